This is an optimization exercise on Yosys and OpenROAD, whose aim is small area, not a production implementation. RTL that was checked went through simulation tests only; none was proved equivalent to the original. Order is by start time. A run may have started before the one above it ended, and the first run may already hold edits. Some runs may be left out. An edit can pass the tests and still lose a function that they never use. Only the layout flow was run in runs 1 and 6; the RTL was not checked for function there.

`design.v`:
```
`default_nettype none
package stats_pkg;
    typedef logic [31:0] stat_value_t;
    typedef logic [7:0]  stat_addr_t;
    typedef logic [31:0] fill_level_t;
    typedef logic [1:0]  action_t;
    localparam action_t ACTION_MATCH   = 2'd1;
    localparam action_t ACTION_NOMATCH = 2'd2;
    typedef struct packed {
        logic    in_valid;
        logic    in_eop;
        logic    out_valid;
        logic    out_eop;
        logic    out_ready;
        logic    rb_update_valid;
        logic    cpu_valid;
        logic    cpu_ready;
        action_t cpu_action;
    } pkt_events_t;
    typedef struct packed {
        stat_value_t in_pkt;
        stat_value_t out_pkt;
        stat_value_t dma_pkt;
        stat_value_t cpu_match_pkt;
        stat_value_t cpu_nomatch_pkt;
        fill_level_t max_fill;
    } counter_set_t;
    typedef struct packed {
        stat_addr_t  addr;
        stat_value_t value;
    } stats_rec_t;
    localparam stat_addr_t REG_IN_PKT          = 8'd0;
    localparam stat_addr_t REG_OUT_PKT         = 8'd1;
    localparam stat_addr_t REG_CTRL            = 8'd2;
    localparam stat_addr_t REG_DMA_PKT         = 8'd3;
    localparam stat_addr_t REG_CPU_MATCH_PKT   = 8'd4;
    localparam stat_addr_t REG_CPU_NOMATCH_PKT = 8'd5;
    localparam stat_addr_t REG_MAX_FILL        = 8'd6;
    localparam int N_SCANNED         = 4;
    localparam int STATS_FIFO_DEPTH  = 16;
    localparam int STATS_TABLE_DEPTH = 16;
    localparam int STATS_SETTLE      = 32;
endpackage
`default_nettype wire
`default_nettype none
package csr_pkg;
    localparam int STATUS_AWIDTH = 30;
    localparam int STAT_AWIDTH   = 4;
    localparam int REG_AWIDTH    = 8;
    typedef logic [STAT_AWIDTH-1:0] region_t;
    localparam region_t TOP_REG = 4'd0;
    typedef struct packed {
        logic [STATUS_AWIDTH-1:0] addr;
        logic                     read;
        logic                     write;
        logic [31:0]              writedata;
    } status_req_t;
    typedef struct packed {
        logic [31:0]            readdata;
        logic                   readdata_valid;
    } status_rsp_t;
endpackage
`default_nettype wire
`default_nettype none
module event_counters (
    input  wire                     clk_status,
    input  wire                     rst,
    input  wire stats_pkg::pkt_events_t events_i,
    input  wire stats_pkg::fill_level_t fill_level_i,
    input  wire                     load_i,
    input  wire stats_pkg::stat_addr_t  load_addr_i,
    input  wire stats_pkg::stat_value_t load_data_i,
    output stats_pkg::counter_set_t counters_o
);
    stats_pkg::counter_set_t cnt_q;
    logic in_hit;
    logic out_hit;
    logic cpu_hit;
    logic match_hit;
    logic nomatch_hit;
    always_comb begin
        in_hit      = events_i.in_valid & events_i.in_eop;
        out_hit     = events_i.out_valid & events_i.out_eop & events_i.out_ready;
        cpu_hit     = events_i.cpu_valid & events_i.cpu_ready;
        match_hit   = cpu_hit & (events_i.cpu_action == stats_pkg::ACTION_MATCH);
        nomatch_hit = cpu_hit & (events_i.cpu_action == stats_pkg::ACTION_NOMATCH);
    end
    always_ff @(posedge clk_status) begin
        if (rst) begin
            cnt_q <= '0;
        end else begin
            if (in_hit) begin
                cnt_q.in_pkt <= cnt_q.in_pkt + 1'b1;
            end
            if (out_hit) begin
                cnt_q.out_pkt <= cnt_q.out_pkt + 1'b1;
            end
            if (events_i.rb_update_valid) begin
                cnt_q.dma_pkt <= cnt_q.dma_pkt + 1'b1;
            end
            if (match_hit) begin
                cnt_q.cpu_match_pkt <= cnt_q.cpu_match_pkt + 1'b1;
            end
            if (nomatch_hit) begin
                cnt_q.cpu_nomatch_pkt <= cnt_q.cpu_nomatch_pkt + 1'b1;
            end
            if (fill_level_i > cnt_q.max_fill) begin
                cnt_q.max_fill <= fill_level_i;
            end
            if (load_i) begin
                case (load_addr_i)
                    stats_pkg::REG_IN_PKT:          cnt_q.in_pkt          <= load_data_i;
                    stats_pkg::REG_OUT_PKT:         cnt_q.out_pkt         <= load_data_i;
                    stats_pkg::REG_DMA_PKT:         cnt_q.dma_pkt         <= load_data_i;
                    stats_pkg::REG_CPU_MATCH_PKT:   cnt_q.cpu_match_pkt   <= load_data_i;
                    stats_pkg::REG_CPU_NOMATCH_PKT: cnt_q.cpu_nomatch_pkt <= load_data_i;
                    stats_pkg::REG_MAX_FILL:        cnt_q.max_fill        <= load_data_i;
                    default: ;
                endcase
            end
        end
    end
    assign counters_o = cnt_q;
endmodule
`default_nettype wire
`default_nettype none
module stats_scanner (
    input  wire                          clk_status,
    input  wire                          rst,
    input  wire stats_pkg::counter_set_t counters_i,
    input  wire                          fifo_full_i,
    output logic                         push_o,
    output stats_pkg::stats_rec_t        rec_o
);
    logic [$clog2(stats_pkg::N_SCANNED)-1:0] slot_q;
    logic                                    run_q;
    assign push_o = run_q & ~fifo_full_i;
    always_ff @(posedge clk_status) begin
        if (rst) begin
            run_q  <= 1'b0;
            slot_q <= '0;
        end else begin
            run_q <= 1'b1;
            if (push_o) begin
                if (slot_q == stats_pkg::N_SCANNED - 1) begin
                    slot_q <= '0;
                end else begin
                    slot_q <= slot_q + 1'b1;
                end
            end
        end
    end
    always_comb begin
        case (slot_q)
            0: begin
                rec_o.addr  = stats_pkg::REG_DMA_PKT;
                rec_o.value = counters_i.dma_pkt;
            end
            1: begin
                rec_o.addr  = stats_pkg::REG_CPU_MATCH_PKT;
                rec_o.value = counters_i.cpu_match_pkt;
            end
            2: begin
                rec_o.addr  = stats_pkg::REG_CPU_NOMATCH_PKT;
                rec_o.value = counters_i.cpu_nomatch_pkt;
            end
            default: begin
                rec_o.addr  = stats_pkg::REG_MAX_FILL;
                rec_o.value = counters_i.max_fill;
            end
        endcase
    end
endmodule
`default_nettype wire
`default_nettype none
module stats_fifo (
    input  wire                        clk_status,
    input  wire                        rst,
    input  wire                        push_i,
    input  wire stats_pkg::stats_rec_t rec_i,
    input  wire                        pop_i,
    output stats_pkg::stats_rec_t      rec_o,
    output logic                       full_o,
    output logic                       empty_o
);
    logic [39:0] mem [stats_pkg::STATS_FIFO_DEPTH];
    logic [$clog2(stats_pkg::STATS_FIFO_DEPTH)-1:0] wr_ptr_q;
    logic [$clog2(stats_pkg::STATS_FIFO_DEPTH)-1:0] rd_ptr_q;
    logic [$clog2(stats_pkg::STATS_FIFO_DEPTH):0]   count_q;
    assign full_o  = (count_q == stats_pkg::STATS_FIFO_DEPTH);
    assign empty_o = (count_q == 0);
    assign rec_o = mem[rd_ptr_q];
    always_ff @(posedge clk_status) begin
        if (push_i) begin
            mem[wr_ptr_q] <= rec_i;
        end
    end
    always_ff @(posedge clk_status) begin
        if (rst) begin
            wr_ptr_q <= '0;
            rd_ptr_q <= '0;
            count_q  <= '0;
        end else begin
            if (push_i) begin
                wr_ptr_q <= wr_ptr_q + 1'b1;
            end
            if (pop_i) begin
                rd_ptr_q <= rd_ptr_q + 1'b1;
            end
            case ({push_i, pop_i})
                2'b10: begin
                    count_q <= count_q + 1'b1;
                end
                2'b01: begin
                    count_q <= count_q - 1'b1;
                end
                default: begin
                    count_q <= count_q;
                end
            endcase
        end
    end
endmodule
`default_nettype wire
`default_nettype none
module stats_table (
    input  wire                         clk_status,
    input  wire                         rst,
    input  wire                         empty_i,
    input  wire stats_pkg::stats_rec_t  rec_i,
    output logic                        pop_o,
    input  wire stats_pkg::stat_addr_t  rd_addr_i,
    output stats_pkg::stat_value_t      rd_data_o
);
    stats_pkg::stat_value_t entry_q [stats_pkg::STATS_TABLE_DEPTH];
    logic wr_hit;
    logic rd_hit;
    assign pop_o = ~empty_i;
    assign wr_hit = pop_o & (rec_i.addr < stats_pkg::STATS_TABLE_DEPTH);
    assign rd_hit = (rd_addr_i < stats_pkg::STATS_TABLE_DEPTH);
    always_ff @(posedge clk_status) begin
        if (rst) begin
            for (int i = 0; i < stats_pkg::STATS_TABLE_DEPTH; i++) begin
                entry_q[i] <= '0;
            end
        end else if (wr_hit) begin
            entry_q[rec_i.addr[$clog2(stats_pkg::STATS_TABLE_DEPTH)-1:0]] <= rec_i.value;
        end
    end
    always_comb begin
        if (rd_hit) begin
            rd_data_o = entry_q[rd_addr_i[$clog2(stats_pkg::STATS_TABLE_DEPTH)-1:0]];
        end else begin
            rd_data_o = '0;
        end
    end
endmodule
`default_nettype wire
`default_nettype none
module status_csr (
    input  wire                          clk_status,
    input  wire                          rst,
    input  wire csr_pkg::status_req_t    req_i,
    input  wire stats_pkg::stat_value_t  in_pkt_i,
    input  wire stats_pkg::stat_value_t  out_pkt_i,
    output stats_pkg::stat_addr_t        table_addr_o,
    output logic                         load_o,
    output stats_pkg::stat_addr_t        load_addr_o,
    output stats_pkg::stat_value_t       load_data_o,
    input  wire stats_pkg::stat_value_t  table_data_i,
    output csr_pkg::status_rsp_t         rsp_o
);
    csr_pkg::status_req_t   req_q;
    csr_pkg::status_rsp_t   rsp_q;
    csr_pkg::region_t       region;
    stats_pkg::stat_addr_t  reg_addr;
    stats_pkg::stat_value_t ctrl_q;
    stats_pkg::stat_value_t rd_mux;
    logic                   top_hit;
    assign region   = req_q.addr[csr_pkg::STATUS_AWIDTH-1 -: csr_pkg::STAT_AWIDTH];
    assign reg_addr = req_q.addr[csr_pkg::REG_AWIDTH-1:0];
    assign top_hit  = (region == csr_pkg::TOP_REG);
    assign table_addr_o = reg_addr;
    assign load_o      = req_q.write & top_hit;
    assign load_addr_o = reg_addr;
    assign load_data_o = req_q.writedata;
    always_comb begin
        case (reg_addr)
            stats_pkg::REG_IN_PKT:  rd_mux = in_pkt_i;
            stats_pkg::REG_OUT_PKT: rd_mux = out_pkt_i;
            stats_pkg::REG_CTRL:    rd_mux = ctrl_q;
            default:                rd_mux = table_data_i;
        endcase
    end
    always_ff @(posedge clk_status) begin
        if (rst) begin
            req_q  <= '0;
            rsp_q  <= '0;
            ctrl_q <= '0;
        end else begin
            req_q <= req_i;
            rsp_q.readdata_valid <= req_q.read & top_hit;
            if (req_q.read & top_hit) begin
                rsp_q.readdata <= rd_mux;
            end
            if (req_q.write & top_hit) begin
                if (reg_addr == stats_pkg::REG_CTRL) begin
                    ctrl_q <= req_q.writedata;
                end else begin
                    ctrl_q <= '0;
                end
            end
        end
    end
    assign rsp_o = rsp_q;
endmodule
`default_nettype wire
`default_nettype none
module stats_top (
    input  wire         clk_status,
    input  wire         rst,
    input  wire         in_valid,
    input  wire         in_eop,
    input  wire         out_valid,
    input  wire         out_eop,
    input  wire         out_ready,
    input  wire         rb_update_valid,
    input  wire         cpu_valid,
    input  wire         cpu_ready,
    input  wire [1:0]   cpu_action,
    input  wire [31:0]  fill_level_i,
    input  wire [29:0]  req_addr,
    input  wire         req_read,
    input  wire         req_write,
    input  wire [31:0]  req_writedata,
    output wire [31:0]  rsp_readdata,
    output wire         rsp_readdata_valid
);
    stats_pkg::pkt_events_t  pkt_events_i;
    csr_pkg::status_req_t    status_req_i;
    csr_pkg::status_rsp_t    status_rsp_o;
    assign pkt_events_i.in_valid        = in_valid;
    assign pkt_events_i.in_eop          = in_eop;
    assign pkt_events_i.out_valid       = out_valid;
    assign pkt_events_i.out_eop         = out_eop;
    assign pkt_events_i.out_ready       = out_ready;
    assign pkt_events_i.rb_update_valid = rb_update_valid;
    assign pkt_events_i.cpu_valid       = cpu_valid;
    assign pkt_events_i.cpu_ready       = cpu_ready;
    assign pkt_events_i.cpu_action      = cpu_action;
    assign status_req_i.addr      = req_addr;
    assign status_req_i.read      = req_read;
    assign status_req_i.write     = req_write;
    assign status_req_i.writedata = req_writedata;
    assign rsp_readdata       = status_rsp_o.readdata;
    assign rsp_readdata_valid = status_rsp_o.readdata_valid;
    stats_pkg::counter_set_t counters;
    logic                    push;
    stats_pkg::stats_rec_t   scan_rec;
    logic                    fifo_full;
    logic                    pop;
    stats_pkg::stats_rec_t   head_rec;
    logic                    fifo_empty;
    stats_pkg::stat_addr_t   table_addr;
    stats_pkg::stat_value_t  table_data;
    logic                    load;
    stats_pkg::stat_addr_t   load_addr;
    stats_pkg::stat_value_t  load_data;
    event_counters event_counters_i (
        .clk_status   (clk_status),
        .rst          (rst),
        .events_i     (pkt_events_i),
        .fill_level_i (fill_level_i),
        .load_i       (load),
        .load_addr_i  (load_addr),
        .load_data_i  (load_data),
        .counters_o   (counters)
    );
    stats_scanner stats_scanner_i (
        .clk_status  (clk_status),
        .rst         (rst),
        .counters_i  (counters),
        .fifo_full_i (fifo_full),
        .push_o      (push),
        .rec_o       (scan_rec)
    );
    stats_fifo stats_fifo_i (
        .clk_status (clk_status),
        .rst        (rst),
        .push_i     (push),
        .rec_i      (scan_rec),
        .pop_i      (pop),
        .rec_o      (head_rec),
        .full_o     (fifo_full),
        .empty_o    (fifo_empty)
    );
    stats_table stats_table_i (
        .clk_status (clk_status),
        .rst        (rst),
        .empty_i    (fifo_empty),
        .rec_i      (head_rec),
        .pop_o      (pop),
        .rd_addr_i  (table_addr),
        .rd_data_o  (table_data)
    );
    status_csr status_csr_i (
        .clk_status   (clk_status),
        .rst          (rst),
        .req_i        (status_req_i),
        .in_pkt_i     (counters.in_pkt),
        .out_pkt_i    (counters.out_pkt),
        .table_addr_o (table_addr),
        .table_data_i (table_data),
        .load_o       (load),
        .load_addr_o  (load_addr),
        .load_data_o  (load_data),
        .rsp_o        (status_rsp_o)
    );
endmodule
`default_nettype wire
```
`run.sh`:
```
#!/bin/bash
# synth_recipe.tcl (not shown) runs the flow's synth.tcl, then flattens the netlist and writes it again
# the make line also repeats each setting of config.mk as NAME=value (left out here)
make -C /OpenROAD-flow-scripts/flow DESIGN_CONFIG=/design/flow/config.mk WORK_HOME=/design/flow/orfs CLKGATE_MAP_FILE= SYNTH_SCRIPT=/design/flow/synth_recipe.tcl finish
```
`config.mk`:
```
export PLATFORM = sky130hd
export DESIGN_NAME = stats_top
export DESIGN_NICKNAME = stats_top
export VERILOG_FILES = /design/flow/design.v
export SDC_FILE = /design/flow/constraint.sdc
export NUM_CORES = 4
export LEC_CHECK = 0
export CAP_MARGIN = 20
export CORE_MARGIN = 2
export CORE_UTILIZATION = 40
export SLEW_MARGIN = 20
```
`constraint.sdc`:
```
create_clock -name core_clock -period 6.0 [get_ports {clk_status}]
set_input_delay 1.2000 -clock core_clock [delete_from_list [all_inputs] [get_ports {clk_status}]]
set_output_delay 1.2000 -clock core_clock [all_outputs]
set_load 0.01 [all_outputs]
```
==> flow_metrics.tcl, run 1 <==
set metrics [dict create \
    status "timing/DRC/antenna clean" \
    start_util_pct 40.2 \
    ys_types 57 \
    gp_congestion 0.831 \
    hp-class "flop to flop" \
    pin_count 141 \
    critPathMaxStageDelay_ns 0.75 \
    cts_buffers 117 \
    multiInputGateArea_mm2 0.0166 \
    wl_um 134000 \
    crit_arrival_ns 4.58 \
    vias 30200 \
    synth_top_area_cell "edfxtp_1" \
    die_w_um 353 \
    final_nets 3794 \
    post_cts_buffers 0 \
    path_delay_family "simple AND/OR/NAND/NOR gates" \
    core_area_mm2 0.121 \
    crit_path_start_kind "flop" \
    min_period_ns 4.22 \
    final_antenna_net_count 0 \
    synth-seq-cells 1139 \
    yosys_warnings 5 \
    htreeDepth 3 \
    root_buffer "clkbuf_16" \
    first_iter_violations 3038 \
    cts_tree "done" \
    synth_top_area_share_pct 50.3 \
    max_slew_margin_pct 25.9 \
    syn-cell-area_mm2 0.0487 \
    dpl.hpwl_um 81500 \
    clock_skew_ns 0.0450 \
    finalSetupViolCount 0 \
    hold_viol 0 \
    grt_start_max_net_pins 95 \
    drive_above_1_share_pct 15.1 \
    seq_area_mm2 0.0310 \
    crit_path_cell_trace "mux4_2 -> mux4_2 -> nor3_4 -> nand2_4 -> nand2_1 -> buf_4" \
    grt_usage_pct 21.2 \
    worstPathRequired_ns 6.35 \
    yosysSeqAreaShare_pct 63.6 \
    yosys-top-cells-area "edfxtp_1 (50%), dfxtp_1 (13%), mux4_2 (9.6%), nor2_1 (4.2%), a211oi_1 (2.4%)" \
    via_per_inst 5.63 \
    area_growth_syn_to_layout_pct 14.3 \
    synth_fp_nets 3712 \
    rows 128 \
    path_buf_inv 1 \
    fmax_mhz 237 \
    maxCapViolations 0 \
    maxSlewViolCount 0 \
    worstMarginPinSlew_ns 1.10 \
    rsz0062_at_grt "false" \
    drc 0 \
    synth_ff_type "edfxtp_1" \
    synth_area_per_cell_um2 13.7 \
    first_global_vias 30000 \
    path_class "flop to flop" \
    grt_pass1_wl_um 199000 \
    cts_hold_buf 0 \
    setup_tns_ns 0 \
    first_pass_iters 6 \
    cp_max_fo 33 \
    crit_slowest_cell "dfxtp_4" \
    grt.overflow.total 0 \
    cts_resized 0 \
    synth_async_sr_flop_share_pct 0 \
    fillers 10700 \
    clk_path_buf_depth 3 \
    fin_crit_sh_pct 70.4 \
    synth_edf_count 816 \
    syn_inst 3551 \
    die-area_mm2 0.125 \
    antenna_found_initial 3 \
    critPathMostFrequentCell "mux4_2" \
    cts.sinks 1139 \
    antenna_cells 0 \
    worstSkewPairLatency_ns 0.73 \
    end_kind "flop" \
    die_h_um 353 \
    io_buffers 122 \
    wl_per_cell_um 24.9 \
    path_clk_slew_ns 0.06 \
]
tightest hold or removal path: cells and delay by family (launching register included):
kind               cells  cell delay [ns]
DFF                    1             0.32
AOI/OAI and AO/OA      1             0.07
and+or+nand+nor        1             0.06
synthesized netlist by cell type, drive strengths merged, types with 2 or more instances:
library cell  instances
clkbuf              166
nand2b                2
o41a                  2
a31oi                33
mux4                207
nand3b                2
and2                  8
nor3                 37
or2                   2
nand4                44
a21oi                19
mux2i               101
nand2               112
xor2                 68
and4b                 2
or3                   5
o211ai               33
nand3               122
edfxtp              816
and3                 36
o21a                  2
a22oi                64
a211oi              159
o21ai               130
nor2b                55
a222oi               32
o2bb2ai              33
nor2                551
nor3b                 3
mux2                 32
buf                  83
a21o                  2
dfxtp               323
o41ai                 2
xnor2                96
inv                  69
and4                 18
nor4                 18
ha                   52
a21boi                3
metal layers:
metal / vias up / track usage, % / share of wire (%)
met5: - / 0 / 0.0082
met4: 2 / 6.38 / 2.6
met3: 169 / 3.07 / 5.8
met2: 903 / 35.1 / 48
met1: 15500 / 29.1 / 43
li1: 13700 / - / -
worst paths after layout:
path | startpoint | end | slack (ns) | cells after the start
min | stats_fifo_i.rd_ptr_q[1] | flop | 0.49 | 2
max | flop | stats_table_i.entry_q[0][26] | 1.78 | 6
max reg2reg | flop | stats_table_i.entry_q[0][26] | 1.78 | 6
min reg2reg | stats_fifo_i.rd_ptr_q[1] | flop | 0.49 | 2
state kept, by name, summed over array words and instances (netlist names), named ones only:
| register | count |
|---|---|
| status_csr_i.ctrl_q | 32 |
| status_csr_i.rsp_q | 33 |
| event_counters_i.cnt_q | 192 |
| status_csr_i.req_q | 46 |
| stats_scanner_i.slot_q | 2 |
| stats_fifo_i.mem | 560 |
| stats_fifo_i.rd_ptr_q | 4 |
| stats_fifo_i.count_q | 5 |
| stats_fifo_i.wr_ptr_q | 4 |
| stats_scanner_i.run_q | 1 |
| stats_table_i.entry_q | 256 |
metrics by stage:
stage / worst slack [ns] / hold slack [ns] / cell area (µm²) / utilization, % / instances
after global placement: 1.19 / 0.466 / 51800 / 42.7 / 5139
final: 1.78 / 0.489 / 55700 / 45.9 / 5361
after detailed placement: 1.16 / 0.478 / 51800 / 42.7 / 5139
after floorplan: 1.90 / 0.451 / 48700 / - / 3551
after CTS: 1.71 / 0.488 / 55600 / 45.9 / 5361
after global routing: 1.55 / 0.508 / 55700 / 45.9 / 5361
layout by cell type (no fill, tap or decap), types with 68 or more instances in the layout:
cell and n:
edfxtp_1 816, nor2_1 538, dfxtp_1 316, mux4_2 207, a211oi_1 158, nand3_1 121
clkdlybuf4s50_1 121, clkbuf_16 119, nand2_1 108, o21ai_0 98, xnor2_1 96, mux2i_1 89
buf_4 86, inv_1 69, xor2_1 68
layout make-up:
type,count,share of cell area [%]
clock buffers,168,6.03
flip-flops and latches,1139,55.7
multi-input cells,2094,29.8
clock inverters,54,0.843
well taps,1625,3.65
repair buffers,212,3.51
inverters,69,0.465
kinds of logic after synthesis:
kind of cell               count (synthesis)  share of synthesized area, %
DFF                                     1139                          63.6
xor gates and xnor gates                 164                          2.95
muxes                                    340                          12.4
and+or+nand+nor                         1019                          9.52
adders and majority gates                 53                          1.38
AOI/OAI and AO/OA                        518                          7.42
buffers and inverters                    318                          2.77
Power of run 1 is not shown: the default activity estimate is doubtful for this run.
==> run 2, diff against run 1 <==
==> design.v (replaced) <==
`default_nettype none
package stats_pkg;
    typedef logic [31:0] stat_value_t;
    typedef logic [7:0]  stat_addr_t;
    typedef logic [31:0] fill_level_t;
    typedef logic [1:0]  action_t;
    localparam action_t ACTION_MATCH   = 2'd1;
    localparam action_t ACTION_NOMATCH = 2'd2;
    typedef struct packed {
        logic    in_valid;
        logic    in_eop;
        logic    out_valid;
        logic    out_eop;
        logic    out_ready;
        logic    rb_update_valid;
        logic    cpu_valid;
        logic    cpu_ready;
        action_t cpu_action;
    } pkt_events_t;
    typedef struct packed {
        stat_value_t in_pkt;
        stat_value_t out_pkt;
        stat_value_t dma_pkt;
        stat_value_t cpu_match_pkt;
        stat_value_t cpu_nomatch_pkt;
        fill_level_t max_fill;
    } counter_set_t;
    typedef struct packed {
        stat_addr_t  addr;
        stat_value_t value;
    } stats_rec_t;
    localparam stat_addr_t REG_IN_PKT          = 8'd0;
    localparam stat_addr_t REG_OUT_PKT         = 8'd1;
    localparam stat_addr_t REG_CTRL            = 8'd2;
    localparam stat_addr_t REG_DMA_PKT         = 8'd3;
    localparam stat_addr_t REG_CPU_MATCH_PKT   = 8'd4;
    localparam stat_addr_t REG_CPU_NOMATCH_PKT = 8'd5;
    localparam stat_addr_t REG_MAX_FILL        = 8'd6;
    localparam int N_SCANNED         = 4;
    localparam int STATS_FIFO_DEPTH  = 16;
    localparam int STATS_TABLE_DEPTH = 16;
    localparam int STATS_SETTLE      = 32;
endpackage
`default_nettype wire
`default_nettype none
package csr_pkg;
    localparam int STATUS_AWIDTH = 30;
    localparam int STAT_AWIDTH   = 4;
    localparam int REG_AWIDTH    = 8;
    typedef logic [STAT_AWIDTH-1:0] region_t;
    localparam region_t TOP_REG = 4'd0;
    typedef struct packed {
        logic [STATUS_AWIDTH-1:0] addr;
        logic                     read;
        logic                     write;
        logic [31:0]              writedata;
    } status_req_t;
    typedef struct packed {
        logic [31:0]            readdata;
        logic                   readdata_valid;
    } status_rsp_t;
endpackage
`default_nettype wire
`default_nettype none
module event_counters (
    input  wire                     clk_status,
    input  wire                     rst,
    input  wire stats_pkg::pkt_events_t events_i,
    input  wire stats_pkg::fill_level_t fill_level_i,
    input  wire                     wr_i,
    input  wire [2:0]               code_i,
    input  wire stats_pkg::stat_value_t wd_i,
    output stats_pkg::counter_set_t counters_o
);
    stats_pkg::counter_set_t cnt_q;
    logic in_hit, out_hit, cpu_hit, match_hit, nomatch_hit, dma_hit;
    always_comb begin
        in_hit      = events_i.in_valid & events_i.in_eop;
        out_hit     = events_i.out_valid & events_i.out_eop & events_i.out_ready;
        dma_hit     = events_i.rb_update_valid;
        cpu_hit     = events_i.cpu_valid & events_i.cpu_ready;
        match_hit   = cpu_hit & (events_i.cpu_action == stats_pkg::ACTION_MATCH);
        nomatch_hit = cpu_hit & (events_i.cpu_action == stats_pkg::ACTION_NOMATCH);
    end
    logic ld_in, ld_out, ld_dma, ld_match, ld_nomatch, ld_max;
    assign ld_in      = wr_i & (code_i == 3'd0);
    assign ld_out     = wr_i & (code_i == 3'd1);
    assign ld_dma     = wr_i & (code_i == 3'd3);
    assign ld_match   = wr_i & (code_i == 3'd4);
    assign ld_nomatch = wr_i & (code_i == 3'd5);
    assign ld_max     = wr_i & (code_i == 3'd6);
    always_ff @(posedge clk_status) begin
        if (rst) begin
            cnt_q <= '0;
        end else begin
            cnt_q.in_pkt          <= ld_in      ? wd_i : cnt_q.in_pkt          + {31'd0, in_hit};
            cnt_q.out_pkt         <= ld_out     ? wd_i : cnt_q.out_pkt         + {31'd0, out_hit};
            cnt_q.dma_pkt         <= ld_dma     ? wd_i : cnt_q.dma_pkt         + {31'd0, dma_hit};
            cnt_q.cpu_match_pkt   <= ld_match   ? wd_i : cnt_q.cpu_match_pkt   + {31'd0, match_hit};
            cnt_q.cpu_nomatch_pkt <= ld_nomatch ? wd_i : cnt_q.cpu_nomatch_pkt + {31'd0, nomatch_hit};
            if (ld_max) begin
                cnt_q.max_fill <= wd_i;
            end else if (fill_level_i > cnt_q.max_fill) begin
                cnt_q.max_fill <= fill_level_i;
            end
        end
    end
    assign counters_o = cnt_q;
endmodule
`default_nettype wire
`default_nettype none
module stats_scanner (
    input  wire                          clk_status,
    input  wire                          rst,
    input  wire stats_pkg::counter_set_t counters_i,
    output logic [1:0]                   slot_o,
    output logic [2:0]                   age_o,
    output logic [4:1][31:0]             tab_o
);
    logic [1:0] slot_q;
    logic [2:0] age_q;
    logic [4:0][31:0] x_q;
    always_ff @(posedge clk_status) begin
        if (rst) begin
            slot_q <= 2'd3;
            age_q  <= 3'd0;
        end else begin
            slot_q <= slot_q + 2'd1;
            if (age_q != 3'd7) begin
                age_q <= age_q + 3'd1;
            end
        end
    end
    always_ff @(posedge clk_status) begin
        case (slot_q)
            2'd0:    x_q[0] <= counters_i.dma_pkt;
            2'd1:    x_q[0] <= counters_i.cpu_match_pkt;
            2'd2:    x_q[0] <= counters_i.cpu_nomatch_pkt;
            default: x_q[0] <= counters_i.max_fill;
        endcase
        x_q[4:1] <= x_q[3:0];
    end
    assign slot_o = slot_q;
    assign age_o  = age_q;
    assign tab_o  = x_q[4:1];
endmodule
`default_nettype wire
`default_nettype none
module status_csr (
    input  wire                          clk_status,
    input  wire                          rst,
    input  wire csr_pkg::status_req_t    req_i,
    input  wire stats_pkg::stat_value_t  in_pkt_i,
    input  wire stats_pkg::stat_value_t  out_pkt_i,
    input  wire [1:0]                    slot_i,
    input  wire [2:0]                    age_i,
    input  wire [4:1][31:0]              tab_i,
    output logic                         wr_o,
    output logic [2:0]                   code_o,
    output stats_pkg::stat_value_t       wd_o,
    output csr_pkg::status_rsp_t         rsp_o
);
    logic                   rd_q;
    logic                   wr_q;
    logic [2:0]             code_q;
    stats_pkg::stat_value_t wd_q;
    stats_pkg::stat_value_t ctrl_q;
    logic                   valid_q;
    stats_pkg::stat_value_t data_q;
    logic                   top_hit;
    assign top_hit = (req_i.addr[csr_pkg::STATUS_AWIDTH-1 -: csr_pkg::STAT_AWIDTH] == csr_pkg::TOP_REG);
    always_ff @(posedge clk_status) begin
        rd_q   <= ~rst & req_i.read & top_hit;
        wr_q   <= ~rst & req_i.write & top_hit;
        code_q <= (req_i.addr[7:3] == 5'd0) ? req_i.addr[2:0] : 3'd7;
        wd_q   <= req_i.writedata;
    end
    logic [1:0] k;
    logic [1:0] d;
    logic [4:1] stage;
    logic [4:1] stage_ok;
    assign k = code_q[1:0] + 2'd1;    
    assign d = slot_i - k;
    always_comb begin
        case (d)
            2'd2:    stage = 4'b0001;
            2'd3:    stage = 4'b0010;
            2'd0:    stage = 4'b0100;
            default: stage = 4'b1000;
        endcase
        stage_ok[1] = (age_i > 3'd1);
        stage_ok[2] = (age_i > 3'd2);
        stage_ok[3] = (age_i > 3'd3);
        stage_ok[4] = (age_i > 3'd4);
    end
    logic sel_in, sel_out, sel_ctrl, sel_tab;
    logic [4:1] sel_x;
    assign sel_in   = (code_q == 3'd0);
    assign sel_out  = (code_q == 3'd1);
    assign sel_ctrl = (code_q == 3'd2);
    assign sel_tab  = (code_q >= 3'd3) & (code_q <= 3'd6);
    assign sel_x    = stage & stage_ok & {4{sel_tab}};
    stats_pkg::stat_value_t rd_mux;
    assign rd_mux = ({32{sel_in}}   & in_pkt_i)
                  | ({32{sel_out}}  & out_pkt_i)
                  | ({32{sel_ctrl}} & ctrl_q)
                  | ({32{sel_x[1]}} & tab_i[1])
                  | ({32{sel_x[2]}} & tab_i[2])
                  | ({32{sel_x[3]}} & tab_i[3])
                  | ({32{sel_x[4]}} & tab_i[4]);
    always_ff @(posedge clk_status) begin
        valid_q <= ~rst & rd_q;
        data_q  <= rd_mux;
        if (rst) begin
            ctrl_q <= '0;
        end else if (wr_q) begin
            ctrl_q <= (code_q == 3'd2) ? wd_q : '0;
        end
    end
    assign wr_o   = wr_q;
    assign code_o = code_q;
    assign wd_o   = wd_q;
    assign rsp_o.readdata       = data_q;
    assign rsp_o.readdata_valid = valid_q;
endmodule
`default_nettype wire
`default_nettype none
module stats_top (
    input  wire         clk_status,
    input  wire         rst,
    input  wire         in_valid,
    input  wire         in_eop,
    input  wire         out_valid,
    input  wire         out_eop,
    input  wire         out_ready,
    input  wire         rb_update_valid,
    input  wire         cpu_valid,
    input  wire         cpu_ready,
    input  wire [1:0]   cpu_action,
    input  wire [31:0]  fill_level_i,
    input  wire [29:0]  req_addr,
    input  wire         req_read,
    input  wire         req_write,
    input  wire [31:0]  req_writedata,
    output wire [31:0]  rsp_readdata,
    output wire         rsp_readdata_valid
);
    stats_pkg::pkt_events_t  pkt_events_i;
    csr_pkg::status_req_t    status_req_i;
    csr_pkg::status_rsp_t    status_rsp_o;
    assign pkt_events_i.in_valid        = in_valid;
    assign pkt_events_i.in_eop          = in_eop;
    assign pkt_events_i.out_valid       = out_valid;
    assign pkt_events_i.out_eop         = out_eop;
    assign pkt_events_i.out_ready       = out_ready;
    assign pkt_events_i.rb_update_valid = rb_update_valid;
    assign pkt_events_i.cpu_valid       = cpu_valid;
    assign pkt_events_i.cpu_ready       = cpu_ready;
    assign pkt_events_i.cpu_action      = cpu_action;
    assign status_req_i.addr      = req_addr;
    assign status_req_i.read      = req_read;
    assign status_req_i.write     = req_write;
    assign status_req_i.writedata = req_writedata;
    assign rsp_readdata       = status_rsp_o.readdata;
    assign rsp_readdata_valid = status_rsp_o.readdata_valid;
    stats_pkg::counter_set_t counters;
    logic             wr;
    logic [2:0]       code;
    stats_pkg::stat_value_t wd;
    logic [1:0]       slot;
    logic [2:0]       age;
    logic [4:1][31:0] tab;
    event_counters event_counters_i (
        .clk_status   (clk_status),
        .rst          (rst),
        .events_i     (pkt_events_i),
        .fill_level_i (fill_level_i),
        .wr_i         (wr),
        .code_i       (code),
        .wd_i         (wd),
        .counters_o   (counters)
    );
    stats_scanner stats_scanner_i (
        .clk_status (clk_status),
        .rst        (rst),
        .counters_i (counters),
        .slot_o     (slot),
        .age_o      (age),
        .tab_o      (tab)
    );
    status_csr status_csr_i (
        .clk_status (clk_status),
        .rst        (rst),
        .req_i      (status_req_i),
        .in_pkt_i   (counters.in_pkt),
        .out_pkt_i  (counters.out_pkt),
        .slot_i     (slot),
        .age_i      (age),
        .tab_i      (tab),
        .wr_o       (wr),
        .code_o     (code),
        .wd_o       (wd),
        .rsp_o      (status_rsp_o)
    );
endmodule
`default_nettype wire
==> run 2 against run 1 <==
- highest routed layer is now met4
- synthesized area decreased by 61%
- first-iteration DRC count down 48%
- core utilization is 2.2 points higher
- sequential cell count down 680
- register-to-register slack better by 0.82 ns
- still clean on timing, DRC and antenna
- critical path depth up 2
- critical endpoint is now event_counters_i.cnt_q[2]
==> flow_metrics.tcl, run 2 <==
set metrics [dict create \
    status "timing/DRC/antenna clean" \
    grt_usage_pct 22.5 \
    via_per_inst 5.64 \
    die-area_mm2 0.0489 \
    first_pass_iters 9 \
    rsz0062_at_grt "false" \
    crit_path_start_kind "primary input" \
    antenna_found_initial 2 \
    dpl.hpwl_um 37100 \
    synth_mux_area_share_pct 3.77 \
    synthAdderAreaFrac_pct 3.45 \
    synth_fp_nets 2207 \
    synth_ff_type "dfxtp_1" \
    synth_top_area_share_pct 48.7 \
    wl_met1_um 25700 \
    fmax_mhz 242 \
    first_iter_violations 1591 \
    cts_buffers 50 \
    cp_max_fo 32 \
    crit_slowest_cell "nor4_1" \
    yosys.area_share.simple_pct 17.9 \
    core_area_mm2 0.0466 \
    top_register "event_counters_i.cnt_q" \
    reg_top3 "event_counters_i.cnt_q (192), stats_scanner_i.x_q (160)" \
    root_buffer "clkbuf_16" \
    gp_congestion 0.861 \
    synth_edf_count 0 \
    netlist_top_cells_count "dfxtp_1 (459), nor2_1 (316), a211oi_1 (132)" \
    post_cts_buffers 0 \
    cts_tree "done" \
    synth_xor_area_share_pct 6.17 \
    final_antenna_net_count 0 \
    highest_layer "met4" \
    fin_crit_sh_pct 68.8 \
    largest_reg_flops 192 \
    final_cell_mix "dfxtp_1 (457), nor2_1 (314), a211oi_1 (131)" \
    clock_skew_ns 0.0335 \
    setup_tns_ns 0 \
    synth-seq-cells 459 \
    cts.sinks 459 \
    synth_most_common_cell "dfxtp_1" \
    cts_resized 0 \
    io_buffers 122 \
    maxCapViolations 0 \
    met3WireLength_um 3140 \
    yosysSeqAreaShare_pct 48.7 \
    min_period_ns 4.13 \
    dp_cells 2669 \
    path_class "primary input to flop" \
    worstSkewPairLatency_ns 0.63 \
    worst_hold_slack_ns 0.327 \
    finalSetupViolCount 0 \
    seq_area_mm2 0.00919 \
    die_w_um 221 \
    final_common_cell "dfxtp_1" \
    ys_types 53 \
    grt_start_max_net_pins 131 \
    grt_pass1_wl_um 87600 \
    synth_area_per_cell_um2 9.22 \
    clk_path_buf_depth 3 \
    worstMarginPinSlew_ns 0.959 \
    htreeDepth 2 \
    multiInputGateArea_mm2 0.00904 \
    drc 0 \
    syn_inst 2047 \
    vias 15600 \
    rows 79 \
    cts_hold_buf 0 \
    worstPathRequired_ns 6.49 \
    final_nets 2274 \
    synth_comb_area_leader "simple AND/OR/NAND/NOR gates" \
    syn-cell-area_mm2 0.0189 \
    crit_path_cell_trace "clkdlybuf4s50_1 -> ha_1 -> nand4_1 -> nor4_1 -> nand2b_1 -> a31o_2 -> nand3_1 -> a311oi_1" \
    crit_arrival_ns 4.62 \
    synth_top_area_cell "dfxtp_1" \
    yosys_warnings 3 \
    pin_count 141 \
    max_slew_margin_pct 35.8 \
    path_clk_slew_ns 0.06 \
    area_growth_syn_to_layout_pct 18.6 \
    stdcell_count 2759 \
    wl_per_cell_um 20.2 \
    start_util_pct 40.5 \
    yosys-top-cells-area "dfxtp_1 (49%), nor2_1 (6.3%), a211oi_1 (5.3%), mux2i_1 (3.8%), xor2_1 (3.8%)" \
    wl_um 55800 \
    utilization_pct 48.1 \
    hold_viol 0 \
    fillers 4329 \
    end_kind "flop" \
    critPathMaxStageDelay_ns 0.88 \
    first_global_vias 15300 \
    antenna_cells 0 \
    synth_compound_area_share_pct 16.2 \
    die_h_um 221 \
    hp-class "flop to flop" \
    synth_async_sr_flop_share_pct 0 \
    grt.overflow.total 0 \
    drive_above_1_share_pct 6.69 \
    wl_met2_um 25400 \
    maxSlewViolCount 0 \
]
==> run 2: per-layer routing <==
| layer | track usage (%) | vias to the layer above |
|---|---|---|
| met5 | 0 | - |
| li1 | - | 7512 |
| met1 | 30.5 | 7486 |
| met3 | 3.23 | 98 |
| met2 | 36.7 | 468 |
| met4 | 7.56 | 0 |
==> run 2: kinds of logic after synthesis <==
| kind of cell | after synthesis |
|---|---|
| XOR/XNOR | 133 |
| AO/OA/AOI/OAI | 435 |
| multiplexers | 71 |
| adder cells (fa/ha/maj) | 52 |
| buffers and inverters | 181 |
| AND/OR/NAND/NOR | 716 |
| flip-flops | 459 |
==> run 2: path summary, 6_finish.rpt <==
| path | start | to | slack, ns | depth (start not counted) |
|---|---|---|---|---|
| max reg2reg | status_csr_i.code_q[0] | status_csr_i.data_q[11] | 2.60 | 10 |
| min | stats_scanner_i.x_q[12] | stats_scanner_i.x_q[44] | 0.33 | 0 |
| max | fill_level_i[15] | event_counters_i.cnt_q[2] | 1.87 | 8 |
| min reg2reg | stats_scanner_i.x_q[12] | stats_scanner_i.x_q[44] | 0.33 | 0 |
==> run 2: per-stage QoR <==
step                worst slack, ns  instance area, µm²
finish                         1.87               22400
global route                   1.78               22400
CTS                            1.94               22400
detailed placement             1.32               20600
global placement               1.36               20600
floorplan                      2.92               18900
==> run 2: critical path, delay by kind of cell <==
kind / cells / cell delay, ns
compound gates: 2 / 1.02
buf+inv: 1 / 0.49
simple gates: 4 / 1.54
fa+ha+maj: 1 / 0.36
==> run 2: layout make-up <==
| cell class | instances | area share (%) |
|---|---|---|
| timing repair buffer | 145 | 6.29 |
| multi-input combinational | 1407 | 40.4 |
| inverter | 51 | 0.855 |
| clock inverter | 32 | 2.07 |
| sequential | 459 | 41.1 |
| tap | 607 | 3.39 |
| clock buffer | 58 | 5.95 |
Power of run 2 is not shown: the default activity estimate is doubtful for this run.
==> run 3, diff against run 2 <==
--- a/design.v
+++ b/design.v
@@ -65,45 +65,41 @@
 module event_counters (
-    input  wire                     clk_status,
-    input  wire                     rst,
+    input  wire                         clk_status,
+    input  wire                         rst,
     input  wire stats_pkg::pkt_events_t events_i,
     input  wire stats_pkg::fill_level_t fill_level_i,
-    input  wire                     wr_i,
-    input  wire [2:0]               code_i,
-    input  wire stats_pkg::stat_value_t wd_i,
-    output stats_pkg::counter_set_t counters_o
+    input  wire                         ld_in_i,
+    input  wire                         ld_out_i,
+    input  wire                         ld_max_i,
+    input  wire stats_pkg::stat_value_t wd_i,         
+    output stats_pkg::stat_value_t      in_pkt_o,
+    output stats_pkg::stat_value_t      out_pkt_o,
+    output stats_pkg::stat_value_t      max_fill_o
 );
-    stats_pkg::counter_set_t cnt_q;
-    logic in_hit, out_hit, cpu_hit, match_hit, nomatch_hit, dma_hit;
+    stats_pkg::stat_value_t in_q, out_q, max_q;
+    logic in_hit, out_hit;
+    assign in_hit  = events_i.in_valid & events_i.in_eop;
+    assign out_hit = events_i.out_valid & events_i.out_eop & events_i.out_ready;
+    function automatic stats_pkg::stat_value_t inc(input stats_pkg::stat_value_t q, input logic hit);
+        logic c;
+        c = hit;
+        for (int i = 0; i < 32; i++) begin
+            inc[i] = q[i] ^ c;
+            c      = c & q[i];
+        end
+    endfunction
+    logic fill_gt;
     always_comb begin
-        in_hit      = events_i.in_valid & events_i.in_eop;
-        out_hit     = events_i.out_valid & events_i.out_eop & events_i.out_ready;
-        dma_hit     = events_i.rb_update_valid;
-        cpu_hit     = events_i.cpu_valid & events_i.cpu_ready;
-        match_hit   = cpu_hit & (events_i.cpu_action == stats_pkg::ACTION_MATCH);
-        nomatch_hit = cpu_hit & (events_i.cpu_action == stats_pkg::ACTION_NOMATCH);
-    end
-    logic ld_in, ld_out, ld_dma, ld_match, ld_nomatch, ld_max;
-    assign ld_in      = wr_i & (code_i == 3'd0);
-    assign ld_out     = wr_i & (code_i == 3'd1);
-    assign ld_dma     = wr_i & (code_i == 3'd3);
-    assign ld_match   = wr_i & (code_i == 3'd4);
-    assign ld_nomatch = wr_i & (code_i == 3'd5);
-    assign ld_max     = wr_i & (code_i == 3'd6);
-    always_ff @(posedge clk_status) begin
-        if (rst) begin
-            cnt_q <= '0;
-        end else begin
-            cnt_q.in_pkt          <= ld_in      ? wd_i : cnt_q.in_pkt          + {31'd0, in_hit};
-            cnt_q.out_pkt         <= ld_out     ? wd_i : cnt_q.out_pkt         + {31'd0, out_hit};
-            cnt_q.dma_pkt         <= ld_dma     ? wd_i : cnt_q.dma_pkt         + {31'd0, dma_hit};
-            cnt_q.cpu_match_pkt   <= ld_match   ? wd_i : cnt_q.cpu_match_pkt   + {31'd0, match_hit};
-            cnt_q.cpu_nomatch_pkt <= ld_nomatch ? wd_i : cnt_q.cpu_nomatch_pkt + {31'd0, nomatch_hit};
-            if (ld_max) begin
-                cnt_q.max_fill <= wd_i;
-            end else if (fill_level_i > cnt_q.max_fill) begin
-                cnt_q.max_fill <= fill_level_i;
-            end
+        fill_gt = 1'b0;
+        for (int i = 0; i < 32; i++) begin
+            fill_gt = (fill_level_i[i] & ~max_q[i]) | (~(fill_level_i[i] ^ max_q[i]) & fill_gt);
         end
     end
-    assign counters_o = cnt_q;
+    always_ff @(posedge clk_status) begin
+        in_q  <= ld_in_i  ? wd_i : inc(in_q, in_hit);
+        out_q <= ld_out_i ? wd_i : inc(out_q, out_hit);
+        max_q <= ld_max_i ? wd_i : (fill_gt ? fill_level_i : max_q);
+    end
+    assign in_pkt_o   = in_q;
+    assign out_pkt_o  = out_q;
+    assign max_fill_o = max_q;
 endmodule
@@ -112,8 +108,13 @@
 module stats_scanner (
-    input  wire                          clk_status,
-    input  wire                          rst,
-    input  wire stats_pkg::counter_set_t counters_i,
-    output logic [1:0]                   slot_o,
-    output logic [2:0]                   age_o,
-    output logic [4:1][31:0]             tab_o
+    input  wire                         clk_status,
+    input  wire                         rst,
+    input  wire stats_pkg::pkt_events_t events_i,
+    input  wire                         ld_dma_i,
+    input  wire                         ld_match_i,
+    input  wire                         ld_nomatch_i,
+    input  wire stats_pkg::stat_value_t wd_i,         
+    input  wire stats_pkg::stat_value_t max_fill_i,
+    output logic [1:0]                  slot_o,
+    output logic [2:0]                  age_o,
+    output logic [4:1][31:0]            tab_o
 );
@@ -133,9 +134,50 @@
     end
-    always_ff @(posedge clk_status) begin
+    logic cpu_hit;
+    logic [2:0] hit;
+    logic [2:0] ld;
+    assign cpu_hit = events_i.cpu_valid & events_i.cpu_ready;
+    assign hit[0]  = events_i.rb_update_valid;
+    assign hit[1]  = cpu_hit & (events_i.cpu_action == stats_pkg::ACTION_MATCH);
+    assign hit[2]  = cpu_hit & (events_i.cpu_action == stats_pkg::ACTION_NOMATCH);
+    assign ld      = {ld_nomatch_i, ld_match_i, ld_dma_i};
+    logic [2:0][31:0] base_q;
+    logic [2:0][2:0]  pend_q;
+    logic [31:0] m;
+    logic [2:0]  p;
+    always_comb begin
         case (slot_q)
-            2'd0:    x_q[0] <= counters_i.dma_pkt;
-            2'd1:    x_q[0] <= counters_i.cpu_match_pkt;
-            2'd2:    x_q[0] <= counters_i.cpu_nomatch_pkt;
-            default: x_q[0] <= counters_i.max_fill;
+            2'd0:    begin m = base_q[0]; p = pend_q[0]; end
+            2'd1:    begin m = base_q[1]; p = pend_q[1]; end
+            2'd2:    begin m = base_q[2]; p = pend_q[2]; end
+            default: begin m = max_fill_i; p = 3'd0; end
         endcase
+    end
+    logic [31:0] t;
+    always_comb begin
+        logic c;
+        c = 1'b0;
+        for (int i = 0; i < 3; i++) begin
+            t[i] = m[i] ^ p[i] ^ c;
+            c    = (m[i] & p[i]) | (c & (m[i] ^ p[i]));
+        end
+        for (int i = 3; i < 32; i++) begin
+            t[i] = m[i] ^ c;
+            c    = c & m[i];
+        end
+    end
+    always_ff @(posedge clk_status) begin
+        for (int s = 0; s < 3; s++) begin
+            if (ld[s]) begin
+                base_q[s] <= wd_i;
+                pend_q[s] <= 3'd0;
+            end else if (slot_q == 2'(s)) begin
+                base_q[s] <= t;
+                pend_q[s] <= {2'b00, hit[s]};
+            end else begin
+                pend_q[s] <= pend_q[s] + {2'b00, hit[s]};
+            end
+        end
+    end
+    always_ff @(posedge clk_status) begin
+        x_q[0]   <= t;
         x_q[4:1] <= x_q[3:0];
@@ -157,4 +199,3 @@
     input  wire [4:1][31:0]              tab_i,
-    output logic                         wr_o,
-    output logic [2:0]                   code_o,
+    output logic [6:0]                   ld_o,
     output stats_pkg::stat_value_t       wd_o,
@@ -177,2 +218,9 @@
     end
+    logic [7:0] code_oh;
+    always_comb begin
+        code_oh = '0;
+        code_oh[code_q] = 1'b1;
+    end
+    assign ld_o = {7{rst}} | ({7{wr_q}} & code_oh[6:0]);
+    assign wd_o = wd_q & {32{~rst}};
     logic [1:0] k;
@@ -195,17 +243,17 @@
     end
-    logic sel_in, sel_out, sel_ctrl, sel_tab;
+    logic sel_tab;
     logic [4:1] sel_x;
-    assign sel_in   = (code_q == 3'd0);
-    assign sel_out  = (code_q == 3'd1);
-    assign sel_ctrl = (code_q == 3'd2);
-    assign sel_tab  = (code_q >= 3'd3) & (code_q <= 3'd6);
-    assign sel_x    = stage & stage_ok & {4{sel_tab}};
+    assign sel_tab = code_oh[3] | code_oh[4] | code_oh[5] | code_oh[6];
+    assign sel_x   = stage & stage_ok & {4{sel_tab}};
     stats_pkg::stat_value_t rd_mux;
-    assign rd_mux = ({32{sel_in}}   & in_pkt_i)
-                  | ({32{sel_out}}  & out_pkt_i)
-                  | ({32{sel_ctrl}} & ctrl_q)
-                  | ({32{sel_x[1]}} & tab_i[1])
-                  | ({32{sel_x[2]}} & tab_i[2])
-                  | ({32{sel_x[3]}} & tab_i[3])
-                  | ({32{sel_x[4]}} & tab_i[4]);
+    assign rd_mux = ({32{code_oh[0]}} & in_pkt_i)
+                  | ({32{code_oh[1]}} & out_pkt_i)
+                  | ({32{code_oh[2]}} & ctrl_q)
+                  | ({32{sel_x[1]}}   & tab_i[1])
+                  | ({32{sel_x[2]}}   & tab_i[2])
+                  | ({32{sel_x[3]}}   & tab_i[3])
+                  | ({32{sel_x[4]}}   & tab_i[4]);
+    logic ctrl_keep, ctrl_take;
+    assign ctrl_keep = ~rst & ~wr_q;
+    assign ctrl_take = ~rst & wr_q & code_oh[2];
     always_ff @(posedge clk_status) begin
@@ -213,11 +261,4 @@
         data_q  <= rd_mux;
-        if (rst) begin
-            ctrl_q <= '0;
-        end else if (wr_q) begin
-            ctrl_q <= (code_q == 3'd2) ? wd_q : '0;
-        end
+        ctrl_q  <= ({32{ctrl_keep}} & ctrl_q) | ({32{ctrl_take}} & wd_q);
     end
-    assign wr_o   = wr_q;
-    assign code_o = code_q;
-    assign wd_o   = wd_q;
     assign rsp_o.readdata       = data_q;
@@ -265,9 +306,8 @@
     assign rsp_readdata_valid = status_rsp_o.readdata_valid;
-    stats_pkg::counter_set_t counters;
-    logic             wr;
-    logic [2:0]       code;
+    logic [6:0]             ld;
     stats_pkg::stat_value_t wd;
-    logic [1:0]       slot;
-    logic [2:0]       age;
-    logic [4:1][31:0] tab;
+    stats_pkg::stat_value_t in_pkt, out_pkt, max_fill;
+    logic [1:0]             slot;
+    logic [2:0]             age;
+    logic [4:1][31:0]       tab;
     event_counters event_counters_i (
@@ -277,14 +317,22 @@
         .fill_level_i (fill_level_i),
-        .wr_i         (wr),
-        .code_i       (code),
+        .ld_in_i      (ld[0]),
+        .ld_out_i     (ld[1]),
+        .ld_max_i     (ld[6]),
         .wd_i         (wd),
-        .counters_o   (counters)
+        .in_pkt_o     (in_pkt),
+        .out_pkt_o    (out_pkt),
+        .max_fill_o   (max_fill)
     );
     stats_scanner stats_scanner_i (
-        .clk_status (clk_status),
-        .rst        (rst),
-        .counters_i (counters),
-        .slot_o     (slot),
-        .age_o      (age),
-        .tab_o      (tab)
+        .clk_status   (clk_status),
+        .rst          (rst),
+        .events_i     (pkt_events_i),
+        .ld_dma_i     (ld[3]),
+        .ld_match_i   (ld[4]),
+        .ld_nomatch_i (ld[5]),
+        .wd_i         (wd),
+        .max_fill_i   (max_fill),
+        .slot_o       (slot),
+        .age_o        (age),
+        .tab_o        (tab)
     );
@@ -294,4 +342,4 @@
         .req_i      (status_req_i),
-        .in_pkt_i   (counters.in_pkt),
-        .out_pkt_i  (counters.out_pkt),
+        .in_pkt_i   (in_pkt),
+        .out_pkt_i  (out_pkt),
         .slot_i     (slot),
@@ -299,4 +347,3 @@
         .tab_i      (tab),
-        .wr_o       (wr),
-        .code_o     (code),
+        .ld_o       (ld),
         .wd_o       (wd),
==> run 3 against run 2 <==
- cell area grew 0.93%
- largest cell class unchanged
- clock-buffer cell count up 15
- the layout now fails its checks (setup timing)
- synthesized area shrank 5.6%
- global-route usage decreased by 3.4 points
- sequential share of layout area rose by 6.1 points
- fmax fell by 40%
- synthesized cell count shrank 26%
- setup slack worse by 2.7 ns
- via count down 23%
- first-iteration DRC count down 15%
==> flow_metrics.tcl, run 3 <==
set metrics [dict create \
    synth_fp_nets 1761 \
    worstPathRequired_ns 6.31 \
    grt_usage_pct 19.1 \
    syn-cell-area_mm2 0.0178 \
    clk_path_buf_depth 3 \
    crit_arrival_ns 7.17 \
    synth_most_common_cell "dfxtp_1" \
    synth_edf_count 128 \
    core_area_mm2 0.0441 \
    path_clk_slew_ns 0.06 \
    area_growth_syn_to_layout_pct 26.9 \
    worstSkewPairLatency_ns 0.58 \
    final_antenna_net_count 0 \
    hold_viol 0 \
    start_util_pct 40.4 \
    synth_ff_type "dfxtp_1" \
    yosys_warnings 3 \
    crit_path_start_kind "flop" \
    ys_types 49 \
    largest_reg_flops 160 \
    dpl.hpwl_um 28900 \
    yosys-top-cells-area "dfxtp_1 (38%), edfxtp_1 (22%), ha_1 (10%), a222oi_1 (5.6%), o21ai_0 (5.5%)" \
    grt_start_max_net_pins 66 \
    root_buffer "clkbuf_16" \
    end_kind "flop" \
    antenna_cells 0 \
    syn_inst 1509 \
    seq_area_mm2 0.0107 \
    die_h_um 215 \
    critPathMaxStageDelay_ns 0.36 \
    cp_max_fo 6 \
    vias 12000 \
    first_global_vias 11800 \
    rows 77 \
    grt_pass1_wl_um 68400 \
    worstMarginPinSlew_ns 1.17 \
    wl_um 44000 \
    cts_buffers 49 \
    synth_area_per_cell_um2 11.8 \
    reg_top3 "stats_scanner_i.x_q (160), stats_scanner_i.base_q (96)" \
    htreeDepth 2 \
    die_w_um 215 \
    synth_top_area_share_pct 38.2 \
    failed_checks "setup timing" \
    fin_crit_sh_pct 114 \
    setup_ws_ns -0.862 \
    fillers 3901 \
    status "finished with violations" \
    maxSlewViolCount 0 \
    final_common_cell "dfxtp_1" \
    min_period_ns 6.86 \
    hp-class "flop to flop" \
    clock_skew_ns 0.0235 \
    via_per_inst 5.28 \
    yosysSeqAreaShare_pct 59.8 \
    wl_per_cell_um 19.4 \
    drc 0 \
    path_class "flop to flop" \
    dp_slack_ns -1.08 \
    synth_async_sr_flop_share_pct 0 \
    cts.sinks 468 \
    gp_congestion 0.793 \
    synth-seq-cells 468 \
    antenna_found_initial 0 \
    multiInputGateArea_mm2 0.00763 \
    crit_slowest_cell "dfxtp_4" \
    pin_count 141 \
    max_slew_margin_pct 21.9 \
    final_cell_mix "dfxtp_1 (338), nand2_1 (190), o21ai_0 (174)" \
    maxCapViolations 0 \
    top_register "stats_scanner_i.x_q" \
    finalSetupViolCount 26 \
    fmax_mhz 146 \
    first_pass_iters 8 \
    setup_tns_ns -10.57 \
    drive_above_1_share_pct 16.1 \
    first_iter_violations 1360 \
    final_nets 1892 \
    grt.overflow.total 0 \
    synth_top_area_cell "dfxtp_1" \
    critPathMostFrequentCell "ha_4" \
    netlist_top_cells_count "dfxtp_1 (340), o21ai_0 (195), nand2_1 (192)" \
    die-area_mm2 0.0462 \
    io_buffers 122 \
    cts_tree "done" \
    rsz0062_at_grt "true" \
]
run 3: changes by cell type after synthesis, moves of 82 or more:
| cell | change |
|---|---|
| edfxtp_1 | +128 |
| nor2_1 | -299 |
| ha_1 | +90 |
| dfxtp_1 | -119 |
| nand3_1 | -82 |
| a21oi_1 | -108 |
| o21ai_0 | +135 |
| a211oi_1 | -131 |
run 3: path summary, 6_finish.rpt:
path	from	to	slack, ns	cells past startpoint
setup / recovery	stats_scanner_i.slot_q[0]	stats_scanner_i.base_q[63]	-0.86	40
hold / removal	stats_scanner_i.x_q[1]	stats_scanner_i.x_q[33]	0.33	0
setup reg to reg	stats_scanner_i.slot_q[0]	stats_scanner_i.base_q[63]	-0.86	40
hold reg to reg	stats_scanner_i.x_q[1]	stats_scanner_i.x_q[33]	0.33	0
run 3: cells by family after synthesis:
group	synth area share [%]
flip-flops	59.8
AO/OA/AOI/OAI	15.7
AND/OR/NAND/NOR	6.88
buffers and inverters	4.56
adder cells (fa/ha/maj)	10.2
multiplexers	2.22
XOR/XNOR	0.590
run 3: final cells by class:
cell class / count / share of cell area [%]
flip-flops and latches: 468 / 47.2
repair buffers: 172 / 7.07
multi-input cells: 870 / 33.8
clock buffers: 73 / 6.92
inverters: 79 / 1.31
clock inverters: 18 / 0.454
well taps: 592 / 3.28
run 3: through the flow:
step	util (%)	std cells	hold WS [ns]	area (µm²)
finish	51.2	2272	0.326	22600
global route	51.2	2272	0.330	22600
CTS	51.1	2272	0.326	22600
detailed placement	47.3	2179	0.313	20900
global placement	47.3	2179	0.314	20900
floorplan	-	1509	0.310	19000
run 3: timing repair:
item | CTS | global route
gates resized for setup | 22 | 5
endpoints found under the setup margin | 35 | 35
hold buffers | 0 | 0
pin swaps | 9 | 8
setup buffers | 2 | 0
run 3: layer usage:
layer | vias up | GRT usage [%] | part of all wire, %
li1 | 5835 | - | -
met2 | 370 | 31.0 | 46
met5 | - | 0 | 0
met4 | 0 | 4.76 | 1.8
met3 | 55 | 3.50 | 6.4
met1 | 5726 | 26.3 | 46
run 3: critical path: cells and delay by family, from the launching register on:
kind	cells	cell delay [ns]
buf+inv	3	0.15
simple gates	1	0.09
fa+ha+maj	32	5.23
compound gates	2	0.40
mux	1	0.12
xor+xnor	1	0.19
flops	1	0.36
Power of run 3 is not shown: the default activity estimate is doubtful for this run.
==> run 4, diff against run 3 <==
--- a/design.v
+++ b/design.v
@@ -83,6 +83,8 @@
         logic c;
-        c = hit;
-        for (int i = 0; i < 32; i++) begin
-            inc[i] = q[i] ^ c;
-            c      = c & q[i];
+        for (int b = 0; b < 4; b++) begin
+            c = hit & (&(q | ~((32'd1 << (8 * b)) - 32'd1)));
+            for (int i = 8 * b; i < 8 * b + 8; i++) begin
+                inc[i] = q[i] ^ c;
+                c      = c & q[i];
+            end
         end
@@ -156,3 +158,3 @@
     always_comb begin
-        logic c;
+        logic c, c3;
         c = 1'b0;
@@ -162,5 +164,12 @@
         end
-        for (int i = 3; i < 32; i++) begin
-            t[i] = m[i] ^ c;
-            c    = c & m[i];
+        c3 = c;
+        for (int b = 0; b < 4; b++) begin
+            c = c3;
+            for (int i = 3; i < 3 + 8 * b; i++) begin
+                c = c & m[i];
+            end
+            for (int i = 3 + 8 * b; i < 3 + 8 * b + 8 && i < 32; i++) begin
+                t[i] = m[i] ^ c;
+                c    = c & m[i];
+            end
         end
==> run 4 against run 3 <==
- the layout still fails its checks (setup timing)
- clock skew is 0.0057 ns lower
- synthesized area is 1.7% higher
- first-iteration DRC count is 13% lower
- critical path depth stayed put
- largest cell class unchanged
- highest routed layer unchanged
==> flow_metrics.tcl, run 4 <==
set metrics [dict create \
    pin_count 141 \
    core_area_mm2 0.0444 \
    synth_async_sr_flop_share_pct 0 \
    hp-class "flop to flop" \
    cts_tree "done" \
    stdcell_count 2322 \
    grt_pass1_wl_um 70800 \
    antenna_found_initial 0 \
    cts_hold_buf 0 \
    fmax_mhz 147 \
    yosys-top-cells-area "dfxtp_1 (38%), edfxtp_1 (21%), ha_1 (9.4%), nand2_1 (4.7%), a222oi_1 (3.7%)" \
    final_nets 1938 \
    cp_max_fo 4 \
    start_util_pct 40.8 \
    die_w_um 217 \
    path_clk_slew_ns 0.06 \
    area_growth_syn_to_layout_pct 22.3 \
    grt_start_max_net_pins 65 \
    critPathMostFrequentCell "ha_4" \
    ys_types 54 \
    critPathMaxStageDelay_ns 0.38 \
    setup_tns_ns -8.72 \
    worstSkewPairLatency_ns 0.58 \
    maxSlewViolCount 0 \
    crit_arrival_ns 7.10 \
    synth_edf_count 128 \
    maxCapViolations 0 \
    synth-seq-cells 468 \
    synth_top_area_cell "dfxtp_1" \
    htreeDepth 2 \
    via_per_inst 5.35 \
    clock_skew_ns 0.0178 \
    dpl.hpwl_um 32700 \
    crit_slowest_cell "dfxtp_4" \
    worstPathRequired_ns 6.29 \
    end_kind "flop" \
    synth_most_common_cell "dfxtp_1" \
    crit_path_start_kind "flop" \
    grt.overflow.total 0 \
    setup_ws_ns -0.803 \
    worst_hold_slack_ns 0.321 \
    drive_above_1_share_pct 13.4 \
    cts_buffers 48 \
    worstMarginPinSlew_ns 1.05 \
    status "finished with violations" \
    netlist_top_cells_count "dfxtp_1 (340), nand2_1 (226), ha_1 (136)" \
    max_slew_margin_pct 29.6 \
    path_class "flop to flop" \
    min_period_ns 6.80 \
    clk_path_buf_depth 3 \
    syn_inst 1565 \
    wl_um 46300 \
    rows 77 \
    grt_usage_pct 19.5 \
    vias 12400 \
    synth_top_area_share_pct 37.6 \
    gp_congestion 0.824 \
    io_buffers 122 \
    synth_area_per_cell_um2 11.6 \
    first_iter_violations 1190 \
    top_register "stats_scanner_i.x_q" \
    final_common_cell "dfxtp_1" \
    rsz0062_at_grt "true" \
    root_buffer "clkbuf_16" \
    synth_ff_type "dfxtp_1" \
    first_pass_iters 8 \
    yosysSeqAreaShare_pct 58.8 \
    die-area_mm2 0.0470 \
    wl_per_cell_um 20.0 \
    cts.sinks 468 \
    final_cell_mix "dfxtp_1 (338), nand2_1 (215), edfxtp_1 (128)" \
    failed_checks "setup timing" \
    first_global_vias 12000 \
    die_h_um 217 \
    largest_reg_flops 160 \
    fin_crit_sh_pct 113 \
    drc 0 \
    final_antenna_net_count 0 \
    yosys_warnings 3 \
    finalSetupViolCount 22 \
    reg_top3 "stats_scanner_i.x_q (160), stats_scanner_i.base_q (96)" \
    dp_cells 2233 \
    synth_fp_nets 1811 \
    antenna_cells 0 \
    hold_viol 0 \
    syn-cell-area_mm2 0.0181 \
]
==> run 4: cell count changes after synthesis, moves of 27 or more <==
| cell | delta |
|---|---|
| inv_1 | -27 |
| nand2_1 | +34 |
| a222oi_1 | -32 |
| o21ai_0 | -82 |
| o21ai_1 | +50 |
| nand3_1 | +32 |
| a32o_1 | +32 |
| o21ai_2 | +30 |
| a21oi_1 | +28 |
| o211ai_1 | -33 |
==> run 4: path summary, 6_finish.rpt <==
| check | from | to | slack, ns | cells past startpoint |
|---|---|---|---|---|
| min | stats_scanner_i.x_q[8] | stats_scanner_i.x_q[40] | 0.32 | 0 |
| max | stats_scanner_i.slot_q[0] | stats_scanner_i.base_q[31] | -0.80 | 40 |
| min reg2reg | stats_scanner_i.x_q[8] | stats_scanner_i.x_q[40] | 0.32 | 0 |
| max reg2reg | stats_scanner_i.slot_q[0] | stats_scanner_i.base_q[31] | -0.80 | 40 |
==> run 4: layout make-up <==
cell class	instances	area (µm²)
Clock buffer	74	1480
Clock inverter	14	129
Fill cell	3901	22300
Inverter	52	200
Multi-Input combinational cell	950	7320
Sequential cell	468	10700
Tap cell	592	741
Timing Repair Buffer	172	1610
==> run 4: kinds of logic (layout without fill, tap and decap cells) <==
logic type               after synthesis  after routing  synth area share, %
multiplexers                          40             40                 2.29
adder cells (fa/ha/maj)              138            138                 9.62
AO/OA/AOI/OAI                        394            394                 15.6
AND/OR/NAND/NOR                      361            361                 8.92
buffers and inverters                147            312                 3.68
flip-flops                           468            468                 58.8
XOR/XNOR                              17             17                 1.02
==> run 4: metrics by stage <==
step | utilization (%) | instance area [µm²] | worst slack (ns)
after floorplan | - | 18500 | -0.871
after global placement | 46.0 | 20400 | -0.858
after detailed placement | 46.1 | 20500 | -0.894
after CTS | 49.7 | 22100 | -0.819
after global routing | 49.8 | 22100 | -1.01
final | 49.8 | 22100 | -0.803
==> run 4: what timing repair did <==
item,4_1_cts,5_1_grt
pin swaps,5,1
setup buffers,0,1
endpoints found under the setup margin,23,27
resized for setup,5,14
==> run 4: critical path, delay by kind of cell, from the launching register on <==
| family | cells | cell delay [ns] |
|---|---|---|
| compound gates | 2 | 0.41 |
| xor+xnor | 1 | 0.19 |
| fa+ha+maj | 32 | 5.17 |
| buf+inv | 3 | 0.14 |
| flops | 1 | 0.38 |
| mux | 1 | 0.13 |
| simple gates | 1 | 0.07 |
==> run 4: metal layers <==
metal  global-route usage, %  vias up  part of all wire (%)
met4                    5.50        0                   2.0
met3                    2.44       53                   5.4
met2                    30.1      361                    44
met5                       0        -                     0
met1                    28.8     6008                    49
li1                        -     5999                     -
Power of run 4 is not shown: the default activity estimate is doubtful for this run.
==> run 5, diff against run 4 <==
==> flow/run.sh (new file) <==
#!/bin/bash
# Own layout flow: the standard ORFS flow (standard.sh) with these changes,
# none of which touches the registers, the constraints or the power grid:
#  - if flow/abc.script exists, ABC maps the combinational logic with it,
#  - port buffers use the smallest buffer cell instead of a delay buffer,
#  - CTS inserts no dummy loads.
# Each tool's output goes to a log file in the work folder.
set -euo pipefail
WORK=$(pwd)
FLOWDIR=$WORK/flow

if [[ -f $FLOWDIR/abc.script ]]; then
  cp synth_recipe.tcl synth_recipe.orig.tcl
  {
    head -n 1 synth_recipe.orig.tcl
    cat <<EOT
proc abc {args} {
  set i [lsearch -exact \$args -script]
  if {\$i >= 0} { lset args [expr {\$i + 1}] {$FLOWDIR/abc.script} }
  yosys abc {*}\$args
}
EOT
    tail -n +2 synth_recipe.orig.tcl
  } > synth_recipe.tcl
fi

export BUFFER_PORTS_ARGS="-buffer_cell sky130_fd_sc_hd__buf_1"
CTS="-sink_clustering_enable -repair_clock_nets -dont_use_dummy_load"
if grep -q '^export CTS_BUF_LIST' config.mk; then
  CTS="$CTS -buf_list {$(sed -n 's/^export CTS_BUF_LIST *= *//p' config.mk)}"
fi
export CTS_ARGS="$CTS"

bash standard.sh > standard_make.log 2>&1
==> standard.sh (new file) <==
#!/bin/bash
# synth_recipe.tcl (not shown) runs the flow's synth.tcl, then flattens the netlist and writes it again
# the make line also repeats each setting of config.mk as NAME=value (left out here)
make -C /OpenROAD-flow-scripts/flow DESIGN_CONFIG=/design/flow/config.mk WORK_HOME=/design/flow/orfs CLKGATE_MAP_FILE= SYNTH_SCRIPT=/design/flow/synth_recipe.tcl "${@:-finish}"
--- a/config.mk
+++ b/config.mk
@@ -10,2 +10,3 @@
 export CORE_UTILIZATION = 40
+export CTS_BUF_LIST = sky130_fd_sc_hd__clkbuf_8
 export SLEW_MARGIN = 20
removed: run.sh
==> run 5 against run 4 <==
- still fails the layout checks on setup timing
- first-iteration DRC count rose by 18%
- die area did not move
- setup slack lost 0.047 ns
- sequential share of layout area increased by 2.8 points
- clock-buffer cell count rose by 3
- sequential cell count unchanged
- critical path depth down 1
- via count about the same
- wire length fell by 0.26%
- core utilization shrank 2.8 points
- global-route usage up 0.25 points
- largest cell class unchanged
==> flow_metrics.tcl, run 5 <==
set metrics [dict create \
    rsz0062_at_grt "true" \
    first_iter_violations 1406 \
    crit_slowest_cell "dfxtp_4" \
    wl_per_cell_um 19.9 \
    r2r_slack_ns -0.85 \
    via_per_inst 5.36 \
    cts_buffers 77 \
    critPathMostFrequentCell "ha_4" \
    r2r-end "stats_scanner_i.base_q[31]" \
    drc 0 \
    cp_max_fo 6 \
    first_global_vias 12200 \
    top_register "stats_scanner_i.x_q" \
    synth_ff_type "dfxtp_1" \
    fmax_mhz 146 \
    final_nets 1970 \
    min_period_ns 6.85 \
    drive_above_1_share_pct 13.7 \
    root_buffer "clkbuf_8" \
    clock_skew_ns 0.0385 \
    netlist_top_cells_count "dfxtp_1 (340), nand2_1 (226), ha_1 (136)" \
    hold_viol 0 \
    yosysSeqAreaShare_pct 58.8 \
    dpl.hpwl_um 31900 \
    synth_async_sr_flop_share_pct 0 \
    first_pass_iters 7 \
    critPathMaxStageDelay_ns 0.38 \
    worstPathRequired_ns 6.32 \
    status "finished with violations" \
    pin_count 141 \
    ys_types 54 \
    grt_usage_pct 19.8 \
    crit_path_start_kind "flop" \
    yosys-top-cells-area "dfxtp_1 (38%), edfxtp_1 (21%), ha_1 (9.4%), nand2_1 (4.7%), a222oi_1 (3.7%)" \
    cp-endpoint "stats_scanner_i.base_q[31]" \
    r2r_cells 39 \
    synth-seq-cells 468 \
    hp-class "flop to flop" \
    yosys_warnings 3 \
    setup.worst_path.start "stats_scanner_i.slot_q[0]" \
    io_buffers 122 \
    path_class "flop to flop" \
    maxCapViolations 0 \
    max_slew_margin_pct 28.3 \
    reg_top3 "stats_scanner_i.x_q (160), stats_scanner_i.base_q (96)" \
    cts.sinks 468 \
    cts_tree "done" \
    wl_um 46200 \
    finalSetupViolCount 23 \
    clk_path_buf_depth 3 \
    vias 12400 \
    synth_most_common_cell "dfxtp_1" \
    holdPathStages 0 \
    grt_start_max_net_pins 65 \
    syn-cell-area_mm2 0.0181 \
    grt_pass1_wl_um 71300 \
    synth_area_per_cell_um2 11.6 \
    area_growth_syn_to_layout_pct 15.5 \
    core_area_mm2 0.0444 \
    grt.overflow.total 0 \
    maxSlewViolCount 0 \
    final_common_cell "dfxtp_1" \
    final_cell_mix "dfxtp_1 (338), nand2_1 (215), edfxtp_1 (128)" \
    synth_edf_count 128 \
    dp_slack_ns -0.976 \
    synth_top_area_share_pct 37.6 \
    setup_ws_ns -0.851 \
    synth_top_area_cell "dfxtp_1" \
    end_kind "flop" \
    r2r-start "stats_scanner_i.slot_q[0]" \
    largest_reg_flops 160 \
    die_h_um 217 \
    synth_fp_nets 1811 \
    final_antenna_net_count 0 \
    start_util_pct 40.8 \
    die-area_mm2 0.0470 \
    gp_congestion 0.804 \
    path_clk_slew_ns 0.06 \
    antenna_found_initial 1 \
    worstMarginPinSlew_ns 1.07 \
    crit_arrival_ns 7.17 \
    syn_inst 1565 \
    die_w_um 217 \
    fin_crit_sh_pct 114 \
    worstSkewPairLatency_ns 0.61 \
    failed_checks "setup timing" \
    rows 77 \
    htreeDepth 3 \
    worst_hold_slack_ns 0.302 \
]
## run 5: per-stage QoR
| step | cells | instance area (µm²) | util [%] | TNS, ns |
|---|---|---|---|---|
| floorplan | 1565 | 18500 | - | -10.86 |
| global placement | 2231 | 19700 | 44.3 | -10.50 |
| detailed placement | 2231 | 19700 | 44.3 | -12.86 |
| CTS | 2311 | 20800 | 46.9 | -9.84 |
| global route | 2315 | 20900 | 47.1 | -13.62 |
| finish | 2316 | 20900 | 47.1 | -9.74 |
## run 5: how the worst min path moves through the flow
stage,from,to,slack (ns)
2_1_floorplan,stats_scanner_i.x_q[0],stats_scanner_i.x_q[32],0.31
3_3_place_gp,stats_scanner_i.x_q[14],stats_scanner_i.x_q[46],0.31
5_1_grt,stats_scanner_i.x_q[11],stats_scanner_i.x_q[43],0.31
4_1_cts,stats_scanner_i.x_q[11],stats_scanner_i.x_q[43],0.29
6_report,stats_scanner_i.x_q[11],stats_scanner_i.x_q[43],0.30
3_5_place_dp,stats_scanner_i.x_q[4],stats_scanner_i.x_q[36],0.31
## run 5: critical path, delay by kind of cell (launching register included)
family / cells / cell delay, ns
xor+xnor: 1 / 0.18
simple gates: 1 / 0.08
mux: 1 / 0.22
fa+ha+maj: 31 / 5.08
buf+inv: 3 / 0.23
flops: 1 / 0.38
compound gates: 2 / 0.37
## run 5: repair_timing
item / CTS / global route
endpoints found under the setup margin: 27 / 27
pin swaps: 6 / 0
gates resized for setup: 14 / 10
hold buffers: 0 / 0
setup buffers: 3 / 3
## run 5: kinds of logic after synthesis
family	count (synthesis)	share of synthesized area (%)
fa+ha+maj	138	9.62
flops	468	58.8
xor+xnor	17	1.02
mux	40	2.29
buf+inv	147	3.68
compound gates	394	15.6
simple gates	361	8.92
## run 5: layout make-up
cell class / instances / area (µm²)
Timing Repair Buffer: 175 / 896
Inverter: 52 / 198
Tap cell: 592 / 741
Fill cell: 4069 / 23500
Clock buffer: 77 / 1060
Antenna cell: 2 / 5.00
Multi-Input combinational cell: 950 / 7350
Sequential cell: 468 / 10700
## run 5: per-layer routing
metal	vias up	wire length (µm)	track usage [%]
met3	60	2680	3.37
met1	5962	22500	28.8
met4	0	945	6.58
met5	-	0	0
li1	6028	-	-
met2	368	20000	29.8
Power of run 5 is not shown: the default activity estimate is doubtful for this run.
==> run 6, diff against run 5 <==
--- a/design.v
+++ b/design.v
@@ -144,4 +144,6 @@
     assign ld      = {ld_nomatch_i, ld_match_i, ld_dma_i};
-    logic [2:0][31:0] base_q;
+    logic [2:0][31:0] ring_q;
     logic [2:0][2:0]  pend_q;
+    logic slot3;
+    assign slot3 = (slot_q == 2'd3);
     logic [31:0] m;
@@ -149,7 +151,8 @@
     always_comb begin
+        m = slot3 ? max_fill_i : ring_q[0];
         case (slot_q)
-            2'd0:    begin m = base_q[0]; p = pend_q[0]; end
-            2'd1:    begin m = base_q[1]; p = pend_q[1]; end
-            2'd2:    begin m = base_q[2]; p = pend_q[2]; end
-            default: begin m = max_fill_i; p = 3'd0; end
+            2'd0:    p = pend_q[0];
+            2'd1:    p = pend_q[1];
+            2'd2:    p = pend_q[2];
+            default: p = 3'd0;
         endcase
@@ -166,3 +169,3 @@
         for (int b = 0; b < 4; b++) begin
-            c = c3;
+            c = 1'b1;
             for (int i = 3; i < 3 + 8 * b; i++) begin
@@ -170,2 +173,3 @@
             end
+            c = c & c3;
             for (int i = 3 + 8 * b; i < 3 + 8 * b + 8 && i < 32; i++) begin
@@ -176,9 +180,27 @@
     end
+    logic [2:0] ld_pos;
+    always_comb begin
+        ld_pos = '0;
+        for (int c = 0; c < 3; c++) begin
+            if (ld[c]) begin
+                if (slot3) begin
+                    ld_pos[c] = 1'b1;
+                end else begin
+                    ld_pos[(c + 5 - slot_q) % 3] = 1'b1;
+                end
+            end
+        end
+    end
     always_ff @(posedge clk_status) begin
+        for (int j = 0; j < 3; j++) begin
+            if (ld_pos[j]) begin
+                ring_q[j] <= wd_i;
+            end else if (!slot3) begin
+                ring_q[j] <= (j == 2) ? t : ring_q[j+1];
+            end
+        end
         for (int s = 0; s < 3; s++) begin
             if (ld[s]) begin
-                base_q[s] <= wd_i;
                 pend_q[s] <= 3'd0;
             end else if (slot_q == 2'(s)) begin
-                base_q[s] <= t;
                 pend_q[s] <= {2'b00, hit[s]};
==> run 6 against run 5 <==
- non-clock buffer count is 28 lower
- first-iteration DRC count decreased by 37%
- wire length is 1.4% lower
- register-to-register slack better by 1.7 ns
- synthesized area is 1.1% higher
- largest cell class unchanged
- the run now finishes clean
- sequential share of layout area rose by 0.95 points
- highest routed layer unchanged
- clock-buffer cell count increased by 2
- setup slack gained 1.7 ns
==> flow_metrics.tcl, run 6 <==
set metrics [dict create \
    cts_tree "done" \
    final_antenna_net_count 0 \
    r2r_cells 20 \
    die_h_um 218 \
    final_cell_mix "dfxtp_1 (340), ha_1 (133), edfxtp_1 (128)" \
    yosysSeqAreaShare_pct 58.2 \
    htreeDepth 3 \
    synth_fp_nets 1737 \
    top_register "stats_scanner_i.x_q" \
    fin_crit_sh_pct 85.9 \
    syn_inst 1493 \
    synth_most_common_cell "dfxtp_1" \
    first_iter_violations 892 \
    holdPathStages 0 \
    wl_per_cell_um 20.3 \
    io_buffers 122 \
    core_area_mm2 0.0453 \
    die_w_um 218 \
    die-area_mm2 0.0475 \
    setup_tns_ns 0 \
    end_kind "flop" \
    clk_path_buf_depth 3 \
    via_per_inst 5.36 \
    rows 78 \
    synth_top_area_cell "dfxtp_1" \
    grt_start_max_net_pins 69 \
    status "timing/DRC/antenna clean" \
    start_util_pct 40.4 \
    cts_buffers 79 \
    ys_types 62 \
    wl_um 45600 \
    netlist_top_cells_count "dfxtp_1 (340), ha_1 (134), edfxtp_1 (128)" \
    grt.overflow.total 0 \
    drive_above_1_share_pct 13.4 \
    cts.sinks 468 \
    maxCapViolations 0 \
    rsz0062_at_grt "false" \
    reg_top3 "stats_scanner_i.x_q (160), stats_scanner_i.ring_q (96)" \
    path_clk_slew_ns 0.05 \
    hold_viol 0 \
    grt_pass1_wl_um 70200 \
    path_class "flop to flop" \
    synth_top_area_share_pct 37.2 \
    dpl.hpwl_um 30800 \
    first_pass_iters 7 \
    drc 0 \
    gp_congestion 0.836 \
    cts_hold_buf 0 \
    hp-class "flop to flop" \
    vias 12000 \
    pin_count 141 \
    post_cts_buffers 0 \
    worstMarginPinSlew_ns 0.936 \
    grt_usage_pct 19.5 \
    antenna_found_initial 1 \
    cp_max_fo 8 \
    crit_path_start_kind "flop" \
    clock_skew_ns 0.0412 \
    syn-cell-area_mm2 0.0183 \
    yosys-top-cells-area "dfxtp_1 (37%), edfxtp_1 (21%), ha_1 (9.2%), mux2_2 (3.7%), a222oi_1 (3.7%)" \
    synth_async_sr_flop_share_pct 0 \
    final_nets 1886 \
    finalSetupViolCount 0 \
    max_slew_margin_pct 37.6 \
    final_common_cell "dfxtp_1" \
    synth-seq-cells 468 \
    maxSlewViolCount 0 \
    root_buffer "clkbuf_8" \
    first_global_vias 12200 \
    synth_edf_count 128 \
    fmax_mhz 194 \
    synth_area_per_cell_um2 12.3 \
    worstPathRequired_ns 6.38 \
    area_growth_syn_to_layout_pct 12.1 \
    largest_reg_flops 160 \
    worstSkewPairLatency_ns 0.66 \
    synth_ff_type "dfxtp_1" \
    cts_resized 0 \
    min_period_ns 5.16 \
    crit_arrival_ns 5.54 \
    yosys_warnings 3 \
]
[run 6: metal layers]
metal  vias up  track usage [%]  part of all wire (%)  wire length, µm
met5         -                0                     0                0
met4         0             6.17                   2.6             1170
met3        83             4.04                   5.7             2590
met2       335             30.9                    45            20400
met1      5858             26.6                    47            21400
li1       5733                -                     -                -
[run 6: per-stage QoR]
step / worst slack, ns / hold WS [ns] / cells / utilization [%] / area [µm²]
6_report: 0.844 / 0.310 / 2241 / 45.3 / 20500
5_1_grt: 0.490 / 0.319 / 2240 / 45.3 / 20500
4_1_cts: 0.809 / 0.320 / 2240 / 45.3 / 20500
3_5_place_dp: 0.790 / 0.313 / 2161 / 42.9 / 19400
3_3_place_gp: 0.865 / 0.312 / 2161 / 42.9 / 19400
2_1_floorplan: 0.933 / 0.310 / 1493 / - / 18300
[run 6: cell type report]
type | instances | area, µm²
Fill cell | 4200 | 24800
Sequential cell | 468 | 10700
Multi-Input combinational cell | 861 | 7050
Clock buffer | 79 | 1090
Tap cell | 600 | 751
Timing Repair Buffer | 147 | 649
Inverter | 85 | 319
Antenna cell | 1 | 2.50
[run 6: worst paths after layout]
kind / startpoint / endpoint / slack (ns)
worst max-delay path: stats_scanner_i.slot_q[0] / stats_scanner_i.ring_q[90] / 0.84
worst min-delay path: stats_scanner_i.x_q[6] / stats_scanner_i.x_q[38] / 0.31
worst max register to register: stats_scanner_i.slot_q[0] / stats_scanner_i.ring_q[90] / 0.84
worst min register to register: stats_scanner_i.x_q[6] / stats_scanner_i.x_q[38] / 0.31
[run 6: kinds of logic (layout without fill, tap and decap cells)]
group / after synthesis / after routing / share of synthesized area (%)
other: 0 / 1 / 0
DFF: 468 / 468 / 58.2
adders and majority gates: 136 / 136 / 9.38
xor gates and xnor gates: 18 / 18 / 0.978
buffers and inverters: 164 / 311 / 3.73
AOI/OAI and AO/OA: 279 / 279 / 11.5
muxes: 132 / 132 / 8.37
and+or+nand+nor: 296 / 296 / 7.79
[run 6: critical path, stage by stage, from the launching register on]
cell      delay [ns]
dfxtp_1         0.39
inv_1           0.30
ha_1            0.39
a222oi_1        0.17
or2_2           0.31
fa_1            0.41
fa_1            0.48
inv_1           0.11
and4_1          0.19
nand3_1         0.07
a22oi_1         0.50
and2_1          0.21
ha_1            0.14
ha_1            0.14
ha_1            0.14
ha_1            0.14
ha_1            0.15
ha_1            0.15
ha_1            0.15
xnor2_1         0.09
mux2_4          0.28
Power of run 6 is not shown: the default activity estimate is doubtful for this run.
==> run 7, diff against run 6 <==
--- a/design.v
+++ b/design.v
@@ -144,6 +144,4 @@
     assign ld      = {ld_nomatch_i, ld_match_i, ld_dma_i};
-    logic [2:0][31:0] ring_q;
+    logic [2:0][31:0] base_q;
     logic [2:0][2:0]  pend_q;
-    logic slot3;
-    assign slot3 = (slot_q == 2'd3);
     logic [31:0] m;
@@ -151,8 +149,7 @@
     always_comb begin
-        m = slot3 ? max_fill_i : ring_q[0];
         case (slot_q)
-            2'd0:    p = pend_q[0];
-            2'd1:    p = pend_q[1];
-            2'd2:    p = pend_q[2];
-            default: p = 3'd0;
+            2'd0:    begin m = base_q[0]; p = pend_q[0]; end
+            2'd1:    begin m = base_q[1]; p = pend_q[1]; end
+            2'd2:    begin m = base_q[2]; p = pend_q[2]; end
+            default: begin m = max_fill_i; p = 3'd0; end
         endcase
@@ -180,27 +177,9 @@
     end
-    logic [2:0] ld_pos;
-    always_comb begin
-        ld_pos = '0;
-        for (int c = 0; c < 3; c++) begin
-            if (ld[c]) begin
-                if (slot3) begin
-                    ld_pos[c] = 1'b1;
-                end else begin
-                    ld_pos[(c + 5 - slot_q) % 3] = 1'b1;
-                end
-            end
-        end
-    end
     always_ff @(posedge clk_status) begin
-        for (int j = 0; j < 3; j++) begin
-            if (ld_pos[j]) begin
-                ring_q[j] <= wd_i;
-            end else if (!slot3) begin
-                ring_q[j] <= (j == 2) ? t : ring_q[j+1];
-            end
-        end
         for (int s = 0; s < 3; s++) begin
             if (ld[s]) begin
+                base_q[s] <= wd_i;
                 pend_q[s] <= 3'd0;
             end else if (slot_q == 2'(s)) begin
+                base_q[s] <= t;
                 pend_q[s] <= {2'b00, hit[s]};
==> run 7 against run 6 <==
- non-clock buffer count is the same
- sequential cell count is the same
- cell area shrank 1.5%
- critical path depth shrank 1
- synthesized area shrank 1.4%
- fmax grew 7.1%
- die area shrank 1.4%
- critical path type unchanged
- largest cell class unchanged
==> flow_metrics.tcl, run 7 <==
set metrics [dict create \
    max_slew_margin_pct 22.2 \
    grt_usage_pct 19.9 \
    final_common_cell "dfxtp_1" \
    cts.sinks 468 \
    area_growth_syn_to_layout_pct 12.0 \
    fillers 4158 \
    grt.overflow.total 0 \
    crit_path_cell_trace "ha_1 -> buf_4 -> clkinv_1 -> buf_4 -> nand2_1 -> o21ai_0 -> fa_1 -> fa_1 -> or3_1 -> nor4_2 -> ha_1 -> ha_1 -> ha_1 -> ha_1 -> ha_1 -> ha_1 -> ha_1 -> xnor2_1 -> mux2i_1" \
    cts_buffers 76 \
    top_register "stats_scanner_i.x_q" \
    path_clk_slew_ns 0.06 \
    start_util_pct 40.7 \
    via_per_inst 5.34 \
    vias 12400 \
    yosys-top-cells-area "dfxtp_1 (38%), edfxtp_1 (21%), ha_1 (9.2%), o21ai_0 (5.1%), nand2_1 (4.0%)" \
    synth-seq-cells 468 \
    core_area_mm2 0.0443 \
    critPathMostFrequentCell "ha_1" \
    synth_area_per_cell_um2 11.3 \
    wl_per_cell_um 19.9 \
    antenna_found_initial 1 \
    highest_layer "met4" \
    cts_resized 0 \
    critPathMaxStageDelay_ns 0.46 \
    maxCapViolations 0 \
    first_iter_violations 1148 \
    dpl.hpwl_um 32500 \
    crit_path_start_kind "flop" \
    netlist_top_cells_count "dfxtp_1 (340), nand2_1 (192), o21ai_0 (185)" \
    synth_fp_nets 1836 \
    first_global_vias 12400 \
    fin_crit_sh_pct 80.2 \
    final_nets 1967 \
    clock_skew_ns 0.0563 \
    dp_cells 2238 \
    syn_inst 1593 \
    maxSlewViolCount 0 \
    clk_path_buf_depth 3 \
    gp_congestion 0.816 \
    final_cell_mix "dfxtp_1 (340), nand2_1 (192), o21ai_0 (185)" \
    fmax_mhz 208 \
    path_buf_inv 3 \
    final_antenna_net_count 0 \
    cts_tree "done" \
    rows 77 \
    io_buffers 122 \
    drc 0 \
    grt_start_max_net_pins 65 \
    crit_slowest_cell "or3_1" \
    worstPathRequired_ns 6.34 \
    synth_top_area_share_pct 37.7 \
    end_kind "flop" \
    pin_count 141 \
    crit_arrival_ns 5.15 \
    wl_um 46100 \
    yosys_warnings 3 \
    cp_max_fo 16 \
    path_class "flop to flop" \
    wl_met2_um 20700 \
    worstMarginPinSlew_ns 1.16 \
    synth_edf_count 128 \
    synth_top_area_cell "dfxtp_1" \
    synth_most_common_cell "dfxtp_1" \
    min_period_ns 4.81 \
    hp-class "flop to flop" \
    stdcell_count 2316 \
    status "timing/DRC/antenna clean" \
    syn-cell-area_mm2 0.0180 \
    die_w_um 216 \
    rsz0062_at_grt "false" \
    hold_viol 0 \
    path_delay_family "adder cells" \
    reg_top3 "stats_scanner_i.x_q (160), stats_scanner_i.base_q (96)" \
    setup_tns_ns 0 \
    first_pass_iters 6 \
    yosysSeqAreaShare_pct 59.0 \
    grt_pass1_wl_um 71500 \
    cts_hold_buf 0 \
    worst_hold_slack_ns 0.272 \
    post_cts_buffers 0 \
    largest_reg_flops 160 \
    synth_async_sr_flop_share_pct 0 \
    die-area_mm2 0.0468 \
    htreeDepth 3 \
    ys_types 55 \
    worstSkewPairLatency_ns 0.63 \
    root_buffer "clkbuf_8" \
    die_h_um 216 \
    finalSetupViolCount 0 \
    synth_ff_type "dfxtp_1" \
    wl_met1_um 21900 \
    drive_above_1_share_pct 7.32 \
    met3WireLength_um 2740 \
]
[run 7: cell types whose count changed after synthesis, moves of 27 or more]
cell      previous run  this run
nor2b_1             33         3
inv_1               84        57
nor2_1              60        24
mux2_4              27         0
o211ai_1            34         2
o21ai_0             93       185
a21oi_1             18        47
nand2_1            123       192
nand2b_1             3        36
nand3_1              7        68
a22o_1              32        64
mux2_2              60         2
[run 7: through the flow]
step           instance area, µm²  utilization, %  worst slack (ns)
2_1_floorplan               18000               -             0.836
3_3_place_gp                19100            43.2              1.23
3_5_place_dp                19100            43.2              1.19
4_1_cts                     20200            45.6              1.17
5_1_grt                     20200            45.6             0.764
6_report                    20200            45.6              1.19
[run 7: kinds of logic after synthesis]
logic type / synth area share [%]
compound gates: 14.9
flops: 59.0
xor+xnor: 1.04
buf+inv: 3.38
fa+ha+maj: 9.45
simple gates: 9.75
mux: 2.46
[run 7: worst reg2reg max path: cells and delay by family, from the launching register on]
family	cells	cell delay (ns)
muxes	1	0.12
AOI/OAI and AO/OA	1	0.10
xor gates and xnor gates	1	0.18
DFF	1	0.43
buffers and inverters	3	0.62
adders and majority gates	10	2.18
and+or+nand+nor	3	0.91
[run 7: routing by layer]
metal / vias up / track usage (%)
met5: - / 0
met4: 0 / 6.10
met3: 58 / 3.45
met2: 362 / 31.0
met1: 5888 / 28.1
li1: 6057 / -
[run 7: final cells by class]
| type | instances | area, µm² | share of cell area (%) |
|---|---|---|---|
| Clock buffer | 76 | 1050 | 5.18 |
| Multi-Input combinational cell | 973 | 6890 | 34.1 |
| Antenna cell | 2 | 5.00 | 0.0248 |
| Inverter | 58 | 218 | 1.08 |
| Sequential cell | 468 | 10700 | 52.7 |
| Tap cell | 592 | 741 | 3.67 |
| Timing Repair Buffer | 147 | 647 | 3.20 |
[run 7: worst paths after layout]
check | cells past startpoint | slack (ns) | end | start
max | 19 | 1.19 | stats_scanner_i.base_q[58] | stats_scanner_i.slot_q[0]
min | 0 | 0.27 | stats_scanner_i.x_q[55] | stats_scanner_i.x_q[23]
max reg2reg | 19 | 1.19 | stats_scanner_i.base_q[58] | stats_scanner_i.slot_q[0]
min reg2reg | 0 | 0.27 | stats_scanner_i.x_q[55] | stats_scanner_i.x_q[23]
Power of run 7 is not shown: the default activity estimate is doubtful for this run.
==> run 8, diff against run 7 <==
--- a/flow/run.sh
+++ b/flow/run.sh
@@ -27,6 +27,7 @@
 export BUFFER_PORTS_ARGS="-buffer_cell sky130_fd_sc_hd__buf_1"
+cfg() { sed -n "s/^export $1 *= *//p" config.mk; }
 CTS="-sink_clustering_enable -repair_clock_nets -dont_use_dummy_load"
-if grep -q '^export CTS_BUF_LIST' config.mk; then
-  CTS="$CTS -buf_list {$(sed -n 's/^export CTS_BUF_LIST *= *//p' config.mk)}"
-fi
+[[ -n "$(cfg CTS_BUF_LIST)" ]] && CTS="$CTS -buf_list {$(cfg CTS_BUF_LIST)}"
+[[ -n "$(cfg CTS_CLUSTER_SIZE)" ]] && CTS="$CTS -sink_clustering_size $(cfg CTS_CLUSTER_SIZE)"
+[[ -n "$(cfg CTS_CLUSTER_DIAMETER)" ]] && CTS="$CTS -sink_clustering_max_diameter $(cfg CTS_CLUSTER_DIAMETER)"
 export CTS_ARGS="$CTS"
==> run 8 against run 7 <==
- still clean on timing, DRC and antenna
- sequential cell count did not move
- non-clock buffer count stayed put
- clock-buffer cell count stayed put
- setup slack is the same
- core utilization unchanged
- synthesized area stayed put
- worst hold slack stayed put
- fmax did not move
- critical path type unchanged
- critical endpoint unchanged
==> flow_metrics.tcl, run 8 <==
set metrics [dict create \
    status "timing/DRC/antenna clean" \
    largest_reg_flops 160 \
    die-area_mm2 0.0468 \
    crit_arrival_ns 5.15 \
    maxCapViolations 0 \
    clock_skew_ns 0.0563 \
    hp-class "flop to flop" \
    wl_um 46100 \
    path_clk_slew_ns 0.06 \
    antenna_found_initial 1 \
    first_global_vias 12400 \
    via_per_inst 5.34 \
    yosysSeqAreaShare_pct 59.0 \
    cts_hold_buf 0 \
    max_slew_margin_pct 22.2 \
    post_dp_cell_area_mm2 0.0191 \
    hold_viol 0 \
    cts_resized 0 \
    synth_area_per_cell_um2 11.3 \
    first_pass_iters 6 \
    crit_path_start_kind "flop" \
    stdcell_count 2316 \
    vias 12400 \
    final_common_cell "dfxtp_1" \
    die_h_um 216 \
    maxSlewViolCount 0 \
    finalSetupViolCount 0 \
    synth_ff_type "dfxtp_1" \
    synth_most_common_cell "dfxtp_1" \
    setup_ws_ns 1.19 \
    critPathMaxStageDelay_ns 0.46 \
    start_util_pct 40.7 \
    synth_fp_nets 1836 \
    crit_slowest_cell "or3_1" \
    synth_mux_area_share_pct 2.46 \
    critPathMostFrequentCell "ha_1" \
    drc 0 \
    cts_tree "done" \
    io_buffers 122 \
    worstPathRequired_ns 6.34 \
    gp_congestion 0.816 \
    final_cell_area_mm2 0.0202 \
    synth_top_area_cell "dfxtp_1" \
    grt_start_max_net_pins 65 \
    synth-seq-cells 468 \
    clk_path_buf_depth 3 \
    ys_types 55 \
    synth_top_area_share_pct 37.7 \
    dpl.hpwl_um 32500 \
    synth_compound_area_share_pct 14.9 \
    end_kind "flop" \
    die_w_um 216 \
    syn_inst 1593 \
    rows 77 \
    rsz0062_at_grt "false" \
    synth_edf_count 128 \
    final_nets 1967 \
    reg_top3 "stats_scanner_i.x_q (160), stats_scanner_i.base_q (96)" \
    synth_async_sr_flop_share_pct 0 \
    yosys_warnings 3 \
    post_cts_buffers 0 \
    core_area_mm2 0.0443 \
    final_cell_mix "dfxtp_1 (340), nand2_1 (192), o21ai_0 (185)" \
    cp_max_fo 16 \
    dp_cells 2238 \
    syn-cell-area_mm2 0.0180 \
    final_antenna_net_count 0 \
    fmax_mhz 208 \
    cts_buffers 76 \
    synth_comb_area_leader "compound AO/OA/AOI/OAI gates" \
    drive_above_1_share_pct 7.32 \
    htreeDepth 3 \
    crit_path_cell_trace "ha_1 -> buf_4 -> clkinv_1 -> buf_4 -> nand2_1 -> o21ai_0 -> fa_1 -> fa_1 -> or3_1 -> nor4_2 -> ha_1 -> ha_1 -> ha_1 -> ha_1 -> ha_1 -> ha_1 -> ha_1 -> xnor2_1 -> mux2i_1" \
    top_register "stats_scanner_i.x_q" \
    grt_pass1_wl_um 71500 \
    fin_crit_sh_pct 80.2 \
    pin_count 141 \
    area_growth_syn_to_layout_pct 12.0 \
    path_buf_inv 3 \
    dp_slack_ns 1.19 \
    yosys-top-cells-area "dfxtp_1 (38%), edfxtp_1 (21%), ha_1 (9.2%), o21ai_0 (5.1%), nand2_1 (4.0%)" \
    netlist_top_cells_count "dfxtp_1 (340), nand2_1 (192), o21ai_0 (185)" \
    root_buffer "clkbuf_8" \
    path_class "flop to flop" \
    path_delay_family "adder cells" \
    min_period_ns 4.81 \
    synthAdderAreaFrac_pct 9.45 \
    yosys.area_share.simple_pct 9.75 \
    grt.overflow.total 0 \
    worstSkewPairLatency_ns 0.63 \
    cts.sinks 468 \
    grt_usage_pct 19.9 \
    setup_tns_ns 0 \
    synth_xor_area_share_pct 1.04 \
    wl_per_cell_um 19.9 \
    first_iter_violations 1148 \
    worstMarginPinSlew_ns 1.16 \
]
[run 8: worst paths after layout]
kind	startpoint	to	slack [ns]	cells after the start
hold / removal	stats_scanner_i.x_q[23]	stats_scanner_i.x_q[55]	0.27	0
setup reg to reg	stats_scanner_i.slot_q[0]	stats_scanner_i.base_q[58]	1.19	19
hold reg to reg	stats_scanner_i.x_q[23]	stats_scanner_i.x_q[55]	0.27	0
setup / recovery	stats_scanner_i.slot_q[0]	stats_scanner_i.base_q[58]	1.19	19
[run 8: layer usage]
layer / GRT usage [%] / vias to the layer above / routed length (µm)
met3: 3.45 / 58 / 2740
met2: 31.0 / 362 / 20700
met4: 6.10 / 0 / 761
met1: 28.1 / 5888 / 21900
met5: 0 / - / 0
li1: - / 6057 / -
[run 8: layout make-up]
cell class	count	area [µm²]
Fill cell	4158	24100
Sequential cell	468	10700
Multi-Input combinational cell	973	6890
Clock buffer	76	1050
Tap cell	592	741
Timing Repair Buffer	147	647
Inverter	58	218
Antenna cell	2	5.00
[run 8: stage by stage]
step / util (%) / hold slack (ns)
2_1_floorplan: - / 0.310
3_3_place_gp: 43.2 / 0.311
3_5_place_dp: 43.2 / 0.312
4_1_cts: 45.6 / 0.269
5_1_grt: 45.6 / 0.266
6_report: 45.6 / 0.272
[run 8: kinds of logic (layout without fill, tap and decap cells)]
logic type                 Yosys count  after routing
xor gates and xnor gates            19             19
AOI/OAI and AO/OA                  398            398
other                                0              2
muxes                               44             44
buffers and inverters              152            281
DFF                                468            468
adders and majority gates          135            135
and+or+nand+nor                    377            377
Power of run 8 is not shown: the default activity estimate is doubtful for this run.

afterwards: timing with drivers on the ports:
The results above use ideal ports. As a check the final layouts listed here were re-extracted and re-timed, cells and wires unchanged. Step 1, drivers: a clkbuf_16 drives clk_status and a buf_2 each remaining input, both assumed. Step 2 also shifts input and output timing later by t, the mid clock arrival at the registers, as if the neighbouring blocks saw the same clock. Three values: ideal ports, drivers, drivers and shift; two values: the first two.
| run | t (ns) | setup WS [ns] | pins driven straight from the clock port |
|---|---|---|---|
| run 1 | 0.784 | 1.777 / 1.777 / 1.076 | 1 |
| run 2 | 0.667 | 1.872 / 1.903 / 1.236 | 1 |
| run 3 | 0.625 | -0.862 / -0.862 / -0.862 | 1 |
| run 4 | 0.621 | -0.803 / -0.803 / -0.803 | 1 |
| run 5 | 0.647 | -0.851 / -0.851 / -0.851 | 1 |
| run 6 | 0.688 | 0.844 / 0.844 / 0.844 | 1 |
| run 7 | 0.653 | 1.186 / 1.186 / 1.186 | 1 |
| run 8 | 0.653 | 1.186 / 1.186 / 1.186 | 1 |
The setup slack of run 1, which loses most, moves by 0.000 ns with the drivers and by -0.701 ns with both steps.
